Background: an optimization exercise with open tools, aiming at small area, a short achievable clock period and few clock cycles. Do not read the settings as production practice. At most, simulation tests tie the RTL to the original design; equivalence was not proved. Order is by start time. A run may have started before the one above it ended, and the first run may already hold edits. Not every run is shown, and edits may drop behaviour that the tests do not exercise. Function not checked in runs 2 and 3: the RTL went through the layout flow alone. Power is estimated from default activity; no workload was simulated.

==> design/flow/design.v <==
package icache_types;
  localparam int unsigned LINE_W   = 256;
  localparam int unsigned BEAT_W   = 64;
  localparam int unsigned BEATS    = 4;
  localparam int unsigned WORD_W   = 32;
  localparam int unsigned OFFSET_W = 5;
  localparam int unsigned ADDR_W   = 32;
  localparam int unsigned LINE_A_W = ADDR_W - OFFSET_W;
endpackage
module icache_array (
  input  logic         clk,
  input  logic         wr_en,
  input  logic [2:0]   wr_index,
  input  logic [1:0]   wr_beat,
  input  logic [63:0]  wr_data,
  input  logic [2:0]   rd_index,
  input  logic [2:0]   rd_word,
  output logic [31:0]  rd_data
);
  logic [63:0] data_r [32];
  always_ff @(posedge clk) begin
    if (wr_en) begin
      data_r[{wr_index, wr_beat}] <= wr_data;
    end
  end
  logic [63:0] beat_s;
  always_comb begin
    beat_s  = data_r[{rd_index, rd_word[2:1]}];
    rd_data = rd_word[0] ? beat_s[63:32] : beat_s[31:0];
  end
endmodule
module icache (
  input  logic         clk,
  input  logic         rst,
  input  logic         inst_read,
  input  logic [31:0]  inst_addr,
  output logic [31:0]  inst_rdata,
  output logic         inst_resp,
  output logic         pmem_read,
  output logic [31:0]  pmem_address,
  input  logic [63:0]  pmem_rdata,
  input  logic         pmem_resp,
  output logic [31:0]  hit_count,
  output logic [31:0]  miss_count
);
  logic [7:0]   valid_r;
  logic [23:0]  tag_r [8];
  logic         fill_r;
  logic [26:0]  fill_line_r;
  logic [1:0]   cnt_r;        
  logic         miss_r;       
  logic [31:0]  hc_r;
  logic [31:0]  mc_r;
  logic [2:0]   idx_s;
  logic [23:0]  tag_s;
  logic [1:0]   beat_s;
  logic         hit_s;
  logic         on_fill_s;
  logic         early_s;
  logic         avail_s;
  logic         fwd_s;
  logic         start_s;
  logic         resp_s;
  logic [31:0]  arr_word_s;
  assign idx_s  = inst_addr[7:5];
  assign tag_s  = inst_addr[31:8];
  assign beat_s = inst_addr[4:3];
  always_comb begin
    hit_s     = valid_r[idx_s] && (tag_r[idx_s] == tag_s);
    on_fill_s = fill_r && (idx_s == fill_line_r[2:0]);
    early_s   = beat_s < cnt_r;
    fwd_s     = on_fill_s && !early_s;
    avail_s   = !on_fill_s || early_s || (pmem_resp && (beat_s == cnt_r));
    resp_s    = inst_read && hit_s && avail_s;
    start_s   = inst_read && !hit_s && !fill_r;
  end
  icache_array u_array (
    .clk      (clk),
    .wr_en    (fill_r),
    .wr_index (fill_line_r[2:0]),
    .wr_beat  (cnt_r),
    .wr_data  (pmem_rdata),
    .rd_index (idx_s),
    .rd_word  (inst_addr[4:2]),
    .rd_data  (arr_word_s)
  );
  always_ff @(posedge clk) begin
    if (!rst) begin
      valid_r <= '0;
    end else if (start_s) begin
      valid_r[idx_s] <= 1'b1;
    end
  end
  always_ff @(posedge clk) begin
    if (start_s) begin
      tag_r[idx_s] <= tag_s;
    end
  end
  always_ff @(posedge clk) begin
    if (start_s) begin
      fill_line_r <= inst_addr[31:5];
    end
  end
  always_ff @(posedge clk) begin
    if (!rst) begin
      fill_r <= 1'b0;
      cnt_r  <= 2'd0;
      miss_r <= 1'b0;
      hc_r   <= 32'd0;
      mc_r   <= 32'd0;
    end else begin
      if (start_s) begin
        fill_r <= 1'b1;
        cnt_r  <= 2'd0;
        miss_r <= 1'b1;
        mc_r   <= mc_r + 32'd1;
      end else if (fill_r && pmem_resp) begin
        cnt_r <= cnt_r + 2'd1;
        if (cnt_r == 2'd3) begin
          fill_r <= 1'b0;
        end
      end
      if (resp_s) begin
        miss_r <= 1'b0;
        if (!miss_r) begin
          hc_r <= hc_r + 32'd1;
        end
      end
    end
  end
  assign inst_resp    = resp_s;
  assign inst_rdata   = fwd_s ? (inst_addr[2] ? pmem_rdata[63:32] : pmem_rdata[31:0]) : arr_word_s;
  assign pmem_read    = fill_r || start_s;
  assign pmem_address = fill_r ? {fill_line_r, 5'd0} : {inst_addr[31:5], 5'd0};
  assign hit_count    = (resp_s && !miss_r) ? hc_r + 32'd1 : hc_r;
  assign miss_count   = mc_r;
endmodule
==> design/flow/run.sh <==
#!/bin/bash
# synth_recipe.tcl (not shown) runs the flow's synth.tcl, then flattens the netlist and writes it again
# the make line also repeats each setting of config.mk as NAME=value (left out here)
make -C /OpenROAD-flow-scripts/flow DESIGN_CONFIG=/design/flow/config.mk WORK_HOME=/design/flow/orfs CLKGATE_MAP_FILE= SYNTH_SCRIPT=/design/flow/synth_recipe.tcl finish
==> design/flow/config.mk <==
export PLATFORM = sky130hd
export DESIGN_NAME = icache
export DESIGN_NICKNAME = icache
export VERILOG_FILES = /design/flow/design.v
export SDC_FILE = /design/flow/constraint.sdc
export NUM_CORES = 4
export LEC_CHECK = 0
export CAP_MARGIN = 20
export CORE_MARGIN = 2
export CORE_UTILIZATION = 40
export PLACE_DENSITY = 0.6
export SLEW_MARGIN = 20
==> design/flow/constraint.sdc <==
create_clock -name core_clock -period 5.5 [get_ports {clk}]
set_input_delay 1.1000 -clock core_clock [delete_from_list [all_inputs] [get_ports {clk}]]
set_output_delay 1.1000 -clock core_clock [all_outputs]
set_load 0.01 [all_outputs]
==> results.py, run 1 <==
metrics = {
    "run_status": {
        "status": "complete, no violations",
    },
    "yosys": {
        "postSynthAreaPerCell_um2": 21.6,
        "netlist_top_cells_count": "edfxtp_1, mux4_2, clkbuf_1",
        "ys_seq_area_frac": 0.766,
        "synth_edf_count": 2267,
        "synthFlopType": "edfxtp_1",
        "yosys.cell_types.count": 66,
        "netlist_area_mm2": 0.0908,
        "yosys-top-cells-area": "edfxtp_1, mux4_2, dfxtp_1",
        "ys_ff_latch": 2343,
        "yosysMostFrequentCell": "edfxtp_1",
        "async_flop_share": 0,
        "yosys_warnings": 2,
        "yosysTopAreaCell": "edfxtp_1",
        "yosysTopAreaCellShare": 0.749,
        "synth_cells": 4211,
    },
    "setup_path": {
        "critical-path-max-stage-delay_ns": 0.53,
        "crit_fanout": 7,
        "required_ns": 4.40,
        "critPathMostFrequentCell": "buf_4",
        "r2r_cells": 13,
        "reg2reg_slack_ns": 1.52,
        "r2r_end": "tag_r[6][2]",
        "worstSetupEndpointType": "primary output",
        "rr_startpoint": "tag_r[6][2]",
        "crit_family": "buffers and inverters",
        "cp_slowest_cell": "clkdlybuf4s50_1",
        "cp.arrival_ns": 4.35,
        "worstSetupStartpointType": "input pin",
        "critPathBufInv": 5,
        "crit_type": "input pin to primary output",
        "crit_chain": "buf_16, buf_12, mux4_2, mux2i_1, xnor2_1, nor4_2, buf_4, nand4_4, or2_4, buf_4, mux2_1, clkdlybuf4s50_1",
    },
    "drt": {
        "viasPerCell": 5.83,
        "drcViolationCount": 0,
        "wl_um": 245000,
        "wl_per_cell_um": 30.7,
        "drtIter0Drc": 5751,
        "num_vias": 46600,
        "dr.pass1.iters": 5,
        "ant_nets": 0,
    },
    "cells_and_area": {
        "final_cells": 7996,
        "n_fill_cell": 18500,
        "drive_gt1_frac": 0.279,
        "syn_to_final_growth_pct": 17.9,
        "utilization": 0.475,
        "layout.nets": 4921,
    },
    "floorplan": {
        "placeableCoreArea_mm2": 0.225,
        "start_util": 0.403,
        "die_area_mm2": 0.231,
        "fp.dieH_um": 481,
        "io_pins": 230,
        "fp.dieW_um": 481,
        "row_count": 174,
    },
    "global_routing": {
        "grtUsageTotal": 0.210,
        "antenna_found_initial": 11,
        "grt-ovfl-total": 0,
        "grt_pass1_wl_um": 345000,
        "grt_max_degree": 68,
        "grt_pass1_vias": 46300,
    },
    "timing": {
        "fmax_mhz": 184,
        "slew_violations": 0,
        "setup_viol": 0,
        "fin_crit_sh": 0.990,
        "rsz0062_at_grt": "yes",
        "slew_headroom": 0.276,
        "hold_viol_final": 0,
        "min_period_ns": 5.45,
        "worst_pin_slew_ns": 1.09,
        "fin_skew_ns": 0.0520,
    },
    "worst_hold_path": {
        "hp-start": "mc_r[31]",
        "min-delay-path-class": "flop to flop",
        "min_to": "mc_r[31]",
        "whs_path_depth": 2,
    },
    "power": {
        "cellPowerDensity_mw_per_mm2": 343,
        "p_leak_nw": 34.3,
        "ir_worst_vdd_uv": 345,
    },
    "clock_network": {
        "cts_made_buffers": 225,
        "clock_latency_ns": 0.86,
        "cts-htree-levels": 4,
        "cts_root_buffer": "clkbuf_16",
        "cts_tree": "done",
        "cts.sinks": 2343,
        "cts_buffer_depth": 3,
        "clk_pin_slew_worst_paths_ns": 0.06,
    },
    "placed_design": {
        "dp.cells": 7563,
        "gp_congestion": 0.796,
        "port-buffer-count": 222,
        "hpwl_um": 138000,
    },
    "job": {
        "maxCapViolations": 0,
    },
}
[routing by layer]
| layer | track usage | vias up | wire length [µm] |
|---|---|---|---|
| li1 | - | 19000 | - |
| met4 | 0.0566 | 4 | 6250 |
| met3 | 0.0324 | 345 | 18500 |
| met1 | 0.302 | 25200 | 104000 |
| met2 | 0.334 | 2075 | 117000 |
| met5 | 0 | - | 32 |
[sequential cells by signal, summed over array words and instances, names as in the netlist]
| name | flops |
|---|---|
| cnt_r | 2 |
| fill_r | 1 |
| valid_r | 8 |
| mc_r | 32 |
| u_array.data_r | 2048 |
| hc_r | 32 |
| tag_r | 192 |
| fill_line_r | 27 |
| miss_r | 1 |
[power breakdown]
group	internal (mW)	total [mW]	leakage [nW]	switching (mW)
Combinational	0.940	2.18	9.87	1.24
Sequential	19.7	19.7	21.0	0.0355
Clock	8.17	14.8	3.41	6.63
Total	28.8	36.7	34.3	7.91
[cells by family after synthesis]
kind of cell	synth area share
mux	0.162
fa+ha+maj	0.00165
flops	0.766
buf+inv	0.0121
other cells	0.0000413
simple gates	0.0233
compound gates	0.0289
xor+xnor	0.00540
[cells in the final DEF, fill, tap and decap left out, types with 12 or more instances in the layout]
master	synthesis	final
xor2_1	39	39
clkinv_2	0	40
dlygate4sd2_1	0	21
clkdlybuf4s50_1	0	184
a22o_1	31	31
clkbuf_16	0	237
nand3_1	82	82
edfxtp_1	2267	2267
xnor2_1	17	16
nand2b_1	18	18
a21oi_1	70	69
ha_1	12	12
o21ai_0	45	44
nand4_1	14	14
nor2_1	92	59
a211oi_1	26	25
nand2_1	67	67
clkinv_1	1	60
buf_4	10	316
mux2i_1	130	128
a221oi_1	19	17
nor2_4	0	34
inv_1	15	14
mux4_2	568	568
and3_1	29	29
clkbuf_1	143	66
and2_1	29	27
o221ai_1	33	32
buf_12	0	71
a22oi_1	104	104
dfxtp_1	76	75
mux2_2	56	56
[worst min-delay path, stage by stage, from the launching register on]
cell     delay, ns
dfxtp_1       0.32
nand2_1       0.06
mux2i_1       0.05
[final cells by class]
cell class | instances | area (µm²) | share of cell area
diodes | 2 | 5.00 | 0.0000467
clock buffers | 301 | 6120 | 0.0571
clock inverters | 119 | 895 | 0.00835
inverters | 18 | 72.6 | 0.000677
multi-input cells | 1608 | 20600 | 0.192
flip-flops and latches | 2343 | 69600 | 0.650
well taps | 2992 | 3740 | 0.0349
repair buffers | 613 | 6150 | 0.0574
[stage by stage]
step           total power, mW  area (µm²)  worst slack, ns  hold slack, ns  TNS (ns)
3_5_place_dp              22.3       99800           -0.641           0.460    -17.43
6_report                  36.7      107000           0.0524           0.474         0
4_1_cts                   37.0      107000          -0.0265           0.475   -0.0265
3_3_place_gp              22.2       99800           -0.630           0.441    -16.82
2_1_floorplan             21.2       90900           0.0370           0.432         0
5_1_grt                   37.8      107000          -0.0243           0.495   -0.0243
[what timing repair did]
action / CTS / global route
setup buffers: 6 / 3
hold buffers: 0 / 0
cloned: 0 / 2
resized for setup: 40 / 22
setup endpoints to repair: 36 / 26
pin swaps: 7 / 8
[how the worst max path moves through the flow]
stage | startpoint | to | slack, ns | depth (start not counted)
global placement | inst_addr[6] | hit_count[8] | -0.63 | 13
detailed placement | inst_addr[6] | hit_count[31] | -0.64 | 14
finish | inst_addr[6] | hit_count[1] | 0.05 | 12
global route | inst_addr[6] | hit_count[14] | -0.02 | 15
CTS | inst_addr[6] | hit_count[24] | -0.03 | 17
floorplan | inst_addr[3] | hit_count[18] | 0.04 | 16
Testbench counts, summed over its fixed seeds: cycles 67,773.
==> run 2, diff against run 1 <==
--- a/design/flow/design.v
+++ b/design/flow/design.v
@@ -23,10 +23,13 @@
       data_r[{wr_index, wr_beat}] <= wr_data;
     end
   end
-  logic [63:0] beat_s;
+  logic [63:0] sel_s;
   always_comb begin
-    beat_s  = data_r[{rd_index, rd_word[2:1]}];
-    rd_data = rd_word[0] ? beat_s[63:32] : beat_s[31:0];
+    sel_s   = 64'd1 << {rd_index, rd_word};
+    rd_data = '0;
+    for (int j = 0; j < 64; j++) begin
+      rd_data = rd_data | ({32{sel_s[j]}} & data_r[j >> 1][(j & 1)*32 +: 32]);
+    end
   end
 endmodule
 module icache (
@@ -54,6 +57,7 @@
   logic [2:0]   idx_s;
   logic [23:0]  tag_s;
   logic [1:0]   beat_s;
+  logic [7:0]   eq_s;
   logic         hit_s;
   logic         on_fill_s;
   logic         early_s;
@@ -66,7 +70,10 @@
   assign tag_s  = inst_addr[31:8];
   assign beat_s = inst_addr[4:3];
   always_comb begin
-    hit_s     = valid_r[idx_s] && (tag_r[idx_s] == tag_s);
+    for (int j = 0; j < 8; j++) begin
+      eq_s[j] = valid_r[j] && (tag_r[j] == tag_s);
+    end
+    hit_s     = eq_s[idx_s];
     on_fill_s = fill_r && (idx_s == fill_line_r[2:0]);
     early_s   = beat_s < cnt_r;
     fwd_s     = on_fill_s && !early_s;
@@ -132,6 +139,6 @@
   assign inst_rdata   = fwd_s ? (inst_addr[2] ? pmem_rdata[63:32] : pmem_rdata[31:0]) : arr_word_s;
   assign pmem_read    = fill_r || start_s;
   assign pmem_address = fill_r ? {fill_line_r, 5'd0} : {inst_addr[31:5], 5'd0};
-  assign hit_count    = (resp_s && !miss_r) ? hc_r + 32'd1 : hc_r;
+  assign hit_count    = (inst_read && !miss_r) ? hc_r + 32'd1 : hc_r;
   assign miss_count   = mc_r;
 endmodule
==> results.py, run 2 <==
metrics = {
    "clock_network": {
        "cts_root_buffer": "clkbuf_16",
        "cts_tree": "done",
        "cts.sinks": 2343,
        "cts_buffer_depth": 3,
        "cts_made_buffers": 231,
        "cts-htree-levels": 4,
        "clock_latency_ns": 0.88,
        "clk_pin_slew_worst_paths_ns": 0.06,
    },
    "worst_hold_path": {
        "min-delay-path-class": "flop to flop",
    },
    "yosys": {
        "ys_ff_latch": 2343,
        "synthSimpleGateAreaFrac": 0.0636,
        "synth_edf_count": 2267,
        "postSynthAreaPerCell_um2": 16.7,
        "yosys-top-cells-area": "edfxtp_1, a22oi_1, dfxtp_1",
        "yosysTopAreaCell": "edfxtp_1",
        "synth_cells": 5268,
        "yosysTopAreaCellShare": 0.772,
        "yosys.cell_types.count": 66,
        "synthAdderAreaFrac": 0.00170,
        "synth_xor_area_frac": 0.0241,
        "netlist_top_cells_count": "edfxtp_1, a22oi_1, nand2_1",
        "synth_compound_area_frac": 0.0968,
        "synthFlopType": "edfxtp_1",
        "synthMuxAreaShare": 0.00910,
        "yosys_warnings": 2,
        "yosysMostFrequentCell": "edfxtp_1",
        "async_flop_share": 0,
        "netlist_area_mm2": 0.0881,
        "ys_seq_area_frac": 0.790,
        "synth_comb_area_leader": "compound AO/OA/AOI/OAI gates",
    },
    "drt": {
        "viasPerCell": 6.30,
        "num_vias": 58000,
        "wl_um": 329000,
        "ant_nets": 0,
        "drtIter0Drc": 9695,
        "wl_per_cell_um": 35.7,
        "dr.pass1.iters": 6,
        "drcViolationCount": 0,
    },
    "setup_path": {
        "required_ns": 4.40,
        "cp_slowest_cell": "clkdlybuf4s50_1",
        "worstSetupEndpointType": "primary output",
        "cp.arrival_ns": 4.44,
        "critical-path-max-stage-delay_ns": 0.49,
        "worstSetupStartpointType": "input pin",
        "crit_type": "input pin to primary output",
        "crit_chain": "clkdlybuf4s50_1, buf_6, buf_4, nand3b_1, buf_4, nor2_4, buf_4, buf_4, a22oi_1, nand4_1, nor4_2, nand3_1, nor2_1, a21oi_2, buf_4, clkdlybuf4s50_1",
        "critPathMostFrequentCell": "buf_4",
        "critPathBufInv": 8,
        "crit_family": "buffers and inverters",
        "crit_fanout": 8,
    },
    "power": {
        "power_mw": 37.8,
        "cellPowerDensity_mw_per_mm2": 344,
        "ir_worst_vdd_uv": 353,
        "p_leak_nw": 36.4,
    },
    "job": {
        "maxCapViolations": 0,
    },
    "global_routing": {
        "use_met3": 0.0649,
        "antenna_found_initial": 13,
        "grt_pass1_vias": 54600,
        "grt-ovfl-total": 0,
        "grtUsageTotal": 0.284,
        "grt_pass1_wl_um": 443000,
        "busiest_layer": "met2",
        "use_met2": 0.440,
        "grt_max_degree": 65,
        "use_met1": 0.386,
    },
    "timing": {
        "fmax_mhz": 181,
        "fin_skew_ns": 0.0580,
        "slew_headroom": 0.167,
        "hold_viol_final": 0,
        "setup_slack_ns": -0.0397,
        "fin_crit_sh": 1.01,
        "setup_viol": 1,
        "rsz0062_at_grt": "yes",
        "worst_pin_slew_ns": 1.25,
        "slew_violations": 0,
        "min_period_ns": 5.54,
    },
    "cells_and_area": {
        "drive_gt1_frac": 0.195,
        "syn_to_final_growth_pct": 24.6,
        "mostFrequentLayoutCells": "edfxtp_1, a22oi_1, buf_4",
        "reg_top3": "u_array.data_r (2048), tag_r (192)",
        "top_register": "u_array.data_r",
        "seqCellArea_mm2": 0.0696,
        "layout.nets": 6248,
        "multi_input_area_mm2": 0.0183,
        "layout_commonest_cell": "edfxtp_1",
        "utilization": 0.501,
        "largest_reg_flops": 2048,
        "n_fill_cell": 17800,
    },
    "placed_design": {
        "hpwl_um": 187000,
        "port-buffer-count": 222,
        "gp_congestion": 0.848,
    },
    "floorplan": {
        "io_pins": 230,
        "row_count": 172,
        "start_util": 0.402,
        "die_area_mm2": 0.224,
        "fp.dieH_um": 473,
        "fp.dieW_um": 473,
        "placeableCoreArea_mm2": 0.219,
    },
    "run_status": {
        "so_faults": "setup timing",
        "status": "finished with violations",
    },
}
## run 2: worst paths after layout
path / slack (ns) / depth (start not counted) / startpoint / endpoint
worst min-delay path: 0.46 / 2 / valid_r[3] / valid_r[3]
worst max register to register: 2.02 / 4 / fill_r / u_array.data_r[31][3]
worst min register to register: 0.46 / 2 / valid_r[3] / valid_r[3]
worst max-delay path: -0.04 / 16 / inst_addr[6] / inst_rdata[16]
## run 2: metal layers
layer	vias up	share of wire
met4	8	0.048
met3	775	0.14
met5	-	0.00017
met1	29600	0.37
li1	23100	-
met2	4602	0.45
## run 2: repair_timing
action                                  in CTS  in global routing
hold buffers                                 0                  0
endpoints found under the setup margin      29                 32
gates resized for setup                     46                 57
setup buffers                               57                 54
pin swaps                                   11                 16
cloned                                       3                  5
## run 2: stage by stage
step                      hold WS (ns)  setup slack (ns)  instance area [µm²]  setup TNS, ns  instances
final                            0.458           -0.0397               110000        -0.0397       9212
after global routing             0.492           -0.0349               110000        -0.0802       9208
after CTS                        0.460            -0.101               109000         -0.185       9148
after detailed placement         0.446            -0.365               100000          -2.43       8654
after global placement           0.440            -0.537               100000          -6.07       8651
after floorplan                  0.425              1.21                88200              0       5272
## run 2: logic make-up (layout without fill, tap and decap cells)
family | Yosys count | count (layout)
simple gates | 1140 | 1141
compound gates | 1146 | 1146
buf+inv | 306 | 1370
flops | 2343 | 2343
mux | 77 | 77
xor+xnor | 243 | 243
other cells | 1 | 9
fa+ha+maj | 12 | 12
## run 2: final cells by class
class,count,area share
inverters,21,0.000717
repair buffers,915,0.0945
diodes,4,0.0000911
clock buffers,283,0.0554
well taps,2871,0.0327
multi-input cells,2624,0.167
clock inverters,151,0.0165
flip-flops and latches,2343,0.633
## run 2: worst register-to-register path, cell delays in order, from the launching register on
cell,delay (ns)
dfxtp_2,0.32
buf_4,0.41
nand2_1,0.62
nor2_4,1.16
buf_4,0.59
## run 2: power by group
group	total (mW)	switching [mW]	leakage [nW]	internal, mW
registers	19.7	0.0349	21.0	19.7
logic	1.69	1.09	11.6	0.594
clock network	16.5	6.96	3.84	9.49
==> run 3, diff against run 2 <==
--- a/design/flow/config.mk
+++ b/design/flow/config.mk
@@ -7,6 +7,8 @@
 export LEC_CHECK = 0
 export CAP_MARGIN = 20
 export CORE_MARGIN = 2
-export CORE_UTILIZATION = 40
-export PLACE_DENSITY = 0.6
+export CORE_UTILIZATION = 65
+export CTS_BUF_LIST = sky130_fd_sc_hd__clkbuf_8
+export CTS_CLUSTER_SIZE = 30
+export PLACE_DENSITY = 0.75
 export SLEW_MARGIN = 20
==> results.py, run 3 <==
metrics = {
    "run_status": {
        "status": "complete, no violations",
    },
    "power": {
        "power_mw": 34.4,
        "swShare": 0.223,
        "ir_worst_vdd_uv": 287,
        "seq_power_share": 0.573,
        "p_switching_mw": 7.66,
        "cellPowerDensity_mw_per_mm2": 332,
        "p_comb_frac": 0.046,
        "clock_power_share": 0.381,
        "p_leak_nw": 34.3,
        "power.internal_mw": 26.7,
    },
    "setup_path": {
        "critPathBufInv": 5,
        "worstSetupStartpointType": "input pin",
        "critPathMostFrequentCell": "buf_12",
        "cp.arrival_ns": 4.33,
        "critical-path-max-stage-delay_ns": 0.55,
        "crit_fanout": 19,
        "crit_type": "input pin to primary output",
        "crit_family": "buffers and inverters",
        "required_ns": 4.40,
        "crit_chain": "dlygate4sd2_1, or3b_2, buf_12, nor2_4, buf_12, a22oi_1, nand4_1, nor4_1, nand3_1, nor2_1, a21oi_1, buf_4, clkdlybuf4s50_1",
        "cp_slowest_cell": "or3b_2",
        "worstSetupEndpointType": "primary output",
    },
    "timing": {
        "hold_viol_final": 0,
        "fmax_mhz": 184,
        "slew_headroom": 0.177,
        "whs_ns": 0.467,
        "fin_crit_sh": 0.987,
        "setup_slack_ns": 0.0704,
        "setup_viol": 0,
        "min_period_ns": 5.43,
        "rsz0062_at_grt": "no",
        "slew_violations": 0,
        "worst_pin_slew_ns": 1.23,
        "fin_setup_tns_ns": 0,
        "fin_skew_ns": 0.0526,
    },
    "drt": {
        "wl_um": 304000,
        "viasPerCell": 7.36,
        "ant_nets": 0,
        "dr.pass1.iters": 8,
        "drtIter0Drc": 12600,
        "wl_per_cell_um": 37.9,
        "drcViolationCount": 0,
        "num_vias": 59200,
    },
    "clock_network": {
        "cts_buffer_depth": 4,
        "clock_latency_ns": 1.09,
        "clk_pin_slew_worst_paths_ns": 0.06,
        "cts_tree": "done",
        "cts_made_buffers": 367,
        "cts-htree-levels": 5,
        "cts.sinks": 2343,
        "cts_root_buffer": "clkbuf_8",
    },
    "placed_design": {
        "hpwl_um": 164000,
        "pre_cts_ws_ns": -0.239,
        "postPlaceCellArea_mm2": 0.0971,
        "port-buffer-count": 222,
        "gp_congestion": 0.900,
    },
    "job": {
        "maxCapViolations": 0,
    },
    "yosys": {
        "synth_cells": 5268,
        "netlist_area_mm2": 0.0881,
        "postSynthAreaPerCell_um2": 16.7,
        "ys_ff_latch": 2343,
        "yosys.cell_types.count": 66,
        "yosysTopAreaCellShare": 0.772,
        "yosys_warnings": 2,
        "yosysTopAreaCell": "edfxtp_1",
        "synth_edf_count": 2267,
        "synthFlopType": "edfxtp_1",
        "yosys-top-cells-area": "edfxtp_1, a22oi_1, dfxtp_1",
        "yosysMostFrequentCell": "edfxtp_1",
        "netlist_top_cells_count": "edfxtp_1, a22oi_1, nand2_1",
        "async_flop_share": 0,
        "ys_seq_area_frac": 0.790,
    },
    "floorplan": {
        "fp.dieH_um": 372,
        "placeableCoreArea_mm2": 0.135,
        "start_util": 0.653,
        "io_pins": 230,
        "fp.dieW_um": 372,
        "row_count": 135,
        "die_area_mm2": 0.139,
    },
    "cells_and_area": {
        "layout.nets": 6112,
        "multi_input_area_mm2": 0.0180,
        "syn_to_final_growth_pct": 17.4,
        "final_area_mm2": 0.104,
        "largest_reg_flops": 2048,
        "layout_commonest_cell": "edfxtp_1",
        "mostFrequentLayoutCells": "edfxtp_1, a22oi_1, clkbuf_8",
        "seqCellArea_mm2": 0.0696,
        "reg_top3": "u_array.data_r (2048), tag_r (192)",
        "drive_gt1_frac": 0.158,
        "top_register": "u_array.data_r",
        "n_fill_cell": 7363,
    },
    "global_routing": {
        "grt-ovfl-total": 0,
        "grt_pass1_vias": 56500,
        "antenna_found_initial": 12,
        "grt_pass1_wl_um": 416000,
        "grtUsageTotal": 0.438,
        "grt_max_degree": 65,
    },
    "worst_hold_path": {
        "min-delay-path-class": "flop to flop",
    },
}
-- run 3: final timing paths --
kind | start | to | slack [ns] | depth (start not counted)
setup / recovery | inst_addr[5] | inst_rdata[15] | 0.07 | 13
hold / removal | valid_r[2] | valid_r[2] | 0.47 | 2
setup reg to reg | fill_r | u_array.data_r[12][14] | 1.96 | 4
hold reg to reg | valid_r[2] | valid_r[2] | 0.47 | 2
-- run 3: stage by stage --
| stage | utilization | std cells |
|---|---|---|
| after detailed placement | 0.719 | 7404 |
| after floorplan | - | 5272 |
| after global routing | 0.767 | 8025 |
| after global placement | 0.719 | 7404 |
| final | 0.767 | 8037 |
| after CTS | 0.766 | 8021 |
-- run 3: power by group through the flow --
stage / Clock (mW) / Sequential [mW] / Combinational (mW)
floorplan: 0 / 20.1 / 0.541
global placement: 0 / 20.1 / 1.48
detailed placement: 0 / 20.1 / 1.51
CTS: 13.0 / 19.7 / 1.52
global route: 13.7 / 19.7 / 1.62
finish: 13.1 / 19.7 / 1.57
-- run 3: cell families after synthesis --
kind of cell	after synthesis	synth area share
compound gates	1146	0.0968
mux	77	0.00910
fa+ha+maj	12	0.00170
other cells	1	0.0000425
flops	2343	0.790
xor+xnor	243	0.0241
simple gates	1140	0.0636
buf+inv	306	0.0151
-- run 3: timing repair --
action	4_1_cts	5_1_grt
setup buffers	7	0
hold buffers	0	0
endpoints found under the setup margin	29	4
resized for setup	11	4
endpoints found under the hold margin	0	0
pin swaps	3	0
-- run 3: cell type report --
class	count	share of cell area
Inverter	21	0.000762
Sequential cell	2343	0.672
Multi-Input combinational cell	2623	0.174
Antenna cell	15	0.000363
Clock buffer	377	0.0501
Clock inverter	233	0.0102
Timing Repair Buffer	644	0.0705
Tap cell	1781	0.0215
-- run 3: tightest hold or removal path, delay by kind of cell (launching register included) --
family           cells  cell delay, ns
flip-flops           1            0.31
AO/OA/AOI/OAI        1            0.06
AND/OR/NAND/NOR      1            0.05
-- run 3: routing by layer --
metal  track usage  up-vias  routed length, µm
met2         0.644     6637             133000
met1         0.559    28300              93800
met4         0.275       18              22700
met3         0.159     1475              54400
met5             0        -                291
li1              -    22800                  -
==> run 4, diff against run 3 <==
--- a/design/flow/design.v
+++ b/design/flow/design.v
@@ -13,9 +13,8 @@
   input  logic [2:0]   wr_index,
   input  logic [1:0]   wr_beat,
   input  logic [63:0]  wr_data,
-  input  logic [2:0]   rd_index,
-  input  logic [2:0]   rd_word,
-  output logic [31:0]  rd_data
+  input  logic [7:0]   rd_line_oh,
+  output logic [255:0] rd_line
 );
   logic [63:0] data_r [32];
   always_ff @(posedge clk) begin
@@ -23,12 +22,11 @@
       data_r[{wr_index, wr_beat}] <= wr_data;
     end
   end
-  logic [63:0] sel_s;
   always_comb begin
-    sel_s   = 64'd1 << {rd_index, rd_word};
-    rd_data = '0;
-    for (int j = 0; j < 64; j++) begin
-      rd_data = rd_data | ({32{sel_s[j]}} & data_r[j >> 1][(j & 1)*32 +: 32]);
+    rd_line = '0;
+    for (int i = 0; i < 8; i++) begin
+      rd_line = rd_line | ({256{rd_line_oh[i]}} &
+                {data_r[4*i+3], data_r[4*i+2], data_r[4*i+1], data_r[4*i]});
     end
   end
 endmodule
@@ -51,6 +49,10 @@
   logic         fill_r;
   logic [26:0]  fill_line_r;
   logic [1:0]   cnt_r;        
+  logic         cur_v_r;      
+  logic [26:0]  cur_line_r;
+  logic [7:0]   cur_oh_r;     
+  logic         cur_fill_r;   
   logic         miss_r;       
   logic [31:0]  hc_r;
   logic [31:0]  mc_r;
@@ -59,13 +61,16 @@
   logic [1:0]   beat_s;
   logic [7:0]   eq_s;
   logic         hit_s;
-  logic         on_fill_s;
+  logic         same_s;
   logic         early_s;
   logic         avail_s;
-  logic         fwd_s;
   logic         start_s;
+  logic         move_s;
   logic         resp_s;
-  logic [31:0]  arr_word_s;
+  logic         last_s;
+  logic [255:0] line_s;
+  logic [31:0]  word_s;
+  logic [7:0]   word_oh_s;
   assign idx_s  = inst_addr[7:5];
   assign tag_s  = inst_addr[31:8];
   assign beat_s = inst_addr[4:3];
@@ -73,23 +78,28 @@
     for (int j = 0; j < 8; j++) begin
       eq_s[j] = valid_r[j] && (tag_r[j] == tag_s);
     end
-    hit_s     = eq_s[idx_s];
-    on_fill_s = fill_r && (idx_s == fill_line_r[2:0]);
-    early_s   = beat_s < cnt_r;
-    fwd_s     = on_fill_s && !early_s;
-    avail_s   = !on_fill_s || early_s || (pmem_resp && (beat_s == cnt_r));
-    resp_s    = inst_read && hit_s && avail_s;
-    start_s   = inst_read && !hit_s && !fill_r;
+    hit_s   = eq_s[idx_s];
+    same_s  = cur_v_r && (inst_addr[31:5] == cur_line_r);
+    early_s = beat_s < cnt_r;
+    avail_s = !cur_fill_r || early_s || (pmem_resp && (beat_s == cnt_r));
+    resp_s  = inst_read && same_s && avail_s;
+    start_s = inst_read && !hit_s && !fill_r;
+    move_s  = inst_read && !same_s && (hit_s || start_s);
+    last_s  = fill_r && pmem_resp && (cnt_r == 2'd3);
+    word_oh_s = 8'd1 << inst_addr[4:2];
+    word_s    = '0;
+    for (int w = 0; w < 8; w++) begin
+      word_s = word_s | ({32{word_oh_s[w]}} & line_s[w*32 +: 32]);
+    end
   end
   icache_array u_array (
-    .clk      (clk),
-    .wr_en    (fill_r),
-    .wr_index (fill_line_r[2:0]),
-    .wr_beat  (cnt_r),
-    .wr_data  (pmem_rdata),
-    .rd_index (idx_s),
-    .rd_word  (inst_addr[4:2]),
-    .rd_data  (arr_word_s)
+    .clk        (clk),
+    .wr_en      (fill_r),
+    .wr_index   (fill_line_r[2:0]),
+    .wr_beat    (cnt_r),
+    .wr_data    (pmem_rdata),
+    .rd_line_oh (cur_oh_r),
+    .rd_line    (line_s)
   );
   always_ff @(posedge clk) begin
     if (!rst) begin
@@ -109,12 +119,20 @@
     end
   end
   always_ff @(posedge clk) begin
+    if (move_s) begin
+      cur_line_r <= inst_addr[31:5];
+      cur_oh_r   <= 8'd1 << idx_s;
+    end
+  end
+  always_ff @(posedge clk) begin
     if (!rst) begin
-      fill_r <= 1'b0;
-      cnt_r  <= 2'd0;
-      miss_r <= 1'b0;
-      hc_r   <= 32'd0;
-      mc_r   <= 32'd0;
+      fill_r     <= 1'b0;
+      cnt_r      <= 2'd0;
+      cur_v_r    <= 1'b0;
+      cur_fill_r <= 1'b0;
+      miss_r     <= 1'b0;
+      hc_r       <= 32'd0;
+      mc_r       <= 32'd0;
     end else begin
       if (start_s) begin
         fill_r <= 1'b1;
@@ -127,6 +145,12 @@
           fill_r <= 1'b0;
         end
       end
+      if (move_s) begin
+        cur_v_r    <= 1'b1;
+        cur_fill_r <= start_s || (fill_r && (idx_s == fill_line_r[2:0]) && !last_s);
+      end else if (last_s) begin
+        cur_fill_r <= 1'b0;
+      end
       if (resp_s) begin
         miss_r <= 1'b0;
         if (!miss_r) begin
@@ -136,7 +160,7 @@
     end
   end
   assign inst_resp    = resp_s;
-  assign inst_rdata   = fwd_s ? (inst_addr[2] ? pmem_rdata[63:32] : pmem_rdata[31:0]) : arr_word_s;
+  assign inst_rdata   = (cur_fill_r && !early_s) ? (inst_addr[2] ? pmem_rdata[63:32] : pmem_rdata[31:0]) : word_s;
   assign pmem_read    = fill_r || start_s;
   assign pmem_address = fill_r ? {fill_line_r, 5'd0} : {inst_addr[31:5], 5'd0};
   assign hit_count    = (inst_read && !miss_r) ? hc_r + 32'd1 : hc_r;
==> design/flow/flow/run.sh (new file) <==
#!/bin/bash
# The standard layout, with buf_4 cells as the port buffers instead of the
# delay cells that buffer_ports picks by default. Every tool's output goes to
# make.log (and ORFS's own per-step logs under orfs/logs).
set -euo pipefail
bash standard.sh "BUFFER_PORTS_ARGS=-buffer_cell sky130_fd_sc_hd__buf_4" finish > make.log 2>&1
==> design/flow/standard.sh (new file) <==
#!/bin/bash
# synth_recipe.tcl (not shown) runs the flow's synth.tcl, then flattens the netlist and writes it again
# the make line also repeats each setting of config.mk as NAME=value (left out here)
make -C /OpenROAD-flow-scripts/flow DESIGN_CONFIG=/design/flow/config.mk WORK_HOME=/design/flow/orfs CLKGATE_MAP_FILE= SYNTH_SCRIPT=/design/flow/synth_recipe.tcl "${@:-finish}"
==> design/flow/config.mk (replaced) <==
export PLATFORM = sky130hd
export DESIGN_NAME = icache
export DESIGN_NICKNAME = icache
export VERILOG_FILES = /design/flow/design.v
export SDC_FILE = /design/flow/constraint.sdc
export NUM_CORES = 4
export LEC_CHECK = 0
export CAP_MARGIN = 20
export CORE_MARGIN = 2
export CORE_UTILIZATION = 50
export PLACE_DENSITY = 0.65
export SETUP_SLACK_MARGIN = 1.0
export SLEW_MARGIN = 20
removed: design/flow/run.sh
==> results.py, run 4 <==
metrics = {
    "power": {
        "p_leak_nw": 33.0,
        "ir_worst_vdd_uv": 356,
        "cellPowerDensity_mw_per_mm2": 359,
    },
    "clock_network": {
        "cts-hold-fix-buffers": 0,
        "cts.sinks": 2380,
        "clock_latency_ns": 0.88,
        "clk_pin_slew_worst_paths_ns": 0.06,
        "cts_made_buffers": 232,
        "cts_tree": "done",
        "cts_buffer_depth": 3,
        "cts_root_buffer": "clkbuf_16",
        "cts-htree-levels": 4,
    },
    "yosys": {
        "ys_seq_area_frac": 0.791,
        "synth_edf_count": 2302,
        "yosysMostFrequentCell": "edfxtp_1",
        "netlist_area_mm2": 0.0894,
        "yosysTopAreaCell": "edfxtp_1",
        "synthFlopType": "edfxtp_1",
        "yosysTopAreaCellShare": 0.774,
        "ys_ff_latch": 2380,
        "yosys_warnings": 2,
        "yosys.cell_types.count": 63,
        "postSynthAreaPerCell_um2": 17.2,
        "async_flop_share": 0,
        "synth_cells": 5183,
        "netlist_top_cells_count": "edfxtp_1, a22oi_1, nand4_1",
        "yosys-top-cells-area": "edfxtp_1, a22oi_1, dfxtp_1",
    },
    "placed_design": {
        "gp_congestion": 0.802,
        "pre_cts_ws_ns": 0.627,
        "postPlaceCellArea_mm2": 0.0951,
        "port-buffer-count": 222,
        "hpwl_um": 133000,
    },
    "setup_path": {
        "worstSetupStartpointType": "flop",
        "cp.arrival_ns": 3.48,
        "r2r_end": "hc_r[20]",
        "reg2reg_slack_ns": 2.06,
        "r2r_cells": 9,
        "crit_fanout": 10,
        "critPathMostFrequentCell": "buf_6",
        "crit_type": "flop to primary output",
        "crit_chain": "buf_6, buf_4, buf_6, buf_16, buf_6, a221oi_2, a31oi_1, a221oi_2, a21oi_1, o31a_1, buf_4",
        "critical-path-max-stage-delay_ns": 0.40,
        "worstSetupEndpointType": "primary output",
        "required_ns": 4.40,
        "rr_startpoint": "cnt_r[1]",
        "cp_slowest_cell": "edfxtp_1",
    },
    "job": {
        "maxCapViolations": 0,
    },
    "cells_and_area": {
        "layout_commonest_cell": "edfxtp_1",
        "syn_to_final_growth_pct": 16.5,
        "utilization": 0.585,
        "top_register": "u_array.data_r",
        "layout.nets": 5658,
        "mostFrequentLayoutCells": "edfxtp_1, a22oi_1, buf_4",
        "reg_top3": "u_array.data_r (2048), tag_r (192)",
        "largest_reg_flops": 2048,
        "final_area_mm2": 0.104,
        "drive_gt1_frac": 0.161,
    },
    "timing": {
        "fin_skew_ns": 0.0707,
        "rsz0062_at_grt": "yes",
        "setup_slack_ns": 0.923,
        "slew_headroom": 0.249,
        "whs_ns": 0.466,
        "worst_pin_slew_ns": 1.12,
        "slew_violations": 0,
        "hold_viol_final": 0,
        "min_period_ns": 4.58,
        "fin_crit_sh": 0.832,
        "fin_setup_tns_ns": 0,
        "setup_viol": 0,
        "fmax_mhz": 218,
    },
    "global_routing": {
        "grt_pass1_wl_um": 362000,
        "grt-ovfl-total": 0,
        "grt_pass1_vias": 51300,
        "antenna_found_initial": 20,
        "grtUsageTotal": 0.275,
        "grt_max_degree": 86,
    },
    "drt": {
        "wl_per_cell_um": 32.0,
        "viasPerCell": 6.56,
        "ant_nets": 0,
        "dr_wl_met2_um": 124000,
        "dr.pass1.iters": 6,
        "drt-met1-wl_um": 101000,
        "top_layer": "met5",
        "dr_wl_met3_um": 26600,
        "drcViolationCount": 0,
        "num_vias": 53100,
        "wl_um": 259000,
        "drtIter0Drc": 7161,
    },
    "floorplan": {
        "placeableCoreArea_mm2": 0.178,
        "fp.dieW_um": 427,
        "die_area_mm2": 0.182,
        "fp.dieH_um": 427,
        "start_util": 0.502,
        "row_count": 155,
        "io_pins": 230,
    },
    "worst_hold_path": {
        "hp-start": "valid_r[1]",
        "min-delay-path-class": "flop to flop",
        "whs_path_depth": 1,
        "min_to": "valid_r[1]",
    },
    "run_status": {
        "status": "complete, no violations",
    },
}
-- run 4: cell count changes in the layout (fill, tap and decap cells not counted), sizes merged, moves of 60 or more --
cell	change
xor2	-63
nor4	-89
inv	-125
a22o	+109
a221oi	+120
o21ai	+113
a22oi	-203
nand2	-264
xnor2	+100
nor3	-60
clkdlybuf4s50	-215
clkbuf	-66
nor2	-76
-- run 4: final cells by class --
class / instances / area (µm²)
Antenna cell: 12 / 30.0
Clock buffer: 298 / 6100
Clock inverter: 127 / 1170
Fill cell: 13200 / 73900
Inverter: 17 / 66.3
Multi-Input combinational cell: 2448 / 18000
Sequential cell: 2380 / 70700
Tap cell: 2355 / 2950
Timing Repair Buffer: 465 / 5120
-- run 4: power by group --
part | total [mW] | leakage [nW] | internal (mW) | switching (mW)
clock network | 15.3 | 3.51 | 8.49 | 6.77
logic | 2.07 | 8.07 | 0.665 | 1.40
registers | 20.0 | 21.4 | 20.0 | 0.0433
total | 37.4 | 33.0 | 29.2 | 8.21
-- run 4: worst max-delay path by stage --
stage	to	start	cells past startpoint
2_1_floorplan	tag_r[2][0]	inst_addr[26]	10
3_3_place_gp	inst_rdata[8]	inst_addr[4]	8
3_5_place_dp	inst_rdata[8]	inst_addr[4]	8
4_1_cts	inst_rdata[22]	cur_oh_r[5]	11
5_1_grt	inst_rdata[9]	cur_oh_r[4]	11
6_report	inst_rdata[16]	cur_oh_r[3]	11
-- run 4: routing by layer --
layer  vias up  global-route usage
met4        10              0.0905
met5         -                   0
met3       442              0.0515
met1     27300               0.380
li1      22200                   -
met2      3168               0.444
-- run 4: per-stage QoR --
stage,total power [mW],std cells
floorplan,21.3,5187
global placement,22.3,7602
detailed placement,22.3,7602
CTS,37.4,8058
global route,38.3,8097
finish,37.4,8102
-- run 4: timing repair --
item,4_1_cts,5_1_grt
pin swaps,15,45
gates cloned,6,13
endpoints found under the hold margin,0,0
resized for setup,68,106
setup buffers,25,18
endpoints found under the setup margin,34,42
-- run 4: worst max-delay path, delay by kind of cell (launching register included) --
| kind | cells | cell delay [ns] |
|---|---|---|
| AO/OA/AOI/OAI | 5 | 1.17 |
| buffers and inverters | 6 | 1.02 |
| flip-flops | 1 | 0.40 |
-- run 4: kinds of logic after synthesis --
logic type | synth area share
compound gates | 0.117
xor+xnor | 0.0274
simple gates | 0.0409
fa+ha+maj | 0.00196
mux | 0.00539
other cells | 0.0000420
flops | 0.791
buf+inv | 0.0161
Testbench counts for the RTL of run 4, summed over its fixed seeds: cycles 67,958.
==> run 5, diff against run 4 <==
--- a/design/flow/config.mk
+++ b/design/flow/config.mk
@@ -8,6 +8,8 @@
 export CAP_MARGIN = 20
 export CORE_MARGIN = 2
 export CORE_UTILIZATION = 50
+export CTS_CLUSTER_DIAMETER = 100
+export CTS_CLUSTER_SIZE = 25
 export PLACE_DENSITY = 0.65
 export SETUP_SLACK_MARGIN = 1.0
 export SLEW_MARGIN = 20
==> results.py, run 5 <==
metrics = {
    "floorplan": {
        "start_util": 0.502,
        "fp.dieW_um": 427,
        "io_pins": 230,
        "fp.dieH_um": 427,
        "placeableCoreArea_mm2": 0.178,
        "die_area_mm2": 0.182,
        "row_count": 155,
    },
    "power": {
        "seq_power_share": 0.644,
        "ir_worst_vdd_uv": 266,
        "p_leak_nw": 30.9,
        "swShare": 0.221,
        "p_comb_frac": 0.067,
        "cellPowerDensity_mw_per_mm2": 311,
        "clock_power_share": 0.289,
        "p_switching_mw": 6.86,
        "power_mw": 31.1,
        "power.internal_mw": 24.2,
    },
    "drt": {
        "ant_nets": 0,
        "wl_um": 255000,
        "wl_per_cell_um": 32.7,
        "dr.pass1.iters": 6,
        "viasPerCell": 6.68,
        "drtIter0Drc": 7364,
        "num_vias": 52200,
        "drcViolationCount": 0,
    },
    "job": {
        "maxCapViolations": 0,
    },
    "cells_and_area": {
        "drive_gt1_frac": 0.137,
        "final_area_mm2": 0.0998,
        "seqCellArea_mm2": 0.0707,
        "mostFrequentLayoutCells": "edfxtp_1, a22oi_1, buf_4",
        "largest_reg_flops": 2048,
        "layout.nets": 5535,
        "reg_top3": "u_array.data_r (2048), tag_r (192)",
        "syn_to_final_growth_pct": 11.7,
        "multi_input_area_mm2": 0.0180,
        "n_fill_cell": 13600,
        "top_register": "u_array.data_r",
        "utilization": 0.561,
        "layout_commonest_cell": "edfxtp_1",
    },
    "timing": {
        "fin_setup_tns_ns": 0,
        "min_period_ns": 4.46,
        "setup_viol": 0,
        "slew_violations": 0,
        "fin_skew_ns": 0.0572,
        "fmax_mhz": 224,
        "setup_slack_ns": 1.04,
        "fin_crit_sh": 0.811,
        "rsz0062_at_grt": "yes",
        "worst_pin_slew_ns": 1.11,
        "hold_viol_final": 0,
        "slew_headroom": 0.260,
    },
    "global_routing": {
        "grt_max_degree": 86,
        "grt_pass1_vias": 49700,
        "grtUsageTotal": 0.272,
        "grt_pass1_wl_um": 358000,
        "grt-ovfl-total": 0,
        "antenna_found_initial": 20,
    },
    "setup_path": {
        "worstSetupStartpointType": "input pin",
        "critPathBufInv": 5,
        "required_ns": 4.40,
        "critPathMostFrequentCell": "buf_4",
        "crit_fanout": 21,
        "crit_family": "buffers and inverters",
        "worstSetupEndpointType": "primary output",
        "cp_slowest_cell": "o31a_1",
        "crit_type": "input pin to primary output",
        "crit_chain": "buf_6, inv_1, buf_4, nand2_1, buf_4, a31oi_1, a21oi_1, a21oi_1, o31a_1, buf_4",
        "critical-path-max-stage-delay_ns": 0.45,
        "cp.arrival_ns": 3.36,
    },
    "yosys": {
        "yosys_warnings": 2,
        "async_flop_share": 0,
        "synthFlopType": "edfxtp_1",
        "ys_ff_latch": 2380,
        "yosysMostFrequentCell": "edfxtp_1",
        "netlist_top_cells_count": "edfxtp_1, a22oi_1, nand4_1",
        "synth_edf_count": 2302,
        "yosysTopAreaCellShare": 0.774,
        "postSynthAreaPerCell_um2": 17.2,
        "yosysTopAreaCell": "edfxtp_1",
        "ys_seq_area_frac": 0.791,
        "yosys.cell_types.count": 63,
        "synth_cells": 5183,
        "yosys-top-cells-area": "edfxtp_1, a22oi_1, dfxtp_1",
        "netlist_area_mm2": 0.0894,
    },
    "clock_network": {
        "cts_buffer_depth": 3,
        "cts_tree": "done",
        "cts-hold-fix-buffers": 0,
        "cts-htree-levels": 3,
        "cts.sinks": 2380,
        "clock_latency_ns": 0.78,
        "cts_made_buffers": 106,
        "clk_pin_slew_worst_paths_ns": 0.10,
        "cts_root_buffer": "clkbuf_16",
    },
    "placed_design": {
        "pre_cts_ws_ns": 0.627,
        "gp_congestion": 0.802,
        "port-buffer-count": 222,
        "postPlaceCellArea_mm2": 0.0951,
        "hpwl_um": 133000,
    },
    "worst_hold_path": {
        "min-delay-path-class": "flop to flop",
    },
    "run_status": {
        "status": "complete, no violations",
    },
}
==> run 5: cell counts after synthesis <==
Identical to the previous run, type by type.
==> run 5: cell families after synthesis <==
kind of cell | after synthesis | share of synthesized area
xor gates and xnor gates | 280 | 0.0274
buffers and inverters | 359 | 0.0161
and+or+nand+nor | 688 | 0.0409
DFF | 2380 | 0.791
AOI/OAI and AO/OA | 1416 | 0.117
adders and majority gates | 14 | 0.00196
other | 1 | 0.0000420
muxes | 45 | 0.00539
==> run 5: path summary, 6_finish.rpt <==
check | start | endpoint | slack (ns) | cells past startpoint
max | inst_addr[2] | inst_rdata[11] | 1.04 | 10
min | valid_r[1] | valid_r[1] | 0.47 | 1
max reg2reg | cnt_r[1] | hc_r[6] | 1.97 | 9
min reg2reg | valid_r[1] | valid_r[1] | 0.47 | 1
==> run 5: timing repair <==
item                       CTS  global route
gates resized for setup     66           129
pin swaps                   17            48
setup buffers               29            20
gates cloned                 7             9
setup endpoints to repair   33            41
==> run 5: layer usage <==
metal | up-vias | global-route usage | part of all wire
met5 | - | 0 | 0.00020
met4 | 12 | 0.0819 | 0.034
met3 | 464 | 0.0448 | 0.097
met2 | 3024 | 0.441 | 0.48
met1 | 27000 | 0.380 | 0.39
li1 | 21700 | - | -
==> run 5: worst reg2reg max path, stage by stage, from the launching register on <==
cell and delay, ns:
dfxtp_1 0.40, inv_1 0.10, ha_1 0.29, nor2b_2 0.18, o21ai_4 0.48, o21ai_0 0.37
nor4_4 0.77, nand3_1 0.33, or3_1 0.39, a21oi_1 0.14
==> run 5: cell type report <==
class / instances / share of cell area
repair buffers: 468 / 0.0518
inverters: 17 / 0.000664
multi-input cells: 2448 / 0.180
clock buffers: 121 / 0.0274
diodes: 10 / 0.000251
well taps: 2355 / 0.0295
flip-flops and latches: 2380 / 0.708
clock inverters: 13 / 0.00173
==> run 5: power groups by stage <==
stage	logic (mW)	registers, mW	clock network (mW)
final	2.07	20.0	8.99
after global routing	2.18	20.0	9.66
after CTS	1.97	20.0	9.10
after detailed placement	1.86	20.5	0
after global placement	1.83	20.4	0
after floorplan	0.908	20.4	0
==> run 5: per-stage QoR <==
step           hold slack (ns)  instances
6_report                 0.475       7812
5_1_grt                  0.505       7809
4_1_cts                  0.477       7772
3_5_place_dp             0.449       7602
3_3_place_gp             0.441       7602
2_1_floorplan            0.432       5187
==> run 6, diff against run 5 <==
--- a/design/flow/design.v
+++ b/design/flow/design.v
@@ -47,12 +47,10 @@
   logic [7:0]   valid_r;
   logic [23:0]  tag_r [8];
   logic         fill_r;
-  logic [26:0]  fill_line_r;
   logic [1:0]   cnt_r;        
   logic         cur_v_r;      
   logic [26:0]  cur_line_r;
   logic [7:0]   cur_oh_r;     
-  logic         cur_fill_r;   
   logic         miss_r;       
   logic [31:0]  hc_r;
   logic [31:0]  mc_r;
@@ -67,7 +65,6 @@
   logic         start_s;
   logic         move_s;
   logic         resp_s;
-  logic         last_s;
   logic [255:0] line_s;
   logic [31:0]  word_s;
   logic [7:0]   word_oh_s;
@@ -81,11 +78,10 @@
     hit_s   = eq_s[idx_s];
     same_s  = cur_v_r && (inst_addr[31:5] == cur_line_r);
     early_s = beat_s < cnt_r;
-    avail_s = !cur_fill_r || early_s || (pmem_resp && (beat_s == cnt_r));
+    avail_s = !fill_r || early_s || (pmem_resp && (beat_s == cnt_r));
     resp_s  = inst_read && same_s && avail_s;
     start_s = inst_read && !hit_s && !fill_r;
-    move_s  = inst_read && !same_s && (hit_s || start_s);
-    last_s  = fill_r && pmem_resp && (cnt_r == 2'd3);
+    move_s  = inst_read && !same_s && ((hit_s && !fill_r) || start_s);
     word_oh_s = 8'd1 << inst_addr[4:2];
     word_s    = '0;
     for (int w = 0; w < 8; w++) begin
@@ -95,7 +91,7 @@
   icache_array u_array (
     .clk        (clk),
     .wr_en      (fill_r),
-    .wr_index   (fill_line_r[2:0]),
+    .wr_index   (cur_line_r[2:0]),
     .wr_beat    (cnt_r),
     .wr_data    (pmem_rdata),
     .rd_line_oh (cur_oh_r),
@@ -114,11 +110,6 @@
     end
   end
   always_ff @(posedge clk) begin
-    if (start_s) begin
-      fill_line_r <= inst_addr[31:5];
-    end
-  end
-  always_ff @(posedge clk) begin
     if (move_s) begin
       cur_line_r <= inst_addr[31:5];
       cur_oh_r   <= 8'd1 << idx_s;
@@ -129,7 +120,6 @@
       fill_r     <= 1'b0;
       cnt_r      <= 2'd0;
       cur_v_r    <= 1'b0;
-      cur_fill_r <= 1'b0;
       miss_r     <= 1'b0;
       hc_r       <= 32'd0;
       mc_r       <= 32'd0;
@@ -146,10 +136,7 @@
         end
       end
       if (move_s) begin
-        cur_v_r    <= 1'b1;
-        cur_fill_r <= start_s || (fill_r && (idx_s == fill_line_r[2:0]) && !last_s);
-      end else if (last_s) begin
-        cur_fill_r <= 1'b0;
+        cur_v_r <= 1'b1;
       end
       if (resp_s) begin
         miss_r <= 1'b0;
@@ -160,9 +147,9 @@
     end
   end
   assign inst_resp    = resp_s;
-  assign inst_rdata   = (cur_fill_r && !early_s) ? (inst_addr[2] ? pmem_rdata[63:32] : pmem_rdata[31:0]) : word_s;
+  assign inst_rdata   = (fill_r && !early_s) ? (inst_addr[2] ? pmem_rdata[63:32] : pmem_rdata[31:0]) : word_s;
   assign pmem_read    = fill_r || start_s;
-  assign pmem_address = fill_r ? {fill_line_r, 5'd0} : {inst_addr[31:5], 5'd0};
+  assign pmem_address = fill_r ? {cur_line_r, 5'd0} : {inst_addr[31:5], 5'd0};
   assign hit_count    = (inst_read && !miss_r) ? hc_r + 32'd1 : hc_r;
   assign miss_count   = mc_r;
 endmodule
--- a/design/flow/config.mk
+++ b/design/flow/config.mk
@@ -11,5 +11,5 @@
 export CTS_CLUSTER_DIAMETER = 100
 export CTS_CLUSTER_SIZE = 25
 export PLACE_DENSITY = 0.65
-export SETUP_SLACK_MARGIN = 1.0
+export SETUP_SLACK_MARGIN = 1.5
 export SLEW_MARGIN = 20
==> results.py, run 6 <==
metrics = {
    "setup_path": {
        "crit_type": "flop to primary output",
        "required_ns": 4.40,
        "cp.arrival_ns": 3.30,
        "worstSetupEndpointType": "primary output",
        "crit_fanout": 5,
        "cp-startpoint": "cur_oh_r[5]",
        "worstSetupStartpointType": "flop",
        "rr_startpoint": "fill_r",
    },
    "global_routing": {
        "grt_pass1_wl_um": 369000,
        "grtUsageTotal": 0.283,
        "grt-ovfl-total": 0,
        "grt_max_degree": 77,
        "antenna_found_initial": 12,
        "grt_pass1_vias": 50600,
    },
    "yosys": {
        "netlist_area_mm2": 0.0889,
        "yosysMostFrequentCell": "edfxtp_1",
        "postSynthAreaPerCell_um2": 17.2,
        "ys_ff_latch": 2352,
        "yosysTopAreaCellShare": 0.769,
        "netlist_top_cells_count": "edfxtp_1, a22oi_1, nand4_1",
        "synthFlopType": "edfxtp_1",
        "yosys_warnings": 2,
        "synth_cells": 5170,
        "yosys-top-cells-area": "edfxtp_1, a22oi_1, dfxtp_1",
        "ys_seq_area_frac": 0.786,
        "yosysTopAreaCell": "edfxtp_1",
        "yosys.cell_types.count": 73,
        "synth_edf_count": 2275,
        "async_flop_share": 0,
    },
    "cells_and_area": {
        "top_register": "u_array.data_r",
        "layout_commonest_cell": "edfxtp_1",
        "syn_to_final_growth_pct": 14.8,
        "mostFrequentLayoutCells": "edfxtp_1, a22oi_1, buf_4",
        "drive_gt1_frac": 0.183,
        "largest_reg_flops": 2048,
        "reg_top3": "u_array.data_r (2048), tag_r (192)",
        "layout.nets": 5629,
    },
    "floorplan": {
        "row_count": 154,
        "io_pins": 230,
        "fp.dieH_um": 426,
        "placeableCoreArea_mm2": 0.176,
        "start_util": 0.504,
        "die_area_mm2": 0.181,
        "fp.dieW_um": 426,
    },
    "run_status": {
        "status": "complete, no violations",
    },
    "timing": {
        "fin_setup_tns_ns": 0,
        "setup_slack_ns": 1.10,
        "fmax_mhz": 227,
        "worst_pin_slew_ns": 1.15,
        "setup_viol": 0,
        "min_period_ns": 4.40,
        "fin_skew_ns": 0.0337,
        "hold_viol_final": 0,
        "fin_crit_sh": 0.800,
        "slew_violations": 0,
        "slew_headroom": 0.230,
        "rsz0062_at_grt": "yes",
        "whs_ns": 0.493,
    },
    "power": {
        "seq_power_share": 0.633,
        "power_mw": 31.3,
        "p_leak_nw": 32.0,
        "swShare": 0.226,
        "p_switching_mw": 7.05,
        "cellPowerDensity_mw_per_mm2": 306,
        "clock_power_share": 0.288,
        "power.internal_mw": 24.2,
        "p_comb_frac": 0.079,
        "ir_worst_vdd_uv": 335,
    },
    "drt": {
        "wl_um": 269000,
        "drtIter0Drc": 7859,
        "num_vias": 53400,
        "ant_nets": 0,
        "wl_per_cell_um": 34.2,
        "drcViolationCount": 0,
        "viasPerCell": 6.78,
        "dr.pass1.iters": 5,
    },
    "clock_network": {
        "clock_latency_ns": 0.80,
        "cts_buffer_depth": 3,
        "cts_root_buffer": "clkbuf_16",
        "clk_pin_slew_worst_paths_ns": 0.11,
        "cts.sinks": 2352,
        "cts_made_buffers": 106,
        "cts_tree": "done",
        "cts-hold-fix-buffers": 0,
        "cts-htree-levels": 3,
    },
    "placed_design": {
        "pre_cts_ws_ns": 0.791,
        "gp_congestion": 0.820,
        "hpwl_um": 133000,
        "port-buffer-count": 222,
    },
    "job": {
        "maxCapViolations": 0,
    },
    "worst_hold_path": {
        "hp-start": "valid_r[2]",
        "min-delay-path-class": "flop to flop",
    },
}
run 6: changes by cell type after synthesis, sizes merged, moves of 20 or more:
cell    before   now
a31oi       52    19
a41oi       22    48
xnor2      172   113
a221oi     127    96
a22o       116    96
a22oi      805   832
edfxtp    2302  2275
o211ai      30    51
nand2      110    89
nor2       141   109
o21ai      124   145
xor2       108   165
nor4        27    61
run 6: repair_timing:
action,CTS,global route
pin swaps,69,143
cloned,24,27
resized for setup,293,250
setup buffers,67,53
hold endpoints to repair,0,0
setup endpoints to repair,53,52
run 6: routing by layer:
layer,GRT usage,up-vias,wire (µm)
li1,-,22000,-
met5,0,-,86
met2,0.459,3239,130000
met1,0.394,27800,103000
met4,0.0882,14,8570
met3,0.0473,441,27400
run 6: worst paths after layout:
kind         slack [ns]  cells past startpoint                endpoint
max                1.10                     11          inst_rdata[14]
min                0.49                      1              valid_r[2]
max reg2reg        2.10                      4  u_array.data_r[22][27]
min reg2reg        0.49                      1              valid_r[2]
run 6: layout make-up:
class	count	area [µm²]
Multi-Input combinational cell	2456	19200
Clock buffer	119	2740
Timing Repair Buffer	575	7010
Clock inverter	10	159
Inverter	24	91.3
Sequential cell	2352	69900
Fill cell	13200	74300
Tap cell	2340	2930
Antenna cell	6	15.0
run 6: logic make-up (layout without fill, tap and decap cells):
group           Yosys count  count (layout)  synth area share
compound gates         1426            1426             0.118
xor+xnor                278             278            0.0280
fa+ha+maj                14              14           0.00197
buf+inv                 366             728            0.0173
flops                  2352            2352             0.786
mux                      48              48           0.00588
other cells               1              11         0.0000422
simple gates            685             685            0.0427
run 6: through the flow:
stage,instance area [µm²],std cells,utilization
finish,102000,7882,0.579
global route,102000,7879,0.579
CTS,99800,7794,0.566
detailed placement,94400,7574,0.536
global placement,94400,7572,0.535
floorplan,89000,5174,-
run 6: worst max-delay path, stage by stage, from the launching register on:
cell and delay [ns]:
edfxtp_1 0.53, buf_6 0.19, clkbuf_16 0.15, a22o_1 0.22, a221oi_2 0.17, nand4_1 0.12, o21ai_1 0.12, o22ai_1 0.11
a21oi_2 0.29, nor2_2 0.08, a221o_1 0.38, buf_6 0.17
run 6: power by group through the flow:
stage | clock, mW | combinational (mW) | sequential [mW]
floorplan | 0 | 0.957 | 20.2
global placement | 0 | 1.94 | 20.2
detailed placement | 0 | 1.97 | 20.2
CTS | 9.07 | 2.24 | 19.8
global route | 9.65 | 2.58 | 19.8
finish | 9.00 | 2.48 | 19.8
Testbench counts for the RTL of run 6, summed over its fixed seeds: cycles 68,052.
==> run 7, diff against run 6 <==
--- a/design/flow/config.mk
+++ b/design/flow/config.mk
@@ -7,9 +7,9 @@
 export LEC_CHECK = 0
 export CAP_MARGIN = 20
 export CORE_MARGIN = 2
-export CORE_UTILIZATION = 50
+export CORE_UTILIZATION = 62
 export CTS_CLUSTER_DIAMETER = 100
 export CTS_CLUSTER_SIZE = 25
-export PLACE_DENSITY = 0.65
+export PLACE_DENSITY = 0.72
 export SETUP_SLACK_MARGIN = 1.5
 export SLEW_MARGIN = 20
==> results.py, run 7 <==
metrics = {
    "worst_hold_path": {
        "min-delay-path-class": "flop to flop",
    },
    "power": {
        "ir_worst_vdd_uv": 330,
        "power_mw": 31.1,
        "cellPowerDensity_mw_per_mm2": 305,
        "p_leak_nw": 32.2,
    },
    "setup_path": {
        "cp_slowest_cell": "edfxtp_1",
        "crit_chain": "buf_12, buf_16, buf_16, a22o_1, a221oi_2, nand4_1, a32oi_2, o21ai_1, nor3_2, a21oi_2, buf_4",
        "cp.arrival_ns": 3.26,
        "crit_fanout": 12,
        "worstSetupStartpointType": "flop",
        "critPathBufInv": 4,
        "critical-path-max-stage-delay_ns": 0.48,
        "critPathMostFrequentCell": "buf_16",
        "crit_type": "flop to primary output",
        "worstSetupEndpointType": "primary output",
        "required_ns": 4.40,
        "crit_family": "compound AO/OA/AOI/OAI gates",
    },
    "run_status": {
        "status": "complete, no violations",
    },
    "clock_network": {
        "cts_buffer_depth": 3,
        "clk_pin_slew_worst_paths_ns": 0.10,
        "cts_made_buffers": 104,
        "cts-htree-levels": 3,
        "cts_root_buffer": "clkbuf_16",
        "cts.sinks": 2352,
        "cts_tree": "done",
        "clock_latency_ns": 0.79,
    },
    "timing": {
        "min_period_ns": 4.36,
        "whs_ns": 0.483,
        "worst_pin_slew_ns": 1.22,
        "hold_viol_final": 0,
        "setup_viol": 0,
        "fin_skew_ns": 0.0280,
        "slew_headroom": 0.183,
        "fmax_mhz": 229,
        "slew_violations": 0,
        "fin_setup_tns_ns": 0,
        "fin_crit_sh": 0.793,
        "rsz0062_at_grt": "yes",
    },
    "cells_and_area": {
        "reg_top3": "u_array.data_r (2048), tag_r (192)",
        "layout.nets": 5684,
        "mostFrequentLayoutCells": "edfxtp_1, a22oi_1, buf_4",
        "syn_to_final_growth_pct": 14.8,
        "n_fill_cell": 8598,
        "seqCellArea_mm2": 0.0699,
        "largest_reg_flops": 2048,
        "layout_commonest_cell": "edfxtp_1",
        "drive_gt1_frac": 0.194,
        "top_register": "u_array.data_r",
        "multi_input_area_mm2": 0.0193,
    },
    "yosys": {
        "yosys-top-cells-area": "edfxtp_1, a22oi_1, dfxtp_1",
        "postSynthAreaPerCell_um2": 17.2,
        "synth_cells": 5170,
        "yosys_warnings": 2,
        "synthFlopType": "edfxtp_1",
        "yosysMostFrequentCell": "edfxtp_1",
        "yosysTopAreaCellShare": 0.769,
        "ys_seq_area_frac": 0.786,
        "ys_ff_latch": 2352,
        "netlist_top_cells_count": "edfxtp_1, a22oi_1, nand4_1",
        "netlist_area_mm2": 0.0889,
        "synth_edf_count": 2275,
        "async_flop_share": 0,
        "yosysTopAreaCell": "edfxtp_1",
        "yosys.cell_types.count": 73,
    },
    "drt": {
        "dr.pass1.iters": 6,
        "ant_nets": 0,
        "viasPerCell": 7.27,
        "wl_um": 261000,
        "drtIter0Drc": 9300,
        "drcViolationCount": 0,
        "num_vias": 54500,
        "wl_per_cell_um": 34.8,
    },
    "global_routing": {
        "grtUsageTotal": 0.343,
        "antenna_found_initial": 15,
        "grt_pass1_vias": 52200,
        "grt-ovfl-total": 0,
        "grt_max_degree": 67,
        "grt_pass1_wl_um": 363000,
    },
    "floorplan": {
        "fp.dieW_um": 383,
        "io_pins": 230,
        "start_util": 0.626,
        "row_count": 138,
        "placeableCoreArea_mm2": 0.142,
        "fp.dieH_um": 383,
        "die_area_mm2": 0.146,
    },
    "placed_design": {
        "hpwl_um": 134000,
        "gp_congestion": 0.855,
        "port-buffer-count": 222,
    },
    "job": {
        "maxCapViolations": 0,
    },
}
run 7: cell counts after synthesis:
No cell type changed its count.
run 7: logic make-up after synthesis:
kind of cell	Yosys count	share of synthesized area
compound gates	1426	0.118
xor+xnor	278	0.0280
fa+ha+maj	14	0.00197
buf+inv	366	0.0173
flops	2352	0.786
mux	48	0.00588
other cells	1	0.0000422
simple gates	685	0.0427
run 7: power by group:
part           total (mW)  internal, mW  leakage [nW]  switching (mW)
clock network        8.77          3.53          1.38            5.25
logic                2.51         0.912          9.67            1.60
registers            19.8          19.7          21.1          0.0583
total                31.1          24.2          32.2            6.91
run 7: area by class of cell:
type / instances / share of cell area
clock buffers: 133 / 0.0268
repair buffers: 632 / 0.0738
flip-flops and latches: 2352 / 0.685
well taps: 1890 / 0.0232
diodes: 7 / 0.000172
multi-input cells: 2456 / 0.189
clock inverters: 9 / 0.00109
inverters: 24 / 0.000883
run 7: per-stage QoR:
stage / cells / util / area [µm²] / worst slack, ns
floorplan: 5174 / - / 89000 / 0.919
global placement: 7156 / 0.664 / 94300 / 0.792
detailed placement: 7160 / 0.665 / 94300 / 0.724
CTS: 7431 / 0.706 / 100000 / 1.16
global route: 7500 / 0.719 / 102000 / 1.06
finish: 7503 / 0.719 / 102000 / 1.14
run 7: layer usage:
metal	global-route usage	wire length (µm)	share of wire	vias to the layer above
met5	0	104	0.00040	-
met4	0.109	9350	0.036	16
met2	0.542	123000	0.47	4103
met1	0.489	96700	0.37	27700
met3	0.0674	32200	0.12	595
li1	-	-	-	22100
run 7: timing repair:
item,in CTS,in global routing
setup buffers,109,45
endpoints found under the setup margin,53,49
hold buffers,0,0
pin swaps,109,132
gates resized for setup,396,198
cloned,20,19
run 7: path summary, 6_finish.rpt:
path / from / endpoint / slack, ns / cells after the start
worst max-delay path: cur_oh_r[7] / inst_rdata[16] / 1.14 / 11
worst min-delay path: valid_r[2] / valid_r[2] / 0.48 / 1
worst max register to register: fill_r / u_array.data_r[7][8] / 2.26 / 3
worst min register to register: valid_r[2] / valid_r[2] / 0.48 / 1
==> run 8, diff against run 7 <==
--- a/design/flow/config.mk
+++ b/design/flow/config.mk
@@ -11,5 +11,5 @@
 export CTS_CLUSTER_DIAMETER = 100
 export CTS_CLUSTER_SIZE = 25
 export PLACE_DENSITY = 0.72
-export SETUP_SLACK_MARGIN = 1.5
+export SETUP_SLACK_MARGIN = 1.0
 export SLEW_MARGIN = 20
==> results.py, run 8 <==
metrics = {
    "timing": {
        "min_period_ns": 4.47,
        "worst_pin_slew_ns": 1.20,
        "slew_headroom": 0.202,
        "setup_viol": 0,
        "rsz0062_at_grt": "yes",
        "fin_setup_tns_ns": 0,
        "fin_skew_ns": 0.0295,
        "fmax_mhz": 224,
        "hold_viol_final": 0,
        "slew_violations": 0,
        "fin_crit_sh": 0.812,
    },
    "yosys": {
        "synth_cells": 5170,
        "ys_seq_area_frac": 0.786,
        "yosys_warnings": 2,
        "netlist_top_cells_count": "edfxtp_1, a22oi_1, nand4_1",
        "ys_ff_latch": 2352,
        "yosys.cell_types.count": 73,
        "netlist_area_mm2": 0.0889,
        "yosys-top-cells-area": "edfxtp_1, a22oi_1, dfxtp_1",
        "yosysMostFrequentCell": "edfxtp_1",
        "synthFlopType": "edfxtp_1",
        "postSynthAreaPerCell_um2": 17.2,
        "yosysTopAreaCellShare": 0.769,
        "yosysTopAreaCell": "edfxtp_1",
        "async_flop_share": 0,
        "synth_edf_count": 2275,
    },
    "floorplan": {
        "fp.dieW_um": 383,
        "io_pins": 230,
        "start_util": 0.626,
        "fp.dieH_um": 383,
        "die_area_mm2": 0.146,
        "placeableCoreArea_mm2": 0.142,
        "row_count": 138,
    },
    "global_routing": {
        "grt_pass1_vias": 50500,
        "grt_pass1_wl_um": 348000,
        "grt-ovfl-total": 0,
        "grtUsageTotal": 0.329,
        "antenna_found_initial": 14,
        "grt_max_degree": 86,
    },
    "placed_design": {
        "gp_congestion": 0.847,
        "hpwl_um": 128000,
        "port-buffer-count": 222,
    },
    "drt": {
        "drtIter0Drc": 7961,
        "viasPerCell": 7.19,
        "num_vias": 52600,
        "drcViolationCount": 0,
        "wl_per_cell_um": 33.5,
        "dr.pass1.iters": 8,
        "wl_um": 245000,
        "ant_nets": 0,
    },
    "worst_hold_path": {
        "min-delay-path-class": "flop to flop",
    },
    "clock_network": {
        "cts_tree": "done",
        "cts-htree-levels": 3,
        "cts_buffer_depth": 3,
        "cts-hold-fix-buffers": 0,
        "cts_root_buffer": "clkbuf_16",
        "cts_made_buffers": 104,
        "cts.sinks": 2352,
        "clk_pin_slew_worst_paths_ns": 0.10,
        "clock_latency_ns": 0.78,
    },
    "setup_path": {
        "worstSetupEndpointType": "primary output",
        "crit_type": "flop to primary output",
        "crit_fanout": 51,
        "cp.arrival_ns": 3.37,
        "worstSetupStartpointType": "flop",
        "required_ns": 4.40,
    },
    "cells_and_area": {
        "n_fill_cell": 9179,
        "layout_commonest_cell": "edfxtp_1",
        "largest_reg_flops": 2048,
        "seqCellArea_mm2": 0.0699,
        "mostFrequentLayoutCells": "edfxtp_1, a22oi_1, buf_4",
        "reg_top3": "u_array.data_r (2048), tag_r (192)",
        "syn_to_final_growth_pct": 9.78,
        "layout.nets": 5497,
        "drive_gt1_frac": 0.126,
        "top_register": "u_array.data_r",
        "multi_input_area_mm2": 0.0180,
    },
    "run_status": {
        "status": "complete, no violations",
    },
    "job": {
        "maxCapViolations": 0,
    },
    "power": {
        "p_leak_nw": 30.2,
        "cellPowerDensity_mw_per_mm2": 314,
        "power_mw": 30.6,
        "ir_worst_vdd_uv": 316,
    },
}
-- run 8: cell families after synthesis --
family | after synthesis | share of synthesized area
fa+ha+maj | 14 | 0.00197
mux | 48 | 0.00588
flops | 2352 | 0.786
compound gates | 1426 | 0.118
xor+xnor | 278 | 0.0280
other cells | 1 | 0.0000422
buf+inv | 366 | 0.0173
simple gates | 685 | 0.0427
-- run 8: worst paths after layout --
kind / slack [ns] / cells past startpoint / from / end
worst max-delay path: 1.03 / 10 / cur_oh_r[1] / inst_rdata[3]
worst min-delay path: 0.48 / 1 / valid_r[6] / valid_r[6]
worst max register to register: 1.87 / 3 / fill_r / u_array.data_r[13][56]
worst min register to register: 0.48 / 1 / valid_r[6] / valid_r[6]
-- run 8: worst max-delay path, cell delays in order (launching register included) --
cell	delay, ns
edfxtp_1	0.43
buf_4	0.21
buf_12	0.20
a22o_1	0.26
a221oi_1	0.23
a31oi_1	0.15
a21oi_2	0.38
o211ai_1	0.18
o22ai_1	0.20
a21oi_1	0.11
buf_4	0.19
-- run 8: cell type report --
type / count / share of cell area
inverter: 24 / 0.000923
sequential: 2352 / 0.716
clock buffer: 135 / 0.0283
tap: 1890 / 0.0242
clock inverter: 7 / 0.00112
timing repair buffer: 445 / 0.0444
antenna: 9 / 0.000231
multi-input combinational: 2456 / 0.185
-- run 8: power breakdown --
group / internal [mW] / leakage (nW) / total (mW) / switching, mW
combinational: 0.640 / 7.73 / 2.06 / 1.42
sequential: 19.7 / 21.1 / 19.8 / 0.0553
clock: 3.56 / 1.39 / 8.79 / 5.23
-- run 8: stage by stage --
stage	setup slack [ns]	cells	instance area, µm²	utilization	hold slack, ns
detailed placement	0.967	7127	93800	0.661	0.454
CTS	0.895	7296	97100	0.684	0.483
global route	0.915	7313	97600	0.687	0.494
finish	1.03	7318	97600	0.687	0.481
global placement	1.01	7125	93800	0.661	0.428
floorplan	0.203	5174	88900	-	0.417
-- run 8: what timing repair did --
| action | CTS | global route |
|---|---|---|
| resized for setup | 28 | 80 |
| cloned | 2 | 2 |
| pin swaps | 2 | 15 |
| setup buffers | 25 | 9 |
| hold endpoints to repair | 0 | 0 |
| setup endpoints to repair | 42 | 31 |
-- run 8: layer usage --
metal,up-vias,share of wire,global-route usage
met5,-,0.00039,0
met4,16,0.033,0.101
met3,471,0.12,0.0588
met2,3534,0.48,0.522
met1,26900,0.38,0.472
li1,21700,-,-
==> run 9, diff against run 8 <==
--- a/design/flow/design.v
+++ b/design/flow/design.v
@@ -51,6 +51,8 @@
   logic         cur_v_r;      
   logic [26:0]  cur_line_r;
   logic [7:0]   cur_oh_r;     
+  logic [2:0]   pw_r;         
+  logic [7:0]   pw_oh_r;      
   logic         miss_r;       
   logic [31:0]  hc_r;
   logic [31:0]  mc_r;
@@ -60,6 +62,8 @@
   logic [7:0]   eq_s;
   logic         hit_s;
   logic         same_s;
+  logic         wmatch_s;
+  logic         wmove_s;
   logic         early_s;
   logic         avail_s;
   logic         start_s;
@@ -67,25 +71,25 @@
   logic         resp_s;
   logic [255:0] line_s;
   logic [31:0]  word_s;
-  logic [7:0]   word_oh_s;
   assign idx_s  = inst_addr[7:5];
   assign tag_s  = inst_addr[31:8];
-  assign beat_s = inst_addr[4:3];
+  assign beat_s = pw_r[2:1];
   always_comb begin
     for (int j = 0; j < 8; j++) begin
       eq_s[j] = valid_r[j] && (tag_r[j] == tag_s);
     end
     hit_s   = eq_s[idx_s];
-    same_s  = cur_v_r && (inst_addr[31:5] == cur_line_r);
-    early_s = beat_s < cnt_r;
-    avail_s = !fill_r || early_s || (pmem_resp && (beat_s == cnt_r));
-    resp_s  = inst_read && same_s && avail_s;
+    same_s   = cur_v_r && (inst_addr[31:5] == cur_line_r);
+    wmatch_s = inst_addr[4:2] == pw_r;
+    early_s  = beat_s < cnt_r;
+    avail_s  = !fill_r || early_s || (pmem_resp && (beat_s == cnt_r));
+    resp_s   = inst_read && same_s && wmatch_s && avail_s;
+    wmove_s  = inst_read && same_s && !wmatch_s;
     start_s = inst_read && !hit_s && !fill_r;
     move_s  = inst_read && !same_s && ((hit_s && !fill_r) || start_s);
-    word_oh_s = 8'd1 << inst_addr[4:2];
     word_s    = '0;
     for (int w = 0; w < 8; w++) begin
-      word_s = word_s | ({32{word_oh_s[w]}} & line_s[w*32 +: 32]);
+      word_s = word_s | ({32{pw_oh_r[w]}} & line_s[w*32 +: 32]);
     end
   end
   icache_array u_array (
@@ -113,6 +117,15 @@
     if (move_s) begin
       cur_line_r <= inst_addr[31:5];
       cur_oh_r   <= 8'd1 << idx_s;
+    end
+  end
+  always_ff @(posedge clk) begin
+    if (move_s || wmove_s) begin
+      pw_r    <= inst_addr[4:2];
+      pw_oh_r <= 8'd1 << inst_addr[4:2];
+    end else if (resp_s) begin
+      pw_r    <= pw_r + 3'd1;
+      pw_oh_r <= {pw_oh_r[6:0], pw_oh_r[7]};
     end
   end
   always_ff @(posedge clk) begin
@@ -147,7 +160,7 @@
     end
   end
   assign inst_resp    = resp_s;
-  assign inst_rdata   = (fill_r && !early_s) ? (inst_addr[2] ? pmem_rdata[63:32] : pmem_rdata[31:0]) : word_s;
+  assign inst_rdata   = (fill_r && !early_s) ? (pw_r[0] ? pmem_rdata[63:32] : pmem_rdata[31:0]) : word_s;
   assign pmem_read    = fill_r || start_s;
   assign pmem_address = fill_r ? {cur_line_r, 5'd0} : {inst_addr[31:5], 5'd0};
   assign hit_count    = (inst_read && !miss_r) ? hc_r + 32'd1 : hc_r;
--- a/design/flow/config.mk
+++ b/design/flow/config.mk
@@ -11,5 +11,5 @@
 export CTS_CLUSTER_DIAMETER = 100
 export CTS_CLUSTER_SIZE = 25
 export PLACE_DENSITY = 0.72
-export SETUP_SLACK_MARGIN = 1.0
+export SETUP_SLACK_MARGIN = 1.5
 export SLEW_MARGIN = 20
==> results.py, run 9 <==
metrics = {
    "run_status": {
        "status": "complete, no violations",
    },
    "cells_and_area": {
        "layout_commonest_cell": "edfxtp_1",
        "top_register": "u_array.data_r",
        "largest_reg_flops": 2048,
        "layout.nets": 5539,
        "final_area_mm2": 0.101,
        "mostFrequentLayoutCells": "edfxtp_1, a22oi_1, buf_4",
        "reg_top3": "u_array.data_r (2048), tag_r (192)",
        "syn_to_final_growth_pct": 14.3,
        "n_fill_cell": 8517,
        "drive_gt1_frac": 0.196,
    },
    "timing": {
        "fin_crit_sh": 0.759,
        "fin_setup_tns_ns": 0,
        "min_period_ns": 4.17,
        "fmax_mhz": 240,
        "rsz0062_at_grt": "yes",
        "setup_viol": 0,
        "whs_ns": 0.477,
        "slew_headroom": 0.229,
        "worst_pin_slew_ns": 1.15,
        "fin_skew_ns": 0.0288,
        "slew_violations": 0,
        "hold_viol_final": 0,
    },
    "global_routing": {
        "grt_max_degree": 69,
        "grt-ovfl-total": 0,
        "grt_pass1_vias": 50100,
        "antenna_found_initial": 26,
        "grt_pass1_wl_um": 366000,
        "grtUsageTotal": 0.352,
    },
    "power": {
        "p_comb_frac": 0.084,
        "clock_power_share": 0.281,
        "ir_worst_vdd_uv": 243,
        "power.internal_mw": 24.3,
        "swShare": 0.224,
        "seq_power_share": 0.635,
        "p_switching_mw": 7.03,
        "power_mw": 31.3,
        "cellPowerDensity_mw_per_mm2": 309,
        "p_leak_nw": 31.8,
    },
    "clock_network": {
        "cts-htree-levels": 3,
        "cts-hold-fix-buffers": 0,
        "cts_made_buffers": 105,
        "cts.sinks": 2363,
        "cts_buffer_depth": 3,
        "clock_latency_ns": 0.77,
        "clk_pin_slew_worst_paths_ns": 0.10,
        "cts_tree": "done",
        "cts_root_buffer": "clkbuf_16",
    },
    "floorplan": {
        "start_util": 0.626,
        "io_pins": 230,
        "fp.dieH_um": 382,
        "placeableCoreArea_mm2": 0.142,
        "die_area_mm2": 0.146,
        "row_count": 138,
        "fp.dieW_um": 382,
    },
    "yosys": {
        "yosysTopAreaCellShare": 0.774,
        "netlist_area_mm2": 0.0887,
        "yosysMostFrequentCell": "edfxtp_1",
        "yosys_warnings": 2,
        "yosysTopAreaCell": "edfxtp_1",
        "yosys-top-cells-area": "edfxtp_1, a22oi_1, nand4_1",
        "ys_ff_latch": 2363,
        "synth_cells": 5109,
        "netlist_top_cells_count": "edfxtp_1, a22oi_1, nand4_1",
        "ys_seq_area_frac": 0.791,
        "synthFlopType": "edfxtp_1",
        "yosys.cell_types.count": 62,
        "async_flop_share": 0,
        "postSynthAreaPerCell_um2": 17.4,
        "synth_edf_count": 2286,
    },
    "drt": {
        "drt-met1-wl_um": 96500,
        "wl_um": 268000,
        "wl_per_cell_um": 36.3,
        "num_vias": 53800,
        "dr_wl_met3_um": 38300,
        "drtIter0Drc": 9564,
        "drcViolationCount": 0,
        "dr.pass1.iters": 8,
        "viasPerCell": 7.30,
        "top_layer": "met5",
        "dr_wl_met2_um": 123000,
        "ant_nets": 0,
    },
    "placed_design": {
        "port-buffer-count": 222,
        "postPlaceCellArea_mm2": 0.0935,
        "hpwl_um": 130000,
        "gp_congestion": 0.817,
    },
    "setup_path": {
        "required_ns": 4.40,
        "worstSetupStartpointType": "flop",
        "crit_fanout": 53,
        "cp-startpoint": "cur_oh_r[4]",
        "worstSetupEndpointType": "primary output",
        "crit_type": "flop to primary output",
        "rr_startpoint": "fill_r",
        "cp.arrival_ns": 3.07,
    },
    "worst_hold_path": {
        "hp-start": "mc_r[25]",
        "min-delay-path-class": "flop to flop",
    },
    "job": {
        "maxCapViolations": 0,
    },
}
-- run 9: final timing paths --
kind / end / cells past startpoint / slack (ns)
worst min register to register: mc_r[25] / 2 / 0.48
worst max register to register: u_array.data_r[2][5] / 4 / 1.94
worst max-delay path: inst_rdata[5] / 10 / 1.33
worst min-delay path: mc_r[25] / 2 / 0.48
-- run 9: kinds of logic (layout without fill, tap and decap cells) --
family / count (synthesis) / count (layout) / synth area share
other: 1 / 30 / 0.0000423
XOR/XNOR: 290 / 290 / 0.0286
AND/OR/NAND/NOR: 741 / 741 / 0.0465
AO/OA/AOI/OAI: 1279 / 1280 / 0.107
flip-flops: 2363 / 2363 / 0.791
adder cells (fa/ha/maj): 15 / 15 / 0.00212
buffers and inverters: 358 / 694 / 0.0171
multiplexers: 62 / 62 / 0.00735
-- run 9: power groups by stage --
stage | combinational (mW) | clock (mW) | sequential (mW)
5_1_grt | 2.72 | 9.37 | 19.9
4_1_cts | 2.37 | 8.84 | 19.9
3_3_place_gp | 1.94 | 0 | 20.3
6_report | 2.65 | 8.81 | 19.9
2_1_floorplan | 1.00 | 0 | 20.3
3_5_place_dp | 1.98 | 0 | 20.3
-- run 9: repair_timing --
item	in CTS	in global routing
setup endpoints to repair	47	42
pin swaps	119	169
resized for setup	300	245
setup buffers	70	26
gates cloned	36	26
-- run 9: cell type report --
type | instances | area (µm²) | share of cell area
clock buffers | 124 | 2740 | 0.0270
multi-input cells | 2393 | 18900 | 0.187
clock inverters | 9 | 113 | 0.00111
well taps | 1890 | 2360 | 0.0233
flip-flops and latches | 2363 | 70200 | 0.693
inverters | 19 | 75.1 | 0.000740
repair buffers | 542 | 6860 | 0.0677
diodes | 25 | 62.6 | 0.000617
-- run 9: stage by stage --
step                       util  instances  setup slack [ns]
after global routing      0.715       7354              1.26
after CTS                 0.701       7287              1.37
final                     0.715       7365              1.33
after detailed placement  0.660       7048              1.14
after floorplan               -       5113              1.03
after global placement    0.659       7046              1.14
-- run 9: worst max-delay path, cell delays in order (launching register included) --
cell	delay (ns)
edfxtp_1	0.49
buf_12	0.21
buf_12	0.20
a22oi_1	0.22
nand4_1	0.12
a22oi_2	0.29
nand4_1	0.15
nor2_1	0.14
a21oi_2	0.07
buf_4	0.18
buf_4	0.14
-- run 9: per-layer routing --
| metal | GRT usage | up-vias |
|---|---|---|
| met2 | 0.537 | 4393 |
| met3 | 0.0889 | 533 |
| met4 | 0.116 | 8 |
| li1 | - | 21600 |
| met1 | 0.504 | 27300 |
| met5 | 0 | - |
Testbench counts for the RTL of run 9, summed over its fixed seeds: cycles 68,088.
==> run 10, diff against run 9 <==
--- a/design/flow/config.mk
+++ b/design/flow/config.mk
@@ -11,5 +11,5 @@
 export CTS_CLUSTER_DIAMETER = 100
 export CTS_CLUSTER_SIZE = 25
 export PLACE_DENSITY = 0.72
-export SETUP_SLACK_MARGIN = 1.5
+export SETUP_SLACK_MARGIN = 1.0
 export SLEW_MARGIN = 20
==> results.py, run 10 <==
metrics = {
    "timing": {
        "fin_setup_tns_ns": 0,
        "min_period_ns": 4.47,
        "setup_viol": 0,
        "hold_viol_final": 0,
        "slew_violations": 0,
        "setup_slack_ns": 1.03,
        "rsz0062_at_grt": "no",
        "fmax_mhz": 224,
        "fin_crit_sh": 0.812,
        "fin_skew_ns": 0.0488,
        "slew_headroom": 0.226,
        "worst_pin_slew_ns": 1.16,
    },
    "cells_and_area": {
        "top_register": "u_array.data_r",
        "reg_top3": "u_array.data_r (2048), tag_r (192)",
        "syn_to_final_growth_pct": 9.47,
        "layout_commonest_cell": "edfxtp_1",
        "mostFrequentLayoutCells": "edfxtp_1, a22oi_1, buf_4",
        "drive_gt1_frac": 0.123,
        "largest_reg_flops": 2048,
        "utilization": 0.685,
        "n_fill_cell": 9105,
        "final_area_mm2": 0.0971,
        "layout.nets": 5444,
    },
    "placed_design": {
        "port-buffer-count": 222,
        "pre_cts_ws_ns": 1.12,
        "postPlaceCellArea_mm2": 0.0937,
        "gp_congestion": 0.819,
        "hpwl_um": 132000,
    },
    "setup_path": {
        "crit_fanout": 8,
        "critical-path-max-stage-delay_ns": 0.50,
        "critPathBufInv": 3,
        "worstSetupEndpointType": "primary output",
        "crit_family": "compound AO/OA/AOI/OAI gates",
        "required_ns": 4.40,
        "cp_slowest_cell": "a21oi_1",
        "crit_chain": "inv_1, ha_1, nor2b_4, o21a_4, buf_12, nor2_1, a21oi_1, buf_4",
        "worstSetupStartpointType": "flop",
        "crit_type": "flop to primary output",
        "cp.arrival_ns": 3.37,
    },
    "drt": {
        "wl_per_cell_um": 34.4,
        "drtIter0Drc": 7908,
        "wl_um": 250000,
        "num_vias": 52200,
        "viasPerCell": 7.19,
        "dr.pass1.iters": 8,
        "drcViolationCount": 0,
        "ant_nets": 0,
    },
    "power": {
        "power_mw": 30.8,
        "cellPowerDensity_mw_per_mm2": 317,
        "swShare": 0.221,
        "seq_power_share": 0.646,
        "p_leak_nw": 30.4,
        "p_switching_mw": 6.80,
        "p_comb_frac": 0.070,
        "power.internal_mw": 24.0,
        "clock_power_share": 0.285,
        "ir_worst_vdd_uv": 258,
    },
    "yosys": {
        "postSynthAreaPerCell_um2": 17.4,
        "yosys_warnings": 2,
        "async_flop_share": 0,
        "ys_ff_latch": 2363,
        "yosys.cell_types.count": 62,
        "ys_seq_area_frac": 0.791,
        "synth_cells": 5109,
        "yosysMostFrequentCell": "edfxtp_1",
        "yosysTopAreaCellShare": 0.774,
        "yosysTopAreaCell": "edfxtp_1",
        "netlist_area_mm2": 0.0887,
        "netlist_top_cells_count": "edfxtp_1, a22oi_1, nand4_1",
        "synth_edf_count": 2286,
        "synthFlopType": "edfxtp_1",
        "yosys-top-cells-area": "edfxtp_1, a22oi_1, nand4_1",
    },
    "clock_network": {
        "cts_buffer_depth": 3,
        "cts-hold-fix-buffers": 0,
        "cts_tree": "done",
        "cts_root_buffer": "clkbuf_16",
        "cts.sinks": 2363,
        "cts-htree-levels": 3,
        "cts_made_buffers": 104,
        "clk_pin_slew_worst_paths_ns": 0.10,
        "clock_latency_ns": 0.79,
    },
    "floorplan": {
        "placeableCoreArea_mm2": 0.142,
        "die_area_mm2": 0.146,
        "io_pins": 230,
        "fp.dieH_um": 382,
        "fp.dieW_um": 382,
        "row_count": 138,
        "start_util": 0.626,
    },
    "worst_hold_path": {
        "min-delay-path-class": "flop to flop",
    },
    "global_routing": {
        "grt_pass1_wl_um": 354000,
        "grt_pass1_vias": 50400,
        "grt_max_degree": 84,
        "grt-ovfl-total": 0,
        "antenna_found_initial": 26,
        "grtUsageTotal": 0.337,
    },
    "run_status": {
        "status": "complete, no violations",
    },
    "job": {
        "maxCapViolations": 0,
    },
}
==> run 10: cell counts after synthesis <==
Identical to the previous run, type by type.
==> run 10: path summary, 6_finish.rpt <==
check,slack (ns),cells after the start,end,startpoint
hold reg to reg,0.48,2,valid_r[0],valid_r[0]
setup / recovery,1.03,8,inst_rdata[19],cnt_r[1]
setup reg to reg,1.90,7,pw_oh_r[3],cur_line_r[0]
hold / removal,0.48,2,valid_r[0],valid_r[0]
==> run 10: area by class of cell <==
class                           instances  area (µm²)  share of cell area
Inverter                               19        71.3            0.000735
Clock buffer                          126        2730              0.0281
Timing Repair Buffer                  448        4240              0.0437
Clock inverter                          7        92.6            0.000954
Antenna cell                           18        45.0            0.000464
Tap cell                             1890        2360              0.0244
Multi-Input combinational cell       2393       17400               0.179
Sequential cell                      2363       70200               0.723
==> run 10: kinds of logic after synthesis <==
| logic type | count (synthesis) | synth area share |
|---|---|---|
| flops | 2363 | 0.791 |
| compound gates | 1279 | 0.107 |
| simple gates | 741 | 0.0465 |
| buf+inv | 358 | 0.0171 |
| xor+xnor | 290 | 0.0286 |
| mux | 62 | 0.00735 |
| fa+ha+maj | 15 | 0.00212 |
| other cells | 1 | 0.0000423 |
==> run 10: power by group through the flow <==
stage	Sequential (mW)	Combinational [mW]	Clock (mW)
after floorplan	20.3	1.00	0
after global routing	19.9	2.25	9.33
after global placement	20.3	1.96	0
final	19.9	2.15	8.76
after detailed placement	20.3	2.00	0
after CTS	19.9	2.08	8.79
==> run 10: repair_timing <==
item	in CTS	in global routing
setup endpoints to repair	34	12
setup buffers	32	8
hold endpoints to repair	0	0
pin swaps	2	1
gates resized for setup	6	8
gates cloned	1	1
==> run 10: worst min-delay path: stages (launching register included) <==
cell	delay, ns
dfxtp_1	0.33
nand2_1	0.06
o41ai_1	0.06
==> run 10: stage by stage <==
step | hold slack (ns) | instances
after floorplan | 0.411 | 5113
after global placement | 0.466 | 7070
after detailed placement | 0.466 | 7070
after CTS | 0.489 | 7236
after global routing | 0.497 | 7256
final | 0.484 | 7264
==> run 10: layer usage <==
metal	wire length, µm	part of all wire	global-route usage	up-vias
met2	117000	0.47	0.526	3928
li1	-	-	-	21300
met5	104	0.00042	0	-
met1	91800	0.37	0.478	26500
met4	9020	0.036	0.119	16
met3	32200	0.13	0.0733	491
==> run 11, diff against run 10 <==
--- a/design/flow/config.mk
+++ b/design/flow/config.mk
@@ -11,5 +11,5 @@
 export CTS_CLUSTER_DIAMETER = 100
 export CTS_CLUSTER_SIZE = 25
 export PLACE_DENSITY = 0.72
-export SETUP_SLACK_MARGIN = 1.0
+export SETUP_SLACK_MARGIN = 1.25
 export SLEW_MARGIN = 20
==> results.py, run 11 <==
metrics = {
    "global_routing": {
        "antenna_found_initial": 27,
        "grtUsageTotal": 0.334,
        "grt_max_degree": 79,
        "grt-ovfl-total": 0,
        "grt_pass1_vias": 49300,
        "grt_pass1_wl_um": 350000,
    },
    "yosys": {
        "synthFlopType": "edfxtp_1",
        "netlist_top_cells_count": "edfxtp_1, a22oi_1, nand4_1",
        "synth_edf_count": 2286,
        "postSynthAreaPerCell_um2": 17.4,
        "ys_ff_latch": 2363,
        "netlist_area_mm2": 0.0887,
        "async_flop_share": 0,
        "yosys-top-cells-area": "edfxtp_1, a22oi_1, nand4_1",
        "synth_cells": 5109,
        "yosys_warnings": 2,
        "yosysTopAreaCell": "edfxtp_1",
        "yosys.cell_types.count": 62,
        "yosysMostFrequentCell": "edfxtp_1",
        "yosysTopAreaCellShare": 0.774,
        "ys_seq_area_frac": 0.791,
    },
    "power": {
        "seq_power_share": 0.645,
        "p_switching_mw": 6.79,
        "power.internal_mw": 24.1,
        "p_leak_nw": 30.6,
        "cellPowerDensity_mw_per_mm2": 316,
        "clock_power_share": 0.284,
        "swShare": 0.220,
        "p_comb_frac": 0.071,
        "ir_worst_vdd_uv": 246,
    },
    "drt": {
        "wl_per_cell_um": 34.3,
        "dr.pass1.iters": 5,
        "num_vias": 52100,
        "wl_um": 249000,
        "viasPerCell": 7.19,
        "ant_nets": 0,
        "drcViolationCount": 0,
        "drtIter0Drc": 8589,
    },
    "setup_path": {
        "cp.arrival_ns": 3.17,
        "rr_startpoint": "fill_r",
        "reg2reg_slack_ns": 1.97,
        "crit_fanout": 47,
        "crit_type": "flop to primary output",
        "cp_slowest_cell": "edfxtp_1",
        "crit_chain": "buf_4, buf_12, a22oi_1, nand4_1, a22oi_1, nand4_1, nor2_1, a21oi_2, buf_4",
        "worstSetupEndpointType": "primary output",
        "required_ns": 4.40,
        "critical-path-max-stage-delay_ns": 0.51,
        "r2r_cells": 4,
        "r2r_end": "u_array.data_r[2][21]",
        "worstSetupStartpointType": "flop",
    },
    "run_status": {
        "status": "complete, no violations",
    },
    "cells_and_area": {
        "largest_reg_flops": 2048,
        "layout.nets": 5434,
        "seqCellArea_mm2": 0.0702,
        "layout_commonest_cell": "edfxtp_1",
        "reg_top3": "u_array.data_r (2048), tag_r (192)",
        "mostFrequentLayoutCells": "edfxtp_1, a22oi_1, buf_4",
        "n_fill_cell": 9046,
        "drive_gt1_frac": 0.137,
        "multi_input_area_mm2": 0.0177,
        "final_area_mm2": 0.0978,
        "syn_to_final_growth_pct": 10.2,
        "top_register": "u_array.data_r",
    },
    "clock_network": {
        "clock_latency_ns": 0.77,
        "cts.sinks": 2363,
        "cts_buffer_depth": 3,
        "cts_root_buffer": "clkbuf_16",
        "cts_tree": "done",
        "cts_made_buffers": 105,
        "cts-hold-fix-buffers": 0,
        "cts-htree-levels": 3,
        "clk_pin_slew_worst_paths_ns": 0.10,
    },
    "timing": {
        "min_period_ns": 4.27,
        "slew_headroom": 0.208,
        "fin_crit_sh": 0.776,
        "fmax_mhz": 234,
        "worst_pin_slew_ns": 1.18,
        "hold_viol_final": 0,
        "fin_skew_ns": 0.0255,
        "setup_viol": 0,
        "slew_violations": 0,
        "setup_slack_ns": 1.23,
        "rsz0062_at_grt": "yes",
        "fin_setup_tns_ns": 0,
    },
    "placed_design": {
        "pre_cts_ws_ns": 1.14,
        "hpwl_um": 130000,
        "port-buffer-count": 222,
        "gp_congestion": 0.817,
        "postPlaceCellArea_mm2": 0.0935,
    },
    "floorplan": {
        "die_area_mm2": 0.146,
        "start_util": 0.626,
        "io_pins": 230,
        "fp.dieH_um": 382,
        "fp.dieW_um": 382,
        "placeableCoreArea_mm2": 0.142,
        "row_count": 138,
    },
    "worst_hold_path": {
        "min-delay-path-class": "flop to flop",
        "hp-start": "mc_r[25]",
        "min_to": "mc_r[25]",
        "whs_path_depth": 2,
    },
    "job": {
        "maxCapViolations": 0,
    },
}
[run 11: stage by stage]
| stage | total power, mW | hold WS (ns) | util | std cells |
|---|---|---|---|---|
| 6_report | 30.8 | 0.477 | 0.690 | 7253 |
| 5_1_grt | 31.5 | 0.521 | 0.689 | 7246 |
| 4_1_cts | 30.8 | 0.477 | 0.684 | 7213 |
| 3_5_place_dp | 22.3 | 0.462 | 0.660 | 7048 |
| 3_3_place_gp | 22.3 | 0.463 | 0.659 | 7046 |
| 2_1_floorplan | 21.3 | 0.411 | - | 5113 |
[run 11: cells by family (layout without fill, tap and decap cells)]
group | Yosys count | count (layout) | synth area share
flops | 2363 | 2363 | 0.791
compound gates | 1279 | 1280 | 0.107
simple gates | 741 | 741 | 0.0465
buf+inv | 358 | 589 | 0.0171
xor+xnor | 290 | 290 | 0.0286
mux | 62 | 62 | 0.00735
fa+ha+maj | 15 | 15 | 0.00212
other cells | 1 | 23 | 0.0000423
[run 11: timing repair]
action,in CTS,in global routing
gates resized for setup,59,101
setup buffers,28,15
pin swaps,7,22
gates cloned,4,6
setup endpoints to repair,44,35
[run 11: worst max path at each step]
stage                   from       endpoint  slack, ns
2_1_floorplan  inst_addr[14]    tag_r[0][0]       1.03
3_3_place_gp   inst_addr[18]      pmem_read       1.14
3_5_place_dp   inst_addr[18]     pw_oh_r[1]       1.14
4_1_cts        inst_addr[16]      inst_resp       1.19
5_1_grt          cur_oh_r[3]  inst_rdata[7]       1.20
6_report         cur_oh_r[3]  inst_rdata[7]       1.23
[run 11: cell type report]
class                   count  share of cell area
multi-input cells        2393               0.181
diodes                     18            0.000461
flip-flops and latches   2363               0.718
well taps                1890              0.0242
repair buffers            437              0.0457
clock buffers             124              0.0280
clock inverters             9             0.00115
inverters                  19            0.000768
[run 11: worst max-delay path, delay by kind of cell (launching register included)]
family          cells  cell delay (ns)
compound gates      3             0.64
flops               1             0.51
buf+inv             3             0.75
simple gates        3             0.42
[run 11: power groups by stage]
| stage | Combinational (mW) | Sequential (mW) | Clock (mW) |
|---|---|---|---|
| floorplan | 1.00 | 20.3 | 0 |
| global route | 2.29 | 19.9 | 9.36 |
| global placement | 1.94 | 20.3 | 0 |
| CTS | 2.08 | 19.9 | 8.84 |
| detailed placement | 1.98 | 20.3 | 0 |
| finish | 2.19 | 19.9 | 8.77 |
[run 11: layer usage]
| metal | wire, µm | global-route usage |
|---|---|---|
| met2 | 116000 | 0.514 |
| met4 | 7370 | 0.0995 |
| met1 | 92900 | 0.482 |
| met5 | 99 | 0 |
| met3 | 32400 | 0.0778 |
==> run 12, diff against run 11 <==
--- a/design/flow/config.mk
+++ b/design/flow/config.mk
@@ -7,9 +7,9 @@
 export LEC_CHECK = 0
 export CAP_MARGIN = 20
 export CORE_MARGIN = 2
-export CORE_UTILIZATION = 62
+export CORE_UTILIZATION = 50
 export CTS_CLUSTER_DIAMETER = 100
 export CTS_CLUSTER_SIZE = 25
-export PLACE_DENSITY = 0.72
-export SETUP_SLACK_MARGIN = 1.25
+export PLACE_DENSITY = 0.65
+export SETUP_SLACK_MARGIN = 1.5
 export SLEW_MARGIN = 20
==> results.py, run 12 <==
metrics = {
    "placed_design": {
        "port-buffer-count": 222,
        "gp_congestion": 0.812,
        "hpwl_um": 139000,
    },
    "cells_and_area": {
        "layout_commonest_cell": "edfxtp_1",
        "largest_reg_flops": 2048,
        "top_register": "u_array.data_r",
        "drive_gt1_frac": 0.225,
        "reg_top3": "u_array.data_r (2048), tag_r (192)",
        "layout.nets": 5646,
        "mostFrequentLayoutCells": "edfxtp_1, a22oi_1, buf_4",
        "n_fill_cell": 12800,
        "syn_to_final_growth_pct": 17.4,
    },
    "drt": {
        "drcViolationCount": 0,
        "num_vias": 54200,
        "wl_per_cell_um": 35.9,
        "viasPerCell": 6.84,
        "dr.pass1.iters": 8,
        "wl_um": 284000,
        "drtIter0Drc": 8841,
        "ant_nets": 0,
    },
    "timing": {
        "worst_pin_slew_ns": 1.17,
        "fin_setup_tns_ns": 0,
        "fmax_mhz": 234,
        "fin_skew_ns": 0.0294,
        "slew_headroom": 0.220,
        "whs_ns": 0.469,
        "hold_viol_final": 0,
        "slew_violations": 0,
        "rsz0062_at_grt": "yes",
        "min_period_ns": 4.28,
        "fin_crit_sh": 0.778,
        "setup_viol": 0,
    },
    "job": {
        "maxCapViolations": 0,
    },
    "floorplan": {
        "start_util": 0.504,
        "fp.dieH_um": 425,
        "placeableCoreArea_mm2": 0.176,
        "row_count": 154,
        "io_pins": 230,
        "die_area_mm2": 0.181,
        "fp.dieW_um": 425,
    },
    "setup_path": {
        "crit_fanout": 15,
        "worstSetupEndpointType": "primary output",
        "required_ns": 4.40,
        "cp.arrival_ns": 3.18,
        "crit_type": "flop to primary output",
        "worstSetupStartpointType": "flop",
    },
    "yosys": {
        "yosys.cell_types.count": 62,
        "yosysTopAreaCellShare": 0.774,
        "synthFlopType": "edfxtp_1",
        "postSynthAreaPerCell_um2": 17.4,
        "yosys-top-cells-area": "edfxtp_1, a22oi_1, nand4_1",
        "synth_cells": 5109,
        "netlist_top_cells_count": "edfxtp_1, a22oi_1, nand4_1",
        "yosysMostFrequentCell": "edfxtp_1",
        "ys_ff_latch": 2363,
        "async_flop_share": 0,
        "yosys_warnings": 2,
        "ys_seq_area_frac": 0.791,
        "yosysTopAreaCell": "edfxtp_1",
        "netlist_area_mm2": 0.0887,
        "synth_edf_count": 2286,
    },
    "global_routing": {
        "grt_max_degree": 65,
        "grtUsageTotal": 0.306,
        "grt_pass1_vias": 51100,
        "grt-ovfl-total": 0,
        "grt_pass1_wl_um": 392000,
        "antenna_found_initial": 33,
    },
    "clock_network": {
        "cts_made_buffers": 104,
        "cts.sinks": 2363,
        "cts-htree-levels": 3,
        "cts-hold-fix-buffers": 0,
        "cts_root_buffer": "clkbuf_16",
        "clock_latency_ns": 0.80,
        "cts_buffer_depth": 3,
        "cts_tree": "done",
        "clk_pin_slew_worst_paths_ns": 0.10,
    },
    "power": {
        "ir_worst_vdd_uv": 249,
        "p_leak_nw": 32.8,
        "cellPowerDensity_mw_per_mm2": 304,
    },
    "run_status": {
        "status": "complete, no violations",
    },
    "worst_hold_path": {
        "min-delay-path-class": "flop to flop",
    },
}
run 12: changes by cell type in the layout (fill, tap and decap cells not counted), moves of 15 or more:
cell       change
bufbuf_16     +15
a22oi_1      -244
xnor2_1       -15
buf_16        +74
buf_4         +48
buf_6         +32
buf_12        +29
a22oi_2      +244
run 12: report_power, final:
part           switching [mW]  internal (mW)  leakage [nW]
clock                    5.36           3.57          1.38
combinational            1.81           1.07          10.2
sequential             0.0612           19.8          21.2
run 12: worst paths after layout:
kind,startpoint,endpoint,slack (ns),depth (start not counted)
max,cur_oh_r[1],inst_rdata[15],1.22,10
min,valid_r[0],valid_r[0],0.47,2
max reg2reg,fill_r,u_array.data_r[4][20],1.88,4
min reg2reg,valid_r[0],valid_r[0],0.47,2
run 12: cells by family (layout without fill, tap and decap cells):
kind of cell	Yosys count	in the layout	synth area share
xor gates and xnor gates	290	290	0.0286
muxes	62	62	0.00735
adders and majority gates	15	15	0.00212
and+or+nand+nor	741	741	0.0465
DFF	2363	2363	0.791
AOI/OAI and AO/OA	1279	1280	0.107
buffers and inverters	358	803	0.0171
other	1	31	0.0000423
run 12: routing by layer:
layer	up-vias	global-route usage	share of wire
met5	-	0	0.00020
met4	8	0.134	0.047
met3	576	0.0567	0.12
met2	3943	0.470	0.46
met1	27900	0.430	0.37
li1	21800	-	-
run 12: what timing repair did:
action,in CTS,in global routing
cloned,66,10
gates resized for setup,468,222
setup buffers,142,25
setup endpoints to repair,51,46
pin swaps,218,207
run 12: layout make-up:
cell class / instances / area [µm²] / area share
Sequential cell: 2363 / 70200 / 0.674
Inverter: 19 / 75.1 / 0.000721
Tap cell: 2340 / 2930 / 0.0281
Clock buffer: 126 / 2730 / 0.0262
Multi-Input combinational cell: 2393 / 19400 / 0.187
Timing Repair Buffer: 650 / 8540 / 0.0820
Antenna cell: 26 / 65.1 / 0.000625
Clock inverter: 8 / 123 / 0.00118
run 12: stage by stage:
| stage | setup WS [ns] | utilization | instances | instance area (µm²) | total power, mW |
|---|---|---|---|---|---|
| 5_1_grt | 1.20 | 0.591 | 7919 | 104000 | 32.4 |
| 4_1_cts | 1.25 | 0.582 | 7863 | 103000 | 31.6 |
| 3_5_place_dp | 1.05 | 0.535 | 7521 | 94300 | 22.3 |
| 6_report | 1.22 | 0.591 | 7925 | 104000 | 31.7 |
| 2_1_floorplan | 1.03 | - | 5113 | 88800 | 21.3 |
| 3_3_place_gp | 1.04 | 0.535 | 7519 | 94200 | 22.3 |
run 12: worst max-delay path: stages (launching register included):
cell and delay [ns]:
edfxtp_1 0.41, buf_4 0.16, buf_12 0.17, buf_16 0.20, a22oi_2 0.18, nand4_1 0.23
a22oi_2 0.45, nand4_1 0.16, nor2_1 0.16, a21oi_2 0.06, buf_4 0.16
==> run 13, diff against run 12 <==
--- a/design/flow/config.mk
+++ b/design/flow/config.mk
@@ -11,5 +11,5 @@
 export CTS_CLUSTER_DIAMETER = 100
 export CTS_CLUSTER_SIZE = 25
 export PLACE_DENSITY = 0.65
-export SETUP_SLACK_MARGIN = 1.5
+export SETUP_SLACK_MARGIN = 1.25
 export SLEW_MARGIN = 20
==> results.py, run 13 <==
metrics = {
    "drt": {
        "drtIter0Drc": 7800,
        "drcViolationCount": 0,
        "num_vias": 52600,
        "wl_um": 267000,
        "ant_nets": 0,
        "viasPerCell": 6.75,
        "dr.pass1.iters": 6,
        "wl_per_cell_um": 34.2,
    },
    "placed_design": {
        "pre_cts_ws_ns": 1.05,
        "gp_congestion": 0.812,
        "hpwl_um": 139000,
        "port-buffer-count": 222,
    },
    "floorplan": {
        "placeableCoreArea_mm2": 0.176,
        "fp.dieW_um": 425,
        "io_pins": 230,
        "start_util": 0.504,
        "row_count": 154,
        "die_area_mm2": 0.181,
        "fp.dieH_um": 425,
    },
    "power": {
        "cellPowerDensity_mw_per_mm2": 312,
        "p_leak_nw": 31.3,
        "ir_worst_vdd_uv": 241,
    },
    "yosys": {
        "synth_edf_count": 2286,
        "yosysMostFrequentCell": "edfxtp_1",
        "yosys.cell_types.count": 62,
        "yosysTopAreaCell": "edfxtp_1",
        "postSynthAreaPerCell_um2": 17.4,
        "netlist_area_mm2": 0.0887,
        "netlist_top_cells_count": "edfxtp_1, a22oi_1, nand4_1",
        "yosys_warnings": 2,
        "yosys-top-cells-area": "edfxtp_1, a22oi_1, nand4_1",
        "async_flop_share": 0,
        "ys_ff_latch": 2363,
        "synthFlopType": "edfxtp_1",
        "yosysTopAreaCellShare": 0.774,
        "ys_seq_area_frac": 0.791,
        "synth_cells": 5109,
    },
    "global_routing": {
        "grt-ovfl-total": 0,
        "grt_pass1_wl_um": 370000,
        "antenna_found_initial": 35,
        "grt_max_degree": 65,
        "grt_pass1_vias": 49600,
        "grtUsageTotal": 0.285,
    },
    "clock_network": {
        "cts_buffer_depth": 3,
        "clock_latency_ns": 0.78,
        "cts_tree": "done",
        "cts.sinks": 2363,
        "clk_pin_slew_worst_paths_ns": 0.10,
        "cts-htree-levels": 3,
        "cts-hold-fix-buffers": 0,
        "cts_root_buffer": "clkbuf_16",
        "cts_made_buffers": 104,
    },
    "timing": {
        "setup_viol": 0,
        "fin_skew_ns": 0.0322,
        "slew_violations": 0,
        "slew_headroom": 0.214,
        "fin_crit_sh": 0.783,
        "setup_slack_ns": 1.19,
        "min_period_ns": 4.31,
        "fin_setup_tns_ns": 0,
        "rsz0062_at_grt": "yes",
        "fmax_mhz": 232,
        "hold_viol_final": 0,
        "whs_ns": 0.470,
        "worst_pin_slew_ns": 1.18,
    },
    "setup_path": {
        "worstSetupStartpointType": "flop",
        "cp_slowest_cell": "edfxtp_1",
        "required_ns": 4.40,
        "crit_type": "flop to primary output",
        "cp.arrival_ns": 3.21,
        "critical-path-max-stage-delay_ns": 0.53,
        "crit_fanout": 59,
        "critPathBufInv": 3,
        "crit_family": "compound AO/OA/AOI/OAI gates",
        "worstSetupEndpointType": "primary output",
        "crit_chain": "buf_12, buf_12, a22oi_2, nand4_1, a22oi_2, nand4_1, nor2_1, a21oi_2, buf_4",
    },
    "cells_and_area": {
        "top_register": "u_array.data_r",
        "n_fill_cell": 13400,
        "syn_to_final_growth_pct": 12.6,
        "mostFrequentLayoutCells": "edfxtp_1, a22oi_1, buf_4",
        "reg_top3": "u_array.data_r (2048), tag_r (192)",
        "drive_gt1_frac": 0.158,
        "largest_reg_flops": 2048,
        "layout_commonest_cell": "edfxtp_1",
        "layout.nets": 5523,
    },
    "run_status": {
        "status": "complete, no violations",
    },
    "job": {
        "maxCapViolations": 0,
    },
    "worst_hold_path": {
        "min-delay-path-class": "flop to flop",
    },
}
## run 13: timing repair
item | 4_1_cts | 5_1_grt
gates cloned | 10 | 15
setup buffers | 56 | 39
resized for setup | 105 | 115
endpoints found under the setup margin | 44 | 35
pin swaps | 25 | 62
## run 13: power breakdown
group          total [mW]  internal, mW  switching (mW)
registers            19.9          19.8          0.0658
clock network        8.89          3.57            5.32
logic                2.39         0.794            1.60
## run 13: per-layer routing
metal  GRT usage  part of all wire  wire length [µm]
met2       0.451              0.47            126000
met1       0.404              0.38            102000
met4      0.0999             0.036              9650
met3      0.0475              0.11             28700
met5           0           0.00029                78
## run 13: final timing paths
check / slack [ns] / cells after the start / startpoint / endpoint
min: 0.47 / 2 / valid_r[0] / valid_r[0]
max: 1.19 / 9 / cur_oh_r[0] / inst_rdata[15]
min reg2reg: 0.47 / 2 / valid_r[0] / valid_r[0]
max reg2reg: 1.85 / 4 / fill_r / u_array.data_r[4][17]
## run 13: worst min-delay path, cell delays in order (launching register included)
cell	delay, ns
dfxtp_1	0.32
nand2_1	0.06
o41ai_1	0.06
## run 13: logic make-up (layout without fill, tap and decap cells)
| group | Yosys count | after routing | synth area share |
|---|---|---|---|
| AOI/OAI and AO/OA | 1279 | 1280 | 0.107 |
| xor gates and xnor gates | 290 | 290 | 0.0286 |
| adders and majority gates | 15 | 15 | 0.00212 |
| buffers and inverters | 358 | 680 | 0.0171 |
| DFF | 2363 | 2363 | 0.791 |
| muxes | 62 | 62 | 0.00735 |
| other | 1 | 21 | 0.0000423 |
| and+or+nand+nor | 741 | 741 | 0.0465 |
## run 13: area by class of cell
type	instances	area (µm²)	share of cell area
clock buffers	126	2730	0.0273
well taps	2340	2930	0.0293
clock inverters	8	123	0.00123
multi-input cells	2393	18000	0.180
flip-flops and latches	2363	70200	0.703
repair buffers	527	5790	0.0580
inverters	19	71.3	0.000714
diodes	16	40.0	0.000401
## run 13: metrics by stage
step	std cells	util	cell area, µm²	power, mW
floorplan	5113	-	88800	21.3
global placement	7519	0.535	94200	22.3
detailed placement	7521	0.535	94300	22.3
CTS	7721	0.560	98600	31.1
global route	7788	0.567	99800	32.0
finish	7792	0.567	99800	31.2

separate check: timing with driven ports:
The flow's constraints put no driver on any port. The routed layouts listed below were extracted and timed again, unchanged, in two steps.
Step 1, drivers: a clkbuf_16 drives clk and a buf_2 each remaining input, both assumed.
Step 2 moves the port delays by t, midway between the first and last clock arrival at a register: inputs arrive t later, outputs are due t later. That takes back most of the time a late clock gives input paths.
a / b / c = ideal / step 1 / step 2; a / b = the first two.
run | shift t [ns] | setup WS [ns] | worst data-port slew with drivers (ns)
run 1 | 0.927 | 0.052 / -0.157 / -0.157 | 0.21
run 2 | 0.961 | -0.040 / -0.065 / -0.065 | 0.14
run 3 | 1.144 | 0.070 / 0.029 / 0.029 | 0.10
run 4 | 0.935 | 0.923 / 0.830 / 0.958 | 0.26
run 5 | 0.852 | 1.041 / 0.952 / 0.973 | 0.28
run 6 | 0.859 | 1.100 / 1.018 / 1.114 | 0.19
run 7 | 0.851 | 1.141 / 1.063 / 1.129 | 0.32
run 8 | 0.842 | 1.033 / 0.924 / 0.924 | 0.32
run 9 | 0.839 | 1.326 / 1.240 / 1.179 | 0.38
run 10 | 0.848 | 1.032 / 0.949 / 1.130 | 0.36
run 11 | 0.837 | 1.235 / 1.147 / 1.268 | 0.36
run 12 | 0.866 | 1.218 / 1.132 / 1.116 | 0.33
run 13 | 0.859 | 1.193 / 1.102 / 1.170 | 0.33
Met with ideal ports but missed after step 2: setup timing in run 1. The setup slack of run 1, which loses most, moves by -0.209 ns with the drivers and by -0.209 ns with both steps.
